Context: an optimization exercise on an open-source flow, tuned for small area and a short achievable clock period. The choices shown serve that exercise and are no tape-out recipe. Where RTL was checked, it was by simulation tests only, not by an equivalence proof against the original. Runs are listed by start time; runs that overlapped did not see each other's results, and the first one shown may already differ from the original design. Some runs may be left out. An edit can pass the tests and still lose a function that they never use. Only the layout flow was run in run 4; the RTL was not checked for function there.

===== config.mk =====
export PLATFORM = sky130hd
export DESIGN_NAME = inst_mem_responder
export DESIGN_NICKNAME = inst_mem_responder
export VERILOG_FILES = /design/flow/design.v
export SDC_FILE = /design/flow/constraint.sdc
export NUM_CORES = 4
export LEC_CHECK = 0
export CAP_MARGIN = 20
export CORE_MARGIN = 2
export CORE_UTILIZATION = 40
export SLEW_MARGIN = 20
export SYNTH_MEMORY_MAX_BITS = 8192

===== constraint.sdc =====
create_clock -name core_clock -period 6.0 [get_ports {clk}]
set_input_delay 1.2000 -clock core_clock [delete_from_list [all_inputs] [get_ports {clk}]]
set_output_delay 1.2000 -clock core_clock [all_outputs]
set_load 0.01 [all_outputs]

===== design.v =====
module inst_mem_responder #(
    parameter int MEM_WORDS = 256,
    parameter int MISS_LAT  = 4
) (
    input  logic        clk,
    input  logic        rst,
    input  logic [15:0] Addr,
    input  logic [15:0] DataIn,
    input  logic        Rd,
    input  logic        Wr,
    input  logic        createdump,
    output logic [15:0] DataOut,
    output logic        Done,
    output logic        Stall,
    output logic        CacheHit,
    output logic        err
);
    localparam int AW = $clog2(MEM_WORDS);
    typedef enum logic [1:0] {IDLE, FILL, WRITE} state_t;
    state_t        state, state_nxt;
    logic [3:0]    cnt, cnt_nxt;
    logic [14:0]   lat_word;
    logic [15:0]   lat_data;
    logic          accept;
    logic          fill_we;
    logic          wr_we;
    logic [7:0]    line_vld;
    logic [11:0]   line_tag [8];
    logic [15:0]   line_dat [8];
    logic [15:0]   mem [MEM_WORDS];
    logic [15:0]   dat_out;
    logic          done, stall, hit_out, err_out;
    wire [2:0]     req_idx  = Addr[3:1];
    wire [11:0]    req_tag  = Addr[15:4];
    wire [2:0]     lat_idx  = lat_word[2:0];
    wire [11:0]    lat_tag  = lat_word[14:3];
    wire [AW-1:0]  lat_midx = lat_word[AW-1:0];
    wire           req_err  = (Rd & Wr) | ((Rd | Wr) & Addr[0]);
    wire           req_hit  = line_vld[req_idx] && (line_tag[req_idx] == req_tag);
    wire           unused_createdump = createdump;
    wire           wr_line  = line_vld[lat_idx] && (line_tag[lat_idx][AW-4:0] == lat_tag[AW-4:0]);
    always_comb begin
        state_nxt = state;
        cnt_nxt   = cnt;
        accept    = 1'b0;
        fill_we   = 1'b0;
        wr_we     = 1'b0;
        dat_out   = 16'h0000;
        done      = 1'b0;
        stall     = 1'b0;
        hit_out   = 1'b0;
        err_out   = 1'b0;
        case (state)
            IDLE: begin
                if (req_err) begin
                    done    = 1'b1;
                    err_out = 1'b1;
                end else if (Rd) begin
                    if (req_hit) begin
                        done    = 1'b1;
                        hit_out = 1'b1;
                        dat_out = line_dat[req_idx];
                    end else begin
                        stall     = 1'b1;
                        accept    = 1'b1;
                        cnt_nxt   = 4'(MISS_LAT - 1);
                        state_nxt = FILL;
                    end
                end else if (Wr) begin
                    stall     = 1'b1;
                    accept    = 1'b1;
                    state_nxt = WRITE;
                end
            end
            FILL: begin
                if (cnt == 4'd0) begin
                    done      = 1'b1;
                    dat_out   = mem[lat_midx];
                    fill_we   = 1'b1;
                    state_nxt = IDLE;
                end else begin
                    stall   = 1'b1;
                    cnt_nxt = cnt - 4'd1;
                end
            end
            WRITE: begin
                done      = 1'b1;
                wr_we     = 1'b1;
                state_nxt = IDLE;
            end
            default: state_nxt = IDLE;
        endcase
    end
    assign DataOut  = rst ? dat_out : 16'h0000;
    assign Done     = rst & done;
    assign Stall    = rst & stall;
    assign CacheHit = rst & hit_out;
    assign err      = rst & err_out;
    always_ff @(posedge clk) begin
        if (!rst) begin
            state    <= IDLE;
            cnt      <= 4'd0;
            line_vld <= 8'h00;
        end else begin
            state <= state_nxt;
            cnt   <= cnt_nxt;
            if (fill_we) line_vld[lat_idx] <= 1'b1;
        end
    end
    always_ff @(posedge clk) begin
        if (accept) begin
            lat_word <= Addr[15:1];
            lat_data <= DataIn;
        end
        if (rst && fill_we) begin
            line_tag[lat_idx] <= lat_tag;
            line_dat[lat_idx] <= mem[lat_midx];
        end
        if (rst && wr_we) begin
            mem[lat_midx] <= lat_data;
            if (wr_line)
                line_dat[lat_idx] <= lat_data;
        end
    end
endmodule

===== run.sh =====
#!/bin/bash
# synth_recipe.tcl (not shown) runs the flow's synth.tcl, then flattens the netlist and writes it again
# the make line also repeats each setting of config.mk as NAME=value (left out here)
make -C /OpenROAD-flow-scripts/flow DESIGN_CONFIG=/design/flow/config.mk WORK_HOME=/design/flow/orfs CLKGATE_MAP_FILE= SYNTH_SCRIPT=/design/flow/synth_recipe.tcl finish

==> results by group, run 1 <==
Synth
  • Syn_nets: 7768
  • Flops & latches, synth: 4373
  • Post-synth EDFFs: 4351
  • Yosys cell types: 89
  • Ranking of synthesized cells by area: edfxtp_1 (77%), mux4_2 (13%), mux2i_1 (1.9%)
  • Dominant synthesized flop cell: edfxtp_1
  • Area leader, netlist: edfxtp_1
  • Mapped Area: 169700 um^2
  • Average cell area after synthesis: 21.97 um^2
  • YS warnings: 1
  • Register area share after synthesis: 77.23%
  • Async S/R FF share, synth: 0%
  • Post-synth top area share: 76.97%
  • Cell count after synthesis: 7725

Timing
  • Hold Vio Cnt, Final: 0
  • Final number of setup-violating endpoints: 0
  • Part of the cycle the worst path needs: 99.53%
  • Max-slew headroom: 12.40%
  • Max Clk Rate: 167.5 MHz
  • Final worst path period need: 5.972 ns
  • Skew final: 0.08036 ns
  • Slew @ Worst Pin: 1.314 ns
  • RSZ-0062 raised after global routing: true
  • Final Slew Violations: 0

Cells and area
  • Layout Nets: 8489
  • Area of the multi-input gates: 36770 um^2
  • Layout area overhead: 15.63%
  • Register Area: 131100 um^2
  • Share of cells above drive strength 1: 30.34%
  • Finished Core Util: 46.39%
  • Fillers: 34570
  • Commonest cells after routing, fill and taps aside: edfxtp_1 (4351), mux4_2 (948), buf_4 (563), clkbuf_16 (443), mux2i_1 (311)
  • Most common cell after layout, fill and taps aside: edfxtp_1

Place
  • RePlAce Congestion: 0.8358
  • I/O Buffers: 55
  • Post-DP HPWL: 269800 um

Clock tree
  • Longest Clk Path Bufs: 4
  • CTS tree: built
  • CTS root buffer: clkbuf_16
  • TritonCTS buffer count: 430
  • # H-tree levels: 5
  • Clock sinks: 4373
  • CTS clk-pin slew, worst paths: 0.06 ns
  • Worst skew pair latency: 0.98 ns

Route
  • DRT Pass-1 Iters: 6
  • Drt drc: 0
  • Final WL: 447300 um
  • Via count: 83970
  • Vias per cell: 5.804
  • Initial DRC count: 10260
  • Wire per inst: 30.92 um
  • DRT antenna net count: 0

Critical path
  • Worst Setup End Kind: output port
  • Setup CP Type: register to output port
  • Crit path DAT: 4.77 ns
  • Startpoint types: register
  • CP required: 4.80 ns
  • Crit-path max FO: 18

Floorplanning
  • Die Span X: 655.4 um
  • FP Rows: 239
  • Die Ht: 655.4 um
  • Ports: 57
  • CORE AREA: 423100 um^2
  • DIE AREA: 429600 um^2
  • Starting density of the core: 40.12%

Outcome
  • Status: complete, no violations

GRT
  • Largest net degree at the start of global routing: 192
  • Initial antenna violation count: 18
  • Tot GR Track Use: 20.41%
  • Grt ovf: 0
  • Global-route wire length before repair: 629900 um
  • Vias in the first global route: 83570

Hold path
  • Min-Delay Path Class: register to register

Flow run
  • Max Cap Viol: 0
[logic make-up (layout without fill, tap and decap cells)]
family                   Yosys count  count (layout)  synth area share (%)
buffers and inverters            470            1542                 1.773
AO/OA/AOI/OAI                    665             665                 2.765
other                              0               8                     0
flip-flops                      4373            4373                 77.23
multiplexers                    1485            1485                 16.18
XOR/XNOR                          12              12               0.06192
AND/OR/NAND/NOR                  713             713                 1.933
adder cells (fa/ha/maj)            7               7               0.05012
[synthesized netlist by cell type, drive strengths merged (48+ instances only)]
library cell	number
buf	301
mux2	185
nand3	51
o22ai	128
nor2	325
o21ai	48
a221oi	69
a22oi	64
edfxtp	4351
mux4	978
nand2	162
mux2i	322
a21oi	124
clkbuf	158
[path summary, 6_finish.rpt]
| check | from | end | slack [ns] | cells past startpoint |
|---|---|---|---|---|
| worst max-delay path | register | DataOut[14] | 0.03 | 15 |
| worst min-delay path | line_vld[0] | line_vld[0] | 0.54 | 1 |
| worst max register to register | lat_word[1] | mem[36][15] | 1.94 | 7 |
| worst min register to register | line_vld[0] | line_vld[0] | 0.54 | 1 |
[metal layers]
layer	wire length (um)	track usage [%]	vias up	share of wire, %
met5	51	0	-	0.011
met4	14110	6.186	8	3.2
met3	40070	3.553	664	9.0
met2	212100	32.43	4009	47
met1	181000	28.92	45100	40
li1	-	-	34190	-
[final cells by class]
cell class	instances	area share [%]
Inverter	9	0.02614
Multi-Input combinational cell	2882	18.73
Timing Repair Buffer	750	3.795
Clock buffer	515	5.699
Antenna cell	8	0.01020
Tap cell	5663	3.610
Sequential cell	4373	66.80
Clock inverter	268	1.323
[registers in the layout, indices dropped and copies added (netlist names), named ones only]
signal	count
mem	4096
line_dat	128
line_tag	96
lat_data	16
lat_word	15
line_vld	8
cnt	4
state	2
[per-stage QoR]
stage                     hold slack, ns    TNS [ns]  setup WS (ns)  instance area [um^2]  cells
after floorplan                   0.4584           0          1.239                169700   7725
after global placement            0.4949    -0.05359       -0.05359                180400  13620
after detailed placement          0.5126  -0.0001954     -0.0001954                180500  13620
after CTS                         0.5269     -0.2356        -0.1134                195500  14430
after global routing              0.5516     -0.2266       -0.07418                196300  14460
final                             0.5355           0        0.02826                196300  14470
[worst max-delay path, cell delays in order, from the launching register on]
cell and delay [ns]:
dfxtp_4 0.38, buf_12 0.16, buf_12 0.18, buf_16 0.21
bufbuf_16 0.35, mux4_2 0.53, mux2_2 0.29, a21oi_1 0.15
buf_4 0.19, a22o_1 0.16, a211oi_2 0.05, buf_4 0.21
nand4b_1 0.11, buf_4 0.18, o22ai_1 0.09, clkdlybuf4s50_1 0.50
[repair_timing]
| action | in CTS | in global routing |
|---|---|---|
| setup buffers | 27 | 14 |
| pin swaps | 4 | 8 |
| endpoints found under the setup margin | 16 | 12 |
| hold buffers | 0 | 0 |
| cloned | 5 | 8 |
| endpoints found under the hold margin | 0 | 0 |
| resized for setup | 184 | 51 |
Power of run 1 is not shown: the default activity estimate is doubtful for this run.
==> inputs of run 2 (changes only) <==
==> design.v (replaced) <==
module inst_mem_responder #(
    parameter int MEM_WORDS = 256,
    parameter int MISS_LAT  = 4
) (
    input  logic        clk,
    input  logic        rst,
    input  logic [15:0] Addr,
    input  logic [15:0] DataIn,
    input  logic        Rd,
    input  logic        Wr,
    input  logic        createdump,
    output logic [15:0] DataOut,
    output logic        Done,
    output logic        Stall,
    output logic        CacheHit,
    output logic        err
);
    localparam int AW = $clog2(MEM_WORDS);
    localparam int CW = $clog2(MISS_LAT);
    logic          s_idle, s_fill, s_last, s_wr;
    logic [CW-1:0] cnt;
    logic [14:0]   lat_word;
    logic [15:0]   lat_data;
    logic [7:0]    line_vld;
    logic [11:0]   line_tag [8];
    logic [15:0]   line_dat [8];
    wire [2:0]     req_idx  = Addr[3:1];
    wire [11:0]    req_tag  = Addr[15:4];
    wire [2:0]     lat_idx  = lat_word[2:0];
    wire [11:0]    lat_tag  = lat_word[14:3];
    wire [AW-1:0]  lat_midx = lat_word[AW-1:0];
    wire           unused_createdump = createdump;
    wire           rd_ok    = Rd & ~Wr & ~Addr[0];
    wire           wr_ok    = Wr & ~Rd & ~Addr[0];
    wire           req_err  = (Rd & Wr) | ((Rd | Wr) & Addr[0]);
    logic [7:0]    line_hit;
    logic          req_hit;
    logic [15:0]   hit_dat;
    always_comb begin
        req_hit = 1'b0;
        hit_dat = 16'h0000;
        for (int i = 0; i < 8; i++) begin
            line_hit[i] = line_vld[i] && (line_tag[i] == req_tag);
            if (req_idx == 3'(i)) begin
                req_hit = line_hit[i];
                hit_dat = line_dat[i];
            end
        end
    end
    wire           wr_line  = line_vld[lat_idx] && (line_tag[lat_idx][AW-4:0] == lat_tag[AW-4:0]);
    wire           hit_go   = rst & s_idle & rd_ok & req_hit;
    wire           acc_rd   = s_idle & rd_ok & ~req_hit;
    wire           acc_wr   = s_idle & wr_ok;
    assign CacheHit = hit_go;
    assign err      = rst & s_idle & req_err;
    assign Done     = rst & ((s_idle & (req_err | (rd_ok & req_hit))) | s_last | s_wr);
    assign Stall    = rst & ((s_idle & (wr_ok | (rd_ok & ~req_hit))) | s_fill);
    assign DataOut  = ({16{hit_go}} & hit_dat) | ({16{rst & s_last}} & lat_data);
    localparam int NP = MEM_WORDS / 2;
    logic [15:0]   mem_a [NP];
    logic [15:0]   mem_b [NP];
    logic          ph;
    logic          pend;
    wire           in_a     = (lat_midx[0] == ph);
    wire           land     = (rst & s_wr & ~in_a) | pend;
    logic [NP-1:0] sel;
    logic [15:0]   mem_rd;
    always_comb begin
        mem_rd = 16'h0000;
        for (int i = 0; i < NP; i++) begin
            sel[i] = (lat_midx[AW-1:1] == (AW-1)'(i));
            mem_rd = mem_rd | ({16{sel[i]}} & mem_a[i]);
        end
    end
    always_ff @(posedge clk) begin
        ph   <= ~ph;
        pend <= rst & s_wr & in_a;
    end
    for (genvar p = 0; p < NP; p++) begin : g_pair
        always_ff @(posedge clk) begin
            mem_a[p] <= (land && sel[p]) ? lat_data : mem_b[p];
            mem_b[p] <= mem_a[p];
        end
    end
    always_ff @(posedge clk) begin
        if (!rst) begin
            s_idle   <= 1'b1;
            s_fill   <= 1'b0;
            s_last   <= 1'b0;
            s_wr     <= 1'b0;
            cnt      <= '0;
            line_vld <= 8'h00;
        end else begin
            s_idle <= (s_idle & ~acc_rd & ~acc_wr) | s_last | s_wr;
            s_wr   <= acc_wr;
            if (acc_rd) begin
                s_fill <= 1'b1;
                s_last <= 1'b0;
                cnt    <= CW'(MISS_LAT - 2);
            end else if (s_fill) begin
                s_fill <= (cnt != '0);
                s_last <= (cnt == '0);
                cnt    <= cnt - 1'b1;
            end else begin
                s_last <= 1'b0;
            end
            if (s_last) line_vld[lat_idx] <= 1'b1;
        end
    end
    always_ff @(posedge clk) begin
        if (acc_rd | acc_wr) lat_word <= Addr[15:1];
        if (acc_wr)
            lat_data <= DataIn;
        else if (s_fill && in_a)
            lat_data <= mem_rd;
        if (rst && s_last) begin
            line_tag[lat_idx] <= lat_tag;
            line_dat[lat_idx] <= lat_data;
        end
        if (rst && s_wr && wr_line)
            line_dat[lat_idx] <= lat_data;
    end
endmodule
==> results by group, run 2 <==
Synth
  • Register area share after synthesis: 67.57% (-9.7 points)
  • Cell with the most instances after synthesis: dfxtp_1
  • Post-synth top cells: dfxtp_1 (4115), mux2_2 (2062), a22oi_1 (660), clkbuf_1 (378), edfxtp_1 (255)
  • Ranking of synthesized cells by area: dfxtp_1 (62%), mux2_2 (17%), edfxtp_1 (5.7%)
  • Post-synth EDFFs: 255 (-94%)
  • Mapped Area: 133300 um^2 (-21%)
  • Post-synth top area share: 61.82% (-15 points)
  • Average cell area after synthesis: 13.99 um^2 (-36%)
  • Async S/R FF share, synth: 0% (unchanged)
  • YS warnings: 3 (+2)
  • Dominant synthesized flop cell: dfxtp_1
  • Area leader, netlist: dfxtp_1
  • Syn_nets: 9565 (+23%)
  • Cell count after synthesis: 9524 (+23%)
  • Flops & latches, synth: 4370 (-0.069%)
  • Yosys cell types: 80 (-10%)

GRT
  • Grt ovf: 0 (unchanged)
  • Global-route wire length before repair: 813100 um (+29%)
  • Tot GR Track Use: 35.86% (+15 points)
  • Initial antenna violation count: 94 (+76)
  • Vias in the first global route: 86550 (+3.6%)
  • Largest net degree at the start of global routing: 137 (-29%)

Timing
  • Skew final: 0.1010 ns (+0.02068 ns)
  • Part of the cycle the worst path needs: 95.88% (-3.6 points)
  • Max Clk Rate: 173.8 MHz (+3.8%)
  • Setup Total Neg Slack: 0 ns (unchanged)
  • Final number of setup-violating endpoints: 0 (unchanged)
  • Max-slew headroom: 6.480% (-5.9 points)
  • Final worst path period need: 5.753 ns (-0.2190 ns)
  • Slew @ Worst Pin: 1.398 ns (+0.08427 ns)
  • Final Slew Violations: 0 (unchanged)
  • RSZ-0062 raised after global routing: false
  • Hold Vio Cnt, Final: 0 (unchanged)

Route
  • DRT antenna net count: 0 (unchanged)
  • Initial DRC count: 15240 (+49%)
  • Vias per cell: 6.219 (+7.1%)
  • Drt drc: 0 (unchanged)
  • Wire per inst: 42.42 um (+37%)
  • DRT Pass-1 Iters: 9 (+3)
  • Via count: 91770 (+9.3%)
  • Final WL: 626000 um (+40%)

Clock tree
  • CTS root buffer: clkbuf_16
  • Worst skew pair latency: 1.05 ns (+0.07 ns)
  • CTS Hold Bufs: 0 (unchanged)
  • Post-CTS setup buffers: 0 (-100%)
  • Clock sinks: 4370 (-0.069%)
  • Longest Clk Path Bufs: 4 (unchanged)
  • Post-CTS resize count: 0 (-100%)
  • TritonCTS buffer count: 428 (-0.47%)
  • CTS clk-pin slew, worst paths: 0.06 ns (about the same)
  • # H-tree levels: 5 (unchanged)
  • CTS tree: built

Hold path
  • Min-Delay Path Class: register to register

Flow run
  • Max Cap Viol: 0 (unchanged)

Place
  • RePlAce Congestion: 1.013 (+21%)
  • I/O Buffers: 55 (unchanged)
  • Post-DP HPWL: 411300 um (+52%)

Cells and area
  • Biggest regs: mem_a x2048, mem_b x2048, line_dat x128
  • Layout area overhead: 18.73%
  • Commonest cells after routing, fill and taps aside: dfxtp_1 (4115), mux2_2 (2062), a22oi_1 (660), buf_4 (547), clkbuf_16 (436)
  • Most common cell after layout, fill and taps aside: dfxtp_1
  • Layout Nets: 10010 (+18%)
  • Share of cells above drive strength 1: 35.44% (+5.1 points)

Critical path
  • Reg2Reg Capture Point: lat_data[12]
  • Worst Reg-to-Reg Cells: 9 (+2)
  • WP depth: 11 (-4)
  • CP max stage delay: 0.63 ns (+0.10 ns)
  • Crit. Startpoint: Addr[11]
  • Setup CP Type: input pin to output port
  • CP required: 4.80 ns (about the same)
  • Crit-path cells: clkdlybuf4s50_1, xor2_1, nor4_1, buf_4, nand4_1, nor4_1, or4b_1, nand3_1, buf_4, o21ai_0, clkdlybuf4s50_1
  • Worst Setup End Kind: output port
  • CP top delay family: buffers and inverters
  • Crit path capture: DataOut[9]
  • Startpoint types: input pin
  • R2r setup slk: 0.52 ns (-1.42 ns)
  • Slowest cell on crit path: clkdlybuf4s50_1
  • Crit-path max FO: 17 (-1)
  • CP bufs+invs: 4 (-4)
  • Worst flop-to-flop path startpoint: lat_word[1]
  • Crit path DAT: 4.55 ns (-0.22 ns)

Floorplanning
  • Ports: 57 (unchanged)
  • Die Ht: 581.2 um (-11%)
  • FP Rows: 211 (-12%)
  • Starting density of the core: 40.25% (+0.14 points)
  • Die Span X: 581.2 um (-11%)
  • CORE AREA: 331100 um^2 (-22%)
  • DIE AREA: 337800 um^2 (-21%)

Outcome
  • Status: complete, no violations
[run 2: cell types whose count changed in the layout (fill, tap and decap cells not counted), moves of 84 or more]
cell,previous run,this run
nor2_1,265,160
nor3_4,2,124
mux4_2,948,13
mux2i_1,311,67
clkbuf_8,1,112
mux2_2,177,2062
dfxtp_1,15,4115
clkinv_1,102,0
xnor2_1,5,89
a22oi_1,63,660
edfxtp_1,4351,255
[run 2: final cells by class]
| type | count | area (um^2) |
|---|---|---|
| antenna | 70 | 175.2 |
| clock buffer | 624 | 12740 |
| clock inverter | 154 | 1854 |
| fill | 28690 | 172800 |
| inverter | 14 | 52.55 |
| multi-input combinational | 4470 | 41600 |
| sequential | 4370 | 90040 |
| tap | 4366 | 5463 |
| timing repair buffer | 689 | 6306 |
[run 2: metrics by stage]
stage	instance area, um^2	std cells	util [%]	setup slack [ns]	hold WS [ns]
floorplan	133300	9524	-	1.596	0.3231
global placement	143300	13900	43.27	0.05612	0.3286
detailed placement	143300	13900	43.29	0.1468	0.3314
CTS	157900	14680	47.70	0.1442	0.2883
global route	158100	14710	47.76	0.006630	0.2977
finish	158200	14760	47.79	0.2472	0.2925
[run 2: cell families after synthesis]
logic type	Yosys count	synth area share [%]
AO/OA/AOI/OAI	1327	7.388
XOR/XNOR	104	0.6836
adder cells (fa/ha/maj)	5	0.04507
buffers and inverters	684	2.251
flip-flops	4370	67.57
multiplexers	2145	18.17
AND/OR/NAND/NOR	889	3.893
[run 2: worst min-delay path by stage]
stage	startpoint	end	slack, ns	cells after the start
finish	mem_a[12][0]	mem_b[12][0]	0.29	0
global route	mem_a[12][0]	mem_b[12][0]	0.30	0
CTS	mem_a[12][0]	mem_b[12][0]	0.29	0
detailed placement	mem_a[109][8]	mem_b[109][8]	0.33	0
global placement	mem_a[46][13]	mem_b[46][13]	0.33	0
floorplan	mem_a[0][13]	mem_b[0][13]	0.32	0
[run 2: metal layers]
| metal | GRT usage, % | up-vias | wire length [um] | share of wire (%) |
|---|---|---|---|---|
| met4 | 29.47 | 46 | 60060 | 9.6 |
| met1 | 44.86 | 46810 | 233400 | 37 |
| li1 | - | 35440 | - | - |
| met5 | 0.3827 | - | 360 | 0.058 |
| met3 | 12.27 | 2103 | 80970 | 13 |
| met2 | 49.66 | 7378 | 251200 | 40 |
[run 2: worst reg2reg max path, cell delays in order, from the launching register on]
cell,delay [ns]
edfxtp_1,0.84
buf_4,0.62
and4bb_4,0.94
a222oi_1,0.31
nand2_1,0.19
nand3_1,0.84
nand4_1,0.33
buf_4,0.25
a21oi_1,0.09
a31oi_1,0.74
Power of run 2 is not shown: the default activity estimate is doubtful for this run.
==> inputs of run 3 (changes only) <==
--- a/design.v
+++ b/design.v
@@ -19,2 +19,4 @@
     localparam int CW = $clog2(MISS_LAT);
+    localparam int NG = MEM_WORDS / 4;
+    localparam int GW = AW - 2;
     logic          s_idle, s_fill, s_last, s_wr;
@@ -53,2 +55,3 @@
     wire           acc_wr   = s_idle & wr_ok;
+    wire           wr_go    = rst & s_wr;
     assign CacheHit = hit_go;
@@ -58,27 +61,57 @@
     assign DataOut  = ({16{hit_go}} & hit_dat) | ({16{rst & s_last}} & lat_data);
-    localparam int NP = MEM_WORDS / 2;
-    logic [15:0]   mem_a [NP];
-    logic [15:0]   mem_b [NP];
-    logic          ph;
-    logic          pend;
-    wire           in_a     = (lat_midx[0] == ph);
-    wire           land     = (rst & s_wr & ~in_a) | pend;
-    logic [NP-1:0] sel;
+    logic [15:0]   slot0 [NG];
+    logic [15:0]   slot1 [NG];
+    logic [15:0]   slot2 [NG];
+    logic [15:0]   slot3 [NG];
+    logic [1:0]    ph;
+    logic [1:0]    pv;
+    logic [AW-1:0] pa [2];
+    logic [15:0]   pd [2];
+    logic [1:0]    pl;           
+    logic [1:0]    pm;           
+    logic [1:0]    ins;
+    always_comb begin
+        for (int e = 0; e < 2; e++) begin
+            pl[e] = pv[e] & (2'(pa[e][1:0] + ph) == 2'd3);
+            pm[e] = pv[e] & (pa[e] == lat_midx);
+        end
+        ins[0] = wr_go & (~pv[0] | pl[0]);
+        ins[1] = wr_go & ~(~pv[0] | pl[0]);
+    end
+    always_ff @(posedge clk) begin
+        ph <= ph + 2'd1;
+        for (int e = 0; e < 2; e++) begin
+            if (ins[e]) begin
+                pv[e] <= 1'b1;
+                pa[e] <= lat_midx;
+                pd[e] <= lat_data;
+            end else if (pl[e] | (wr_go & pm[e])) begin
+                pv[e] <= 1'b0;
+            end
+        end
+    end
+    for (genvar g = 0; g < NG; g++) begin : g_grp
+        wire l0 = pl[0] & (pa[0][AW-1:2] == GW'(g));
+        wire l1 = pl[1] & (pa[1][AW-1:2] == GW'(g));
+        always_ff @(posedge clk) begin
+            slot0[g] <= ({16{l0}} & pd[0]) | ({16{l1}} & pd[1]) | ({16{~(l0 | l1)}} & slot3[g]);
+            slot1[g] <= slot0[g];
+            slot2[g] <= slot1[g];
+            slot3[g] <= slot2[g];
+        end
+    end
+    wire [AW-1:0]  rd_addr  = s_idle ? Addr[AW:1] : lat_midx;
+    wire           rd_in0   = (2'(rd_addr[1:0] + ph) == 2'd0);
     logic [15:0]   mem_rd;
+    logic [15:0]   rd_val;
     always_comb begin
         mem_rd = 16'h0000;
-        for (int i = 0; i < NP; i++) begin
-            sel[i] = (lat_midx[AW-1:1] == (AW-1)'(i));
-            mem_rd = mem_rd | ({16{sel[i]}} & mem_a[i]);
-        end
-    end
-    always_ff @(posedge clk) begin
-        ph   <= ~ph;
-        pend <= rst & s_wr & in_a;
-    end
-    for (genvar p = 0; p < NP; p++) begin : g_pair
-        always_ff @(posedge clk) begin
-            mem_a[p] <= (land && sel[p]) ? lat_data : mem_b[p];
-            mem_b[p] <= mem_a[p];
-        end
+        for (int g = 0; g < NG; g++)
+            mem_rd = mem_rd | ({16{rd_addr[AW-1:2] == GW'(g)}} & slot0[g]);
+        if (pv[0] && pa[0] == rd_addr)
+            rd_val = pd[0];
+        else if (pv[1] && pa[1] == rd_addr)
+            rd_val = pd[1];
+        else
+            rd_val = mem_rd;
     end
@@ -113,4 +146,4 @@
             lat_data <= DataIn;
-        else if (s_fill && in_a)
-            lat_data <= mem_rd;
+        else if ((s_idle | s_fill) && rd_in0)
+            lat_data <= rd_val;
         if (rst && s_last) begin
@@ -119,3 +152,3 @@
         end
-        if (rst && s_wr && wr_line)
+        if (wr_go && wr_line)
             line_dat[lat_idx] <= lat_data;
==> results by group, run 3 <==
Outcome
  • Status: complete, no violations

Hold path
  • Min-Delay Path Class: register to register
  • Hold_sp: slot2[54][11]

Route
  • DRT antenna net count: 0 (unchanged)
  • Initial DRC count: 15150 (-0.63%)
  • Wire per inst: 38.85 um (-8.4%)
  • Drt drc: 0 (unchanged)
  • Final WL: 565100 um (-9.7%)
  • Vias per cell: 6.012 (-3.3%)
  • DRT Pass-1 Iters: 18 (+9)
  • Via count: 87450 (-4.7%)

Place
  • RePlAce Congestion: 1.093 (+7.9%)
  • Post-DP Area: 129500 um^2 (-9.6%)
  • Post-DP HPWL: 359500 um (-13%)
  • Inst Count DP: 13760 (-1.0%)
  • I/O Buffers: 55 (unchanged)

Clock tree
  • CTS clk-pin slew, worst paths: 0.06 ns (about the same)
  • CTS tree: built
  • # H-tree levels: 5 (unchanged)
  • Clock sinks: 4420 (+1.1%)
  • TritonCTS buffer count: 414 (-3.3%)
  • Worst skew pair latency: 1.02 ns (-0.03 ns)
  • CTS Hold Bufs: 0 (unchanged)
  • CTS root buffer: clkbuf_16
  • Longest Clk Path Bufs: 4 (unchanged)

GRT
  • Largest net degree at the start of global routing: 67 (-51%)
  • Vias in the first global route: 81640 (-5.7%)
  • Global-route wire length before repair: 738600 um (-9.2%)
  • Tot GR Track Use: 35.58% (-0.28 points)
  • Grt ovf: 0 (unchanged)
  • Initial antenna violation count: 74 (-21%)

Timing
  • Hold Vio Cnt, Final: 0 (unchanged)
  • Slew @ Worst Pin: 1.384 ns (-0.01451 ns)
  • Final Slew Violations: 0 (unchanged)
  • Max-slew headroom: 7.750% (+1.3 points)
  • RSZ-0062 raised after global routing: false
  • Max Clk Rate: 170.0 MHz (-2.2%)
  • Part of the cycle the worst path needs: 98.05% (+2.2 points)
  • Setup Total Neg Slack: 0 ns (unchanged)
  • Final number of setup-violating endpoints: 0 (unchanged)
  • Skew final: 0.1160 ns (+0.01494 ns)
  • Final worst path period need: 5.883 ns (+0.1304 ns)

Synth
  • Ranking of synthesized cells by area: dfxtp_1 (68%), a22oi_1 (8.0%), edfxtp_1 (7.5%)
  • YS warnings: 7 (+4)
  • Area leader, netlist: dfxtp_1
  • Cell count after synthesis: 9750 (+2.4%)
  • Register area share after synthesis: 75.57% (+8.0 points)
  • Post-synth EDFFs: 303 (+19%)
  • Syn_nets: 9794 (+2.4%)
  • Post-synth top area share: 68.06% (+6.2 points)
  • Dominant synthesized flop cell: dfxtp_1
  • Post-synth top cells: dfxtp_1 (4117), nand2_1 (2165), a22oi_1 (1284), clkbuf_1 (502), edfxtp_1 (303)
  • Average cell area after synthesis: 12.42 um^2 (-11%)
  • Mapped Area: 121100 um^2 (-9.1%)
  • Async S/R FF share, synth: 0% (unchanged)
  • Yosys cell types: 69 (-14%)
  • Flops & latches, synth: 4420 (+1.1%)
  • Cell with the most instances after synthesis: dfxtp_1

Critical path
  • CP top delay family: buffers and inverters
  • Crit-path cells: clkdlybuf4s50_1, buf_4, xnor2_1, nand4_1, nor4_1, a211oi_1, o21ai_0, buf_4, a21boi_1, buf_4, o31ai_1, clkdlybuf4s50_1
  • CP required: 4.80 ns (about the same)
  • Crit. Startpoint: Addr[7]
  • CP bufs+invs: 5 (+1)
  • Setup CP Type: input pin to output port
  • Crit path DAT: 4.68 ns (+0.13 ns)
  • Most frequent CP cell: buf_4
  • Startpoint types: input pin
  • Worst Setup End Kind: output port
  • CP max stage delay: 0.71 ns (+0.08 ns)
  • Slowest cell on crit path: clkdlybuf4s50_1
  • Crit-path max FO: 18 (+1)
  • Worst flop-to-flop path startpoint: s_idle

Floorplanning
  • FP Rows: 202 (-4.3%)
  • Die Ht: 554.2 um (-4.6%)
  • Starting density of the core: 40.10% (-0.15 points)
  • CORE AREA: 302000 um^2 (-8.8%)
  • DIE AREA: 307200 um^2 (-9.1%)
  • Ports: 57 (unchanged)
  • Die Span X: 554.2 um (-4.6%)

Cells and area
  • Commonest cells after routing, fill and taps aside: dfxtp_1 (4116), nand2_1 (2164), a22oi_1 (1282), buf_4 (541), clkbuf_16 (418)
  • Layout Nets: 10240 (+2.3%)
  • Share of cells above drive strength 1: 13.04% (-22 points)
  • Most common cell after layout, fill and taps aside: dfxtp_1
  • Fin cells: 14550 (-1.4%)
  • Fillers: 26470 (-7.8%)
  • Layout area overhead: 18.77% (about the same)
  • Fin area: 143800 um^2 (-9.1%)

Flow run
  • Max Cap Viol: 0 (unchanged)
[run 3: cell count changes in the layout (fill, tap and decap cells not counted), sizes merged, moves of 34 or more]
cell,before,now
and3,41,7
o21ai,61,9
edfxtp,255,303
nor3,180,24
diode,70,31
a21oi,134,31
nand2,161,2165
mux2,2065,4
a22oi,660,1287
o22ai,95,2
nor2,209,245
buf,636,596
[run 3: path summary, 6_finish.rpt]
| kind | end | slack (ns) | cells past startpoint |
|---|---|---|---|
| hold reg to reg | slot3[54][11] | 0.28 | 0 |
| hold / removal | slot3[54][11] | 0.28 | 0 |
| setup / recovery | DataOut[0] | 0.12 | 12 |
| setup reg to reg | lat_data[15] | 1.01 | 8 |
[run 3: cells by family (layout without fill, tap and decap cells)]
kind of cell             Yosys count  count (layout)  share of synthesized area [%]
buffers and inverters            629            1415                          2.145
adder cells (fa/ha/maj)            8               8                        0.08058
AND/OR/NAND/NOR                 2717            2717                          9.063
multiplexers                      66              66                         0.7563
flip-flops                      4420            4420                          75.57
AO/OA/AOI/OAI                   1770            1770                          11.35
XOR/XNOR                         140             140                          1.036
other                              0              31                              0
[run 3: area by class of cell]
type,count,area [um^2],share of cell area [%]
flip-flops and latches,4420,91520,63.63
multi-input cells,4701,27380,19.03
clock buffers,601,12000,8.341
repair buffers,648,5619,3.907
well taps,3978,4977,3.460
clock inverters,155,2230,1.550
diodes,31,77.57,0.05393
inverters,11,41.29,0.02871
[run 3: repair_timing]
action	CTS	global route
endpoints found under the setup margin	0	6
gates resized for setup	0	1
setup buffers	0	0
[run 3: metal layers]
metal	part of all wire (%)	vias up	track usage (%)	wire length, um
li1	-	34720	-	-
met1	37	43340	44.07	210000
met2	39	7381	48.32	221500
met3	14	1981	15.30	81800
met4	9.1	24	27.29	51500
met5	0.039	-	0.5782	221
[run 3: per-stage QoR]
stage	hold slack, ns	util (%)	worst slack [ns]
after floorplan	0.3096	-	1.409
after global placement	0.3096	42.86	-0.04234
after detailed placement	0.3121	42.88	0.04612
after CTS	0.2789	47.59	0.1723
after global routing	0.2822	47.60	0.04037
final	0.2826	47.62	0.1168
Power of run 3 is not shown: the default activity estimate is doubtful for this run.
==> inputs of run 4 (changes only) <==
--- a/design.v
+++ b/design.v
@@ -65,3 +65,3 @@
     logic [15:0]   slot3 [NG];
-    logic [1:0]    ph;
+    logic [2:0]    ph;
     logic [1:0]    pv;
@@ -72,6 +72,10 @@
     logic [1:0]    ins;
+    logic [2:0]    pq [2];       
+    logic [15:0]   pdx [2];      
     always_comb begin
         for (int e = 0; e < 2; e++) begin
-            pl[e] = pv[e] & (2'(pa[e][1:0] + ph) == 2'd3);
-            pm[e] = pv[e] & (pa[e] == lat_midx);
+            pq[e]  = 3'({1'b0, pa[e][1:0]} + ph);
+            pl[e]  = pv[e] & (pq[e][1:0] == 2'd3);
+            pm[e]  = pv[e] & (pa[e] == lat_midx);
+            pdx[e] = pd[e] ^ {16{pq[e][2]}};
         end
@@ -81,3 +85,3 @@
     always_ff @(posedge clk) begin
-        ph <= ph + 2'd1;
+        ph <= ph + 3'd1;
         for (int e = 0; e < 2; e++) begin
@@ -96,3 +100,3 @@
         always_ff @(posedge clk) begin
-            slot0[g] <= ({16{l0}} & pd[0]) | ({16{l1}} & pd[1]) | ({16{~(l0 | l1)}} & slot3[g]);
+            slot0[g] <= ~(({16{l0}} & pdx[0]) | ({16{l1}} & pdx[1]) | ({16{~(l0 | l1)}} & slot3[g]));
             slot1[g] <= slot0[g];
@@ -103,3 +107,4 @@
     wire [AW-1:0]  rd_addr  = s_idle ? Addr[AW:1] : lat_midx;
-    wire           rd_in0   = (2'(rd_addr[1:0] + ph) == 2'd0);
+    wire [2:0]     rd_q     = 3'({1'b0, rd_addr[1:0]} + ph);
+    wire           rd_in0   = (rd_q[1:0] == 2'd0);
     logic [15:0]   mem_rd;
@@ -115,3 +120,3 @@
         else
-            rd_val = mem_rd;
+            rd_val = mem_rd ^ {16{rd_q[2]}};
     end
--- a/config.mk
+++ b/config.mk
@@ -10,2 +10,3 @@
 export CORE_UTILIZATION = 40
+export SETUP_SLACK_MARGIN = 1.8
 export SLEW_MARGIN = 20
==> results by group, run 4 <==
Outcome
  • Status: complete, no violations

Flow run
  • Max Cap Viol: 0 (unchanged)

Hold path
  • Worst Hold Path Cells: 0 (unchanged)
  • Hold Path Sink: slot3[24][12]
  • Min-Delay Path Class: register to register
  • Hold_sp: slot2[24][12]

Critical path
  • CP required: 4.80 ns (about the same)
  • R2r setup slk: 1.60 ns (+0.59 ns)
  • Worst flop-to-flop path startpoint: s_idle
  • Reg2Reg Capture Point: lat_data[9]
  • Setup CP Type: input pin to output port
  • Crit path DAT: 3.86 ns (-0.82 ns)
  • Startpoint types: input pin
  • Worst Reg-to-Reg Cells: 14 (+6)
  • Crit-path max FO: 6 (-12)
  • Worst Setup End Kind: output port

Clock tree
  • CTS tree: built
  • CTS clk-pin slew, worst paths: 0.06 ns (about the same)
  • TritonCTS buffer count: 411 (-0.72%)
  • CTS Hold Bufs: 0 (unchanged)
  • Clock sinks: 4421 (+0.023%)
  • CTS root buffer: clkbuf_16
  • # H-tree levels: 5 (unchanged)
  • Longest Clk Path Bufs: 4 (unchanged)
  • Worst skew pair latency: 1.02 ns (about the same)

Timing
  • Final Slew Violations: 0 (unchanged)
  • Max Clk Rate: 197.6 MHz (+16%)
  • Hold Vio Cnt, Final: 0 (unchanged)
  • Max-slew headroom: 7.965% (+0.21 points)
  • RSZ-0062 raised after global routing: true
  • Skew final: 0.09921 ns (-0.01676 ns)
  • Part of the cycle the worst path needs: 84.33% (-14 points)
  • Slew @ Worst Pin: 1.369 ns (-0.01492 ns)
  • Final worst path period need: 5.060 ns (-0.8232 ns)
  • Final number of setup-violating endpoints: 0 (unchanged)

GRT
  • Largest net degree at the start of global routing: 65 (-3.0%)
  • Global-route wire length before repair: 727300 um (-1.5%)
  • Vias in the first global route: 80230 (-1.7%)
  • Grt ovf: 0 (unchanged)
  • Initial antenna violation count: 60 (-19%)
  • Tot GR Track Use: 35.92% (+0.34 points)

Synth
  • Mapped Area: 118100 um^2 (-2.5%)
  • Area leader, netlist: dfxtp_1
  • Post-synth top area share: 69.80% (+1.7 points)
  • Flops & latches, synth: 4421 (+0.023%)
  • Post-synth top cells: dfxtp_1 (4118), a21oi_1 (1062), o22ai_1 (1037), clkbuf_1 (541), edfxtp_1 (303)
  • Ranking of synthesized cells by area: dfxtp_1 (70%), edfxtp_1 (7.7%), o22ai_1 (5.5%)
  • Cell with the most instances after synthesis: dfxtp_1
  • Post-synth EDFFs: 303 (unchanged)
  • YS warnings: 9 (+2)
  • Yosys cell types: 86 (+25%)
  • Cell count after synthesis: 8813 (-9.6%)
  • Average cell area after synthesis: 13.40 um^2 (+7.9%)
  • Register area share after synthesis: 77.51% (+1.9 points)
  • Syn_nets: 8862 (-9.5%)
  • Dominant synthesized flop cell: dfxtp_1
  • Async S/R FF share, synth: 0% (unchanged)

Route
  • Wire per inst: 40.93 um (+5.4%)
  • Drt drc: 0 (unchanged)
  • Final WL: 556100 um (-1.6%)
  • Initial DRC count: 14700 (-3.0%)
  • Vias per cell: 6.296 (+4.7%)
  • DRT antenna net count: 0 (unchanged)
  • Via count: 85540 (-2.2%)
  • DRT Pass-1 Iters: 22 (+4)

Cells and area
  • Fillers: 25450 (-3.9%)
  • Commonest cells after routing, fill and taps aside: dfxtp_1 (4117), a21oi_1 (1062), o22ai_1 (1037), buf_4 (555), clkbuf_16 (416)
  • Fin cells: 13590 (-6.6%)
  • Most common cell after layout, fill and taps aside: dfxtp_1
  • Share of cells above drive strength 1: 16.98% (+3.9 points)
  • Layout Nets: 9334 (-8.8%)
  • Layout area overhead: 20.45%

Floorplanning
  • DIE AREA: 299600 um^2 (-2.5%)
  • Die Ht: 547.4 um (-1.2%)
  • Die Span X: 547.4 um (-1.2%)
  • Starting density of the core: 40.20% (+0.099 points)
  • CORE AREA: 293800 um^2 (-2.7%)
  • Ports: 57 (unchanged)
  • FP Rows: 199 (-1.5%)

Place
  • I/O Buffers: 55 (unchanged)
  • Post-DP HPWL: 339800 um (-5.5%)
  • RePlAce Congestion: 1.082 (-1.0%)
  • Inst Count DP: 12760 (-7.3%)
[run 4: changes by cell type in the layout (fill, tap and decap cells not counted), moves of 28 or more]
cell / previous run / this run
a22oi_1: 1282 / 158
nand2_2: 1 / 36
a21oi_1: 30 / 1062
a32oi_1: 44 / 9
nand3_1: 70 / 33
a221oi_1: 77 / 124
clkdlybuf4s50_1: 52 / 21
nor2_1: 182 / 77
xnor2_2: 0 / 35
buf_12: 48 / 76
nand2_1: 2164 / 184
o21ai_0: 7 / 37
o22ai_1: 2 / 1037
[run 4: timing repair]
action,4_1_cts,5_1_grt
setup buffers,24,9
gates resized for setup,184,69
setup endpoints to repair,35,33
cloned,2,0
pin swaps,17,26
[run 4: final cells by class]
cell class                      count  area [um^2]  area share, %
Timing Repair inverter              1        11.26       0.007916
Tap cell                         3919         4903          3.447
Inverter                           19        83.83        0.05893
Clock inverter                    172         2360          1.659
Timing Repair Buffer              699         6287          4.420
Sequential cell                  4421        91540          64.35
Antenna cell                       39        97.59        0.06861
Clock buffer                      583        11980          8.420
Multi-Input combinational cell   3732        24990          17.57
[run 4: worst max path at each step]
stage,to,startpoint,slack [ns],depth (start not counted)
finish,DataOut[10],Addr[6],0.94,15
global route,DataOut[10],Addr[6],0.83,15
CTS,DataOut[10],line_tag[1][1],0.90,13
detailed placement,lat_data[6],Addr[4],-0.24,14
global placement,lat_data[15],Addr[7],-0.67,16
floorplan,DataOut[10],Addr[8],1.69,11
[run 4: cell families (layout without fill, tap and decap cells)]
group           count (synthesis)  in the layout  share of synthesized area (%)
other cells                     0             39                              0
flops                        4421           4421                          77.51
simple gates                  684            684                          3.046
compound gates               2770           2770                          14.71
xor+xnor                      187            187                          1.387
buf+inv                       660           1474                          2.247
fa+ha+maj                      13             13                         0.1547
mux                            78             78                         0.9514
[run 4: per-layer routing]
metal  part of all wire (%)  track usage [%]  vias to the layer above
met1                     37            43.84                    42840
met5                  0.089           0.7756                        -
li1                       -                -                    33010
met3                     14            15.74                     2091
met2                     40            49.10                     7569
met4                    9.3            28.27                       30
[run 4: through the flow]
step | hold slack [ns] | worst slack [ns] | utilization, % | setup TNS (ns) | instance area [um^2]
finish | 0.2641 | 0.9400 | 48.42 | 0 | 142300
global route | 0.2708 | 0.8290 | 48.39 | 0 | 142200
CTS | 0.2664 | 0.8980 | 48.25 | 0 | 141700
detailed placement | 0.3121 | -0.2444 | 43.25 | -0.6155 | 127100
global placement | 0.3095 | -0.6703 | 43.23 | -2.756 | 127000
floorplan | 0.3096 | 1.690 | - | 0 | 118200
[run 4: critical path, cell delays in order]
cell and delay, ns:
buf_6 0.10, buf_12 0.15, xnor2_2 0.13, nand4_1 0.14
nor4_2 0.07, o32ai_1 0.28, o2111ai_1 0.16, a222oi_1 0.61
buf_4 0.22, nand3b_1 0.15, buf_12 0.15, clkinv_8 0.06
buf_6 0.11, a22o_1 0.19, buf_2 0.14
Power of run 4 is not shown: the default activity estimate is doubtful for this run.
==> inputs of run 5 (changes only) <==
--- a/design.v
+++ b/design.v
@@ -36,19 +36,17 @@
     wire           wr_ok    = Wr & ~Rd & ~Addr[0];
-    wire           req_err  = (Rd & Wr) | ((Rd | Wr) & Addr[0]);
-    logic [7:0]    line_hit;
     logic          req_hit;
-    logic [15:0]   hit_dat;
-    always_comb begin
-        req_hit = 1'b0;
-        hit_dat = 16'h0000;
-        for (int i = 0; i < 8; i++) begin
-            line_hit[i] = line_vld[i] && (line_tag[i] == req_tag);
-            if (req_idx == 3'(i)) begin
-                req_hit = line_hit[i];
-                hit_dat = line_dat[i];
-            end
-        end
+    logic [95:0]   tag_flat;
+    logic [127:0]  dat_flat;
+    for (genvar i = 0; i < 8; i++) begin : g_flat
+        assign tag_flat[12*i +: 12] = line_tag[i];
+        assign dat_flat[16*i +: 16] = line_dat[i];
     end
+    imr_resp u_resp (
+        .Addr(Addr), .Rd(Rd), .Wr(Wr), .rst(rst),
+        .s_idle(s_idle), .s_fill(s_fill), .s_last(s_last), .s_wr(s_wr),
+        .line_vld(line_vld), .tag_flat(tag_flat), .dat_flat(dat_flat), .lat_data(lat_data),
+        .DataOut(DataOut), .Done(Done), .Stall(Stall), .CacheHit(CacheHit), .err(err),
+        .req_hit(req_hit)
+    );
     wire           wr_line  = line_vld[lat_idx] && (line_tag[lat_idx][AW-4:0] == lat_tag[AW-4:0]);
-    wire           hit_go   = rst & s_idle & rd_ok & req_hit;
     wire           acc_rd   = s_idle & rd_ok & ~req_hit;
@@ -56,7 +54,2 @@
     wire           wr_go    = rst & s_wr;
-    assign CacheHit = hit_go;
-    assign err      = rst & s_idle & req_err;
-    assign Done     = rst & ((s_idle & (req_err | (rd_ok & req_hit))) | s_last | s_wr);
-    assign Stall    = rst & ((s_idle & (wr_ok | (rd_ok & ~req_hit))) | s_fill);
-    assign DataOut  = ({16{hit_go}} & hit_dat) | ({16{rst & s_last}} & lat_data);
     logic [15:0]   slot0 [NG];
@@ -161 +154,44 @@
 endmodule
+module imr_resp (
+    input  logic [15:0]  Addr,
+    input  logic         Rd,
+    input  logic         Wr,
+    input  logic         rst,
+    input  logic         s_idle,
+    input  logic         s_fill,
+    input  logic         s_last,
+    input  logic         s_wr,
+    input  logic [7:0]   line_vld,
+    input  logic [95:0]  tag_flat,
+    input  logic [127:0] dat_flat,
+    input  logic [15:0]  lat_data,
+    output logic [15:0]  DataOut,
+    output logic         Done,
+    output logic         Stall,
+    output logic         CacheHit,
+    output logic         err,
+    output logic         req_hit
+);
+    wire [2:0]     req_idx  = Addr[3:1];
+    wire [11:0]    req_tag  = Addr[15:4];
+    wire           rd_ok    = Rd & ~Wr & ~Addr[0];
+    wire           wr_ok    = Wr & ~Rd & ~Addr[0];
+    wire           req_err  = (Rd & Wr) | ((Rd | Wr) & Addr[0]);
+    logic [15:0]   hit_dat;
+    always_comb begin
+        req_hit = 1'b0;
+        hit_dat = 16'h0000;
+        for (int i = 0; i < 8; i++) begin
+            if (req_idx == 3'(i)) begin
+                req_hit = line_vld[i] && (tag_flat[12*i +: 12] == req_tag);
+                hit_dat = dat_flat[16*i +: 16];
+            end
+        end
+    end
+    wire           hit_go   = rst & s_idle & rd_ok & req_hit;
+    assign CacheHit = hit_go;
+    assign err      = rst & s_idle & req_err;
+    assign Done     = rst & ((s_idle & (req_err | (rd_ok & req_hit))) | s_last | s_wr);
+    assign Stall    = rst & ((s_idle & (wr_ok | (rd_ok & ~req_hit))) | s_fill);
+    assign DataOut  = ({16{hit_go}} & hit_dat) | ({16{rst & s_last}} & lat_data);
+endmodule
--- a/config.mk
+++ b/config.mk
@@ -10,4 +10,5 @@
 export CORE_UTILIZATION = 40
-export SETUP_SLACK_MARGIN = 1.8
+export SETUP_SLACK_MARGIN = 2.0
 export SLEW_MARGIN = 20
+export SYNTH_HIERARCHICAL = 1
 export SYNTH_MEMORY_MAX_BITS = 8192
==> results by group, run 5 <==
Cells and area
  • Layout area overhead: 21.76%
  • Layout Nets: 9452 (+1.3%)
  • Fin cells: 13680 (+0.71%)
  • Share of cells above drive strength 1: 18.06% (+1.1 points)
  • Fin area: 143600 um^2 (+0.97%)
  • Most common cell after layout, fill and taps aside: dfxtp_1
  • Commonest cells after routing, fill and taps aside: dfxtp_1 (4117), a21oi_1 (1075), o22ai_1 (1039), buf_4 (543), clkbuf_16 (413)

GRT
  • Met3 usage: 14.28% (-1.5 points)
  • Tot GR Track Use: 32.85% (-3.1 points)
  • Met1 Use GR: 41.09% (-2.7 points)
  • GR Util met2: 45.15% (-3.9 points)
  • GR peak layer: met2
  • Grt ovf: 0 (unchanged)
  • Largest net degree at the start of global routing: 65 (unchanged)
  • Vias in the first global route: 79180 (-1.3%)
  • Initial antenna violation count: 48 (-20%)
  • Global-route wire length before repair: 677700 um (-6.8%)

Synth
  • Ranking of synthesized cells by area: dfxtp_1 (70%), edfxtp_1 (7.7%), o22ai_1 (5.5%)
  • Mapped Area: 118000 um^2 (-0.12%)
  • Yosys cell types: 77 (-10%)
  • Flops & latches, synth: 4421 (unchanged)
  • Area leader, netlist: dfxtp_1
  • Post-synth top area share: 69.89% (+0.084 points)
  • Dominant synthesized flop cell: dfxtp_1
  • Post-synth EDFFs: 303 (unchanged)
  • Syn_nets: 8932 (+0.79%)
  • Register area share after synthesis: 77.60% (+0.094 points)
  • Async S/R FF share, synth: 0% (unchanged)
  • Average cell area after synthesis: 13.28 um^2 (-0.91%)
  • Post-synth top cells: dfxtp_1 (4118), a21oi_1 (1075), o22ai_1 (1040), clkbuf_1 (595), edfxtp_1 (303)
  • Cell with the most instances after synthesis: dfxtp_1
  • Cell count after synthesis: 8883 (+0.79%)
  • YS warnings: 16 (+7)

Critical path
  • Crit path DAT: 3.30 ns (-0.56 ns)
  • R2r setup slk: 1.76 ns (+0.16 ns)
  • Startpoint types: input pin
  • Crit path capture: DataOut[6]
  • Worst Reg-to-Reg Cells: 12 (-2)
  • CP required: 4.80 ns (about the same)
  • Worst flop-to-flop path startpoint: s_idle
  • Reg2Reg Capture Point: lat_data[10]
  • Worst Setup End Kind: output port
  • Crit. Startpoint: Addr[9]
  • Crit-path max FO: 7 (+1)
  • Setup CP Type: input pin to output port

Clock tree
  • TritonCTS buffer count: 404 (-1.7%)
  • # H-tree levels: 5 (unchanged)
  • CTS root buffer: clkbuf_16
  • Worst skew pair latency: 0.98 ns (-0.04 ns)
  • Clock sinks: 4421 (unchanged)
  • CTS tree: built
  • CTS clk-pin slew, worst paths: 0.06 ns (about the same)
  • Longest Clk Path Bufs: 4 (unchanged)

Timing
  • Setup Total Neg Slack: 0 ns (unchanged)
  • Min Hold Slack: 0.2775 ns (+0.01342 ns)
  • Skew final: 0.07071 ns (-0.02850 ns)
  • Part of the cycle the worst path needs: 75.08% (-9.3 points)
  • Max Clk Rate: 222.0 MHz (+12%)
  • Final number of setup-violating endpoints: 0 (unchanged)
  • Max-slew headroom: 12.60% (+4.6 points)
  • Slew @ Worst Pin: 1.311 ns (-0.05787 ns)
  • Final Slew Violations: 0 (unchanged)
  • Hold Vio Cnt, Final: 0 (unchanged)
  • RSZ-0062 raised after global routing: true
  • Final worst path period need: 4.505 ns (-0.5553 ns)

Outcome
  • Status: complete, no violations

Route
  • Final WL: 513600 um (-7.6%)
  • Initial DRC count: 15170 (+3.2%)
  • Via count: 85230 (-0.36%)
  • Vias per cell: 6.229 (-1.1%)
  • Wire per inst: 37.54 um (-8.3%)
  • DRT antenna net count: 0 (unchanged)
  • Drt drc: 0 (unchanged)
  • DRT Pass-1 Iters: 13 (-41%)

Floorplanning
  • Die Span X: 547.0 um (about the same)
  • Starting density of the core: 40.18% (about the same)
  • Die Ht: 547.0 um (about the same)
  • Ports: 57 (unchanged)
  • FP Rows: 199 (unchanged)
  • CORE AREA: 293600 um^2 (about the same)
  • DIE AREA: 299300 um^2 (-0.12%)

Place
  • Post-DP Area: 126100 um^2 (-0.79%)
  • Post-DP HPWL: 302300 um (-11%)
  • Inst Count DP: 12720 (-0.26%)
  • RePlAce Congestion: 1.088 (+0.60%)
  • I/O Buffers: 55 (unchanged)

Hold path
  • Min-Delay Path Class: register to register

Flow run
  • Max Cap Viol: 0 (unchanged)
## run 5: cell count changes after synthesis, sizes merged, moves of 31 or more
cell	change
clkbuf	+55
a221oi	+32
nor2	-31
o21ai	+35
a22oi	-32
xnor2	-69
xor2	+56
nand2	+76
buf	-45
## run 5: layer usage
metal,part of all wire (%),vias to the layer above
li1,-,33250
met5,0.15,-
met2,40,7344
met4,8.1,42
met3,14,1883
met1,37,42720
## run 5: how the worst min path moves through the flow
stage                 startpoint      endpoint  slack, ns  depth (start not counted)
floorplan            slot1[0][0]   slot2[0][0]       0.31                          0
global placement    slot2[35][8]  slot3[35][8]       0.31                          0
detailed placement  slot1[15][2]  slot2[15][2]       0.31                          0
CTS                 slot1[59][5]  slot2[59][5]       0.28                          0
global route        slot2[54][5]  slot3[54][5]       0.29                          0
finish              slot2[54][5]  slot3[54][5]       0.28                          0
## run 5: kinds of logic (layout without fill, tap and decap cells)
family | Yosys count | count (layout) | share of synthesized area, %
flops | 4421 | 4421 | 77.60
compound gates | 2822 | 2822 | 14.99
simple gates | 712 | 713 | 3.017
buf+inv | 670 | 1521 | 2.224
xor+xnor | 174 | 174 | 1.292
mux | 71 | 71 | 0.7171
fa+ha+maj | 13 | 13 | 0.1549
other cells | 0 | 28 | 0
## run 5: repair_timing
action / in CTS / in global routing
hold endpoints to repair: 0 / 0
setup endpoints to repair: 174 / 49
resized for setup: 411 / 164
setup buffers: 91 / 86
hold buffers: 0 / 0
pin swaps: 77 / 80
cloned: 9 / 5
## run 5: Yosys stat by module (local to each module, per instance)
module | times used | cell area [um^2]
inst_mem_responder | 1 | 115100
imr_resp | 1 | 2853
## run 5: area by class of cell
cell class / count / area [um^2]
flip-flops and latches: 4421 / 91540
clock inverters: 142 / 1572
diodes: 28 / 70.07
well taps: 3919 / 4903
fillers: 25000 / 149900
multi-input cells: 3793 / 26000
clock buffers: 596 / 11940
repair buffers: 764 / 7525
inverters: 19 / 75.07
## run 5: through the flow
step / util (%) / worst slack, ns
5_1_grt: 48.90 / 1.465
6_report: 48.93 / 1.495
4_1_cts: 48.33 / 1.523
3_5_place_dp: 42.94 / -0.3680
2_1_floorplan: - / 1.991
3_3_place_gp: 42.94 / -0.3940
## run 5: critical path, cell delays in order
cell	delay, ns
buf_6	0.13
buf_6	0.13
xor2_1	0.16
nor4_2	0.40
nand4_1	0.24
o311ai_4	0.14
buf_4	0.18
nor3b_4	0.05
buf_6	0.14
buf_16	0.14
o31ai_4	0.21
buf_2	0.16
Power of run 5 is not shown: the default activity estimate is doubtful for this run.
==> inputs of run 6 (changes only) <==
==> flow/run.sh (new file) <==
#!/bin/bash
set -euo pipefail
export BUFFER_PORTS_ARGS="-buffer_cell sky130_fd_sc_hd__buf_4"
export CTS_ARGS="-sink_clustering_enable -repair_clock_nets -dont_use_dummy_load -buf_list sky130_fd_sc_hd__clkbuf_8 -sink_clustering_size 16 -sink_clustering_max_diameter 45"
bash standard.sh > flow_make.log 2>&1
==> standard.sh (new file) <==
#!/bin/bash
# synth_recipe.tcl (not shown) runs the flow's synth.tcl, then flattens the netlist and writes it again
# the make line also repeats each setting of config.mk as NAME=value (left out here)
make -C /OpenROAD-flow-scripts/flow DESIGN_CONFIG=/design/flow/config.mk WORK_HOME=/design/flow/orfs CLKGATE_MAP_FILE= SYNTH_SCRIPT=/design/flow/synth_recipe.tcl "${@:-finish}"
removed: run.sh
==> results by group, run 6 <==
Synth
  • Area leader, netlist: dfxtp_1
  • Cell count after synthesis: 8883 (unchanged)
  • Flops & latches, synth: 4421 (unchanged)
  • Post-synth top area share: 69.89% (unchanged)
  • Async S/R FF share, synth: 0% (unchanged)
  • Dominant synthesized flop cell: dfxtp_1
  • Post-synth EDFFs: 303 (unchanged)
  • YS warnings: 16 (unchanged)
  • Average cell area after synthesis: 13.28 um^2 (unchanged)
  • Syn_nets: 8932 (unchanged)
  • Register area share after synthesis: 77.60% (unchanged)
  • Mapped Area: 118000 um^2 (unchanged)
  • Ranking of synthesized cells by area: dfxtp_1 (70%), edfxtp_1 (7.7%), o22ai_1 (5.5%)
  • Yosys cell types: 77 (unchanged)
  • Post-synth top cells: dfxtp_1 (4118), a21oi_1 (1075), o22ai_1 (1040), clkbuf_1 (595), edfxtp_1 (303)
  • Cell with the most instances after synthesis: dfxtp_1

Critical path
  • CP required: 4.80 ns (about the same)
  • Reg2Reg Capture Point: lat_data[2]
  • Most frequent CP cell: buf_12
  • Slowest cell on crit path: nor3b_4
  • Crit-path max FO: 25 (+18)
  • Worst Setup End Kind: output port
  • Crit-path cells: buf_6, buf_16, and2b_1, and4_1, nand4_1, o311ai_4, nor3b_4, buf_12, buf_12, o31ai_4, buf_4
  • Worst Reg-to-Reg Cells: 14 (+2)
  • R2r setup slk: 1.74 ns (-0.02 ns)
  • CP max stage delay: 0.39 ns (about the same)
  • CP bufs+invs: 5 (-1)
  • Startpoint types: input pin
  • Crit path DAT: 3.32 ns (+0.02 ns)
  • CP top delay family: simple AND/OR/NAND/NOR gates
  • Setup CP Type: input pin to output port
  • Worst flop-to-flop path startpoint: lat_word[3]

Timing
  • Hold Vio Cnt, Final: 0 (unchanged)
  • Max Clk Rate: 221.4 MHz (-0.26%)
  • Final Slew Violations: 0 (unchanged)
  • RSZ-0062 raised after global routing: true
  • Max-slew headroom: 13.70% (+1.1 points)
  • Part of the cycle the worst path needs: 75.27% (+0.20 points)
  • Slew @ Worst Pin: 1.294 ns (-0.01652 ns)
  • Min Hold Slack: 0.1872 ns (-0.09028 ns)
  • Final number of setup-violating endpoints: 0 (unchanged)
  • Final worst path period need: 4.517 ns (+0.01183 ns)
  • Skew final: 0.1391 ns (+0.06837 ns)

Cells and area
  • Register Area: 91540 um^2 (unchanged)
  • Area of the multi-input gates: 25820 um^2 (-0.70%)
  • Share of cells above drive strength 1: 15.15% (-2.9 points)
  • Fin cells: 13250 (-3.2%)
  • Fillers: 25860 (+3.4%)
  • Finished Core Util: 45.66% (-3.3 points)
  • Commonest cells after routing, fill and taps aside: dfxtp_1 (4117), a21oi_1 (1075), o22ai_1 (1037), buf_4 (555), clkbuf_8 (386)
  • Layout area overhead: 13.62%
  • Layout Nets: 9353 (-1.0%)
  • Fin area: 134000 um^2 (-6.7%)
  • Most common cell after layout, fill and taps aside: dfxtp_1

Clock tree
  • TritonCTS buffer count: 386 (-4.5%)
  • # H-tree levels: 5 (unchanged)
  • Longest Clk Path Bufs: 4 (unchanged)
  • CTS Hold Bufs: 0 (unchanged)
  • CTS root buffer: clkbuf_8
  • CTS clk-pin slew, worst paths: 0.09 ns (+0.03 ns)
  • Worst skew pair latency: 1.12 ns (+0.14 ns)
  • Clock sinks: 4421 (unchanged)
  • CTS tree: built

Route
  • Drt drc: 0 (unchanged)
  • Vias per cell: 6.213 (-0.26%)
  • Metal1 wirelength: 187100 um (-2.5%)
  • DRT Pass-1 Iters: 14 (+1)
  • Max layer used: met5
  • Wire per inst: 37.58 um (+0.12%)
  • Met3 routed WL: 70930 um (-3.9%)
  • Met2 wire len: 199300 um (-3.1%)
  • Via count: 82320 (-3.4%)
  • Final WL: 497900 um (-3.0%)
  • DRT antenna net count: 0 (unchanged)
  • Initial DRC count: 13040 (-14%)

Floorplanning
  • Die Ht: 547.0 um (unchanged)
  • Ports: 57 (unchanged)
  • CORE AREA: 293600 um^2 (unchanged)
  • FP Rows: 199 (unchanged)
  • Die Span X: 547.0 um (unchanged)
  • Starting density of the core: 40.18% (unchanged)
  • DIE AREA: 299300 um^2 (unchanged)

Outcome
  • Status: complete, no violations

Hold path
  • Hold_sp: slot2[62][7]
  • Worst Hold Path Cells: 0 (unchanged)
  • Min-Delay Path Class: register to register
  • Hold Path Sink: slot3[62][7]

GRT
  • Vias in the first global route: 76740 (-3.1%)
  • Global-route wire length before repair: 658900 um (-2.8%)
  • Grt ovf: 0 (unchanged)
  • Largest net degree at the start of global routing: 65 (unchanged)
  • Initial antenna violation count: 32 (-33%)
  • Tot GR Track Use: 31.92% (-0.93 points)

Place
  • Post-DP HPWL: 303600 um (+0.43%)
  • I/O Buffers: 55 (unchanged)
  • RePlAce Congestion: 1.068 (-1.8%)
  • Inst Count DP: 12700 (-0.21%)
  • Post-DP Area: 125500 um^2 (-0.48%)

Flow run
  • Max Cap Viol: 0 (unchanged)
## run 6: Yosys stat by module (local to each module, per instance)
module | times used | flip-flops and latches | cells | area, um^2
inst_mem_responder | 1 | 4421 | 8479 | 115100
imr_resp | 1 | 0 | 404 | 2853
## run 6: worst max path at each step
stage,depth (start not counted),end,from
finish,11,DataOut[7],Addr[3]
global route,9,DataOut[6],line_tag[5][2]
CTS,9,DataOut[7],line_tag[5][2]
detailed placement,13,lat_data[13],Addr[4]
global placement,13,lat_data[13],Addr[4]
floorplan,8,DataOut[10],Addr[6]
## run 6: cells by family (layout without fill, tap and decap cells)
kind of cell | count (synthesis) | after routing | share of synthesized area, %
flip-flops | 4421 | 4421 | 77.60
AND/OR/NAND/NOR | 712 | 716 | 3.017
buffers and inverters | 670 | 1085 | 2.224
XOR/XNOR | 174 | 174 | 1.292
adder cells (fa/ha/maj) | 13 | 13 | 0.1549
other | 0 | 28 | 0
AO/OA/AOI/OAI | 2822 | 2822 | 14.99
multiplexers | 71 | 71 | 0.7171
## run 6: final cells by class
| class | count | area share (%) |
|---|---|---|
| Multi-Input combinational cell | 3796 | 19.26 |
| Inverter | 19 | 0.05975 |
| Sequential cell | 4421 | 68.30 |
| Antenna cell | 28 | 0.05228 |
| Clock buffer | 386 | 3.964 |
| Tap cell | 3919 | 3.658 |
| Timing Repair Buffer | 680 | 4.702 |
## run 6: worst register-to-register path, stage by stage, from the launching register on
cell      delay, ns
edfxtp_1       0.43
buf_6          0.16
buf_4          0.14
or3b_4         0.29
buf_4          0.14
buf_2          0.16
and2_2         0.27
nor2_4         0.17
buf_4          0.26
a22oi_1        0.78
nand4_1        0.31
nor4_1         0.40
buf_4          0.21
mux2i_1        0.21
nand2_1        0.07
## run 6: routing by layer
layer,global-route usage (%),up-vias
met3,13.05,1644
met4,21.12,16
met2,44.09,6704
met1,40.67,41280
met5,1.013,-
li1,-,32680
## run 6: per-stage QoR
stage | setup TNS (ns) | setup slack (ns)
4_1_cts | 0 | 1.387
3_5_place_dp | 0 | 0.3323
6_report | 0 | 1.484
3_3_place_gp | -0.1030 | -0.1030
2_1_floorplan | 0 | 1.991
5_1_grt | 0 | 1.386
## run 6: repair_timing
item / in CTS / in global routing
resized for setup: 203 / 171
pin swaps: 45 / 70
cloned: 3 / 5
setup endpoints to repair: 62 / 146
setup buffers: 64 / 68
Power of run 6 is not shown: the default activity estimate is doubtful for this run.
==> inputs of run 7 (changes only) <==
--- a/design.v
+++ b/design.v
@@ -179,15 +179,15 @@
     wire           req_err  = (Rd & Wr) | ((Rd | Wr) & Addr[0]);
-    logic [15:0]   hit_dat;
+    logic [7:0]    line_m;
+    for (genvar i = 0; i < 8; i++) begin : g_m
+        imr_match #(.IDX(i)) u_m (.tag(tag_flat[12*i +: 12]), .vld(line_vld[i]), .req_idx(req_idx),
+                       .req_tag(req_tag), .m(line_m[i]));
+    end
+    wire           g_rd     = rst & s_idle & rd_ok;
     always_comb begin
-        req_hit = 1'b0;
-        hit_dat = 16'h0000;
-        for (int i = 0; i < 8; i++) begin
-            if (req_idx == 3'(i)) begin
-                req_hit = line_vld[i] && (tag_flat[12*i +: 12] == req_tag);
-                hit_dat = dat_flat[16*i +: 16];
-            end
-        end
-    end
-    wire           hit_go   = rst & s_idle & rd_ok & req_hit;
-    assign CacheHit = hit_go;
+        req_hit = |line_m;
+        DataOut = {16{rst & s_last}} & lat_data;
+        for (int i = 0; i < 8; i++)
+            DataOut = DataOut | ({16{line_m[i]}} & {16{g_rd}} & dat_flat[16*i +: 16]);
+    end
+    assign CacheHit = g_rd & req_hit;
     assign err      = rst & s_idle & req_err;
@@ -195,3 +195,13 @@
     assign Stall    = rst & ((s_idle & (wr_ok | (rd_ok & ~req_hit))) | s_fill);
-    assign DataOut  = ({16{hit_go}} & hit_dat) | ({16{rst & s_last}} & lat_data);
 endmodule
+module imr_match #(
+    parameter int IDX = 0
+) (
+    input  logic [11:0] tag,
+    input  logic        vld,
+    input  logic [2:0]  req_idx,
+    input  logic [11:0] req_tag,
+    output logic        m
+);
+    assign m = vld & (req_idx == 3'(IDX)) & (tag == req_tag);
+endmodule
--- a/config.mk
+++ b/config.mk
@@ -7,5 +7,6 @@
 export LEC_CHECK = 0
-export CAP_MARGIN = 20
+export CAP_MARGIN = 25
 export CORE_MARGIN = 2
 export CORE_UTILIZATION = 40
+export GPL_TIMING_DRIVEN = 0
 export SETUP_SLACK_MARGIN = 2.0
==> results by group, run 7 <==
Timing
  • Hold Vio Cnt, Final: 0 (unchanged)
  • Max Clk Rate: 215.1 MHz (-2.9%)
  • Final number of setup-violating endpoints: 0 (unchanged)
  • RSZ-0062 raised after global routing: true
  • Skew final: 0.1853 ns (+0.04618 ns)
  • Final Slew Violations: 0 (unchanged)
  • Final worst path period need: 4.650 ns (+0.1336 ns)
  • Slew @ Worst Pin: 1.355 ns (+0.06101 ns)
  • Max-slew headroom: 9.636% (-4.1 points)
  • Part of the cycle the worst path needs: 77.50% (+2.2 points)
  • Min Hold Slack: 0.2415 ns (+0.05423 ns)
  • Setup Total Neg Slack: 0 ns (unchanged)

Cells and area
  • Fillers: 26460 (+2.3%)
  • Layout area overhead: 17.21%
  • Most common cell after layout, fill and taps aside: dfxtp_1
  • Commonest cells after routing, fill and taps aside: dfxtp_1 (4117), a21oi_1 (1060), o22ai_1 (1029), clkbuf_8 (470), clkbuf_1 (341)
  • Share of cells above drive strength 1: 16.78% (+1.6 points)
  • Layout Nets: 9970 (+6.6%)
  • Fin cells: 13890 (+4.9%)

Synth
  • Mapped Area: 118500 um^2 (+0.44%)
  • Register area share after synthesis: 77.26% (-0.34 points)
  • Flops & latches, synth: 4421 (unchanged)
  • Average cell area after synthesis: 13.25 um^2 (-0.23%)
  • Post-synth top cells: dfxtp_1 (4118), a21oi_1 (1061), o22ai_1 (1035), clkbuf_1 (526), edfxtp_1 (303)
  • Dominant synthesized flop cell: dfxtp_1
  • YS warnings: 16 (unchanged)
  • Area leader, netlist: dfxtp_1
  • Async S/R FF share, synth: 0% (unchanged)
  • Ranking of synthesized cells by area: dfxtp_1 (70%), edfxtp_1 (7.7%), o22ai_1 (5.5%)
  • Post-synth top area share: 69.58% (-0.30 points)
  • Syn_nets: 8991 (+0.66%)
  • Post-synth EDFFs: 303 (unchanged)
  • Cell count after synthesis: 8942 (+0.66%)
  • Yosys cell types: 67 (-13%)
  • Cell with the most instances after synthesis: dfxtp_1

Floorplanning
  • FP Rows: 199 (unchanged)
  • Die Ht: 548.2 um (+0.22%)
  • Starting density of the core: 40.26% (+0.073 points)
  • DIE AREA: 300600 um^2 (+0.43%)
  • Ports: 57 (unchanged)
  • CORE AREA: 294300 um^2 (+0.25%)
  • Die Span X: 548.2 um (+0.22%)

Critical path
  • Crit-path max FO: 8 (-68%)
  • Startpoint types: register
  • Worst Setup End Kind: register
  • Setup CP Type: register to register
  • CP required: 6.89 ns (+2.09 ns)
  • Crit path DAT: 5.54 ns (+2.22 ns)

Clock tree
  • CTS tree: built
  • Longest Clk Path Bufs: 4 (unchanged)
  • CTS clk-pin slew, worst paths: 0.07 ns (-0.02 ns)
  • TritonCTS buffer count: 457 (+18%)
  • Clock sinks: 4421 (unchanged)
  • Worst skew pair latency: 1.25 ns (+0.13 ns)
  • CTS Hold Bufs: 0 (unchanged)
  • # H-tree levels: 5 (unchanged)
  • CTS root buffer: clkbuf_8

Place
  • I/O Buffers: 55 (unchanged)
  • Post-DP HPWL: 467300 um (+54%)
  • Inst Count DP: 13240 (+4.3%)
  • RePlAce Congestion: 1.058 (-0.96%)

GRT
  • Tot GR Track Use: 39.34% (+7.4 points)
  • Grt ovf: 0 (unchanged)
  • Vias in the first global route: 78080 (+1.7%)
  • Global-route wire length before repair: 772700 um (+17%)
  • Largest net degree at the start of global routing: 23 (-65%)
  • Initial antenna violation count: 86 (+170%)

Route
  • Initial DRC count: 13030 (-0.046%)
  • DRT antenna net count: 0 (unchanged)
  • DRT Pass-1 Iters: 14 (unchanged)
  • Wire per inst: 43.82 um (+17%)
  • Final WL: 608800 um (+22%)
  • Via count: 84660 (+2.8%)
  • Vias per cell: 6.094 (-1.9%)
  • Drt drc: 0 (unchanged)

Flow run
  • Max Cap Viol: 0 (unchanged)

Outcome
  • Status: complete, no violations

Hold path
  • Min-Delay Path Class: register to register
[run 7: worst max-delay path, cell delays in order, from the launching register on]
cell,delay [ns]
edfxtp_1,0.46
buf_6,0.18
or3b_1,0.17
buf_6,0.16
a222oi_1,0.15
buf_4,0.19
buf_2,0.16
buf_4,0.20
buf_12,0.18
a221oi_4,0.65
and4_4,0.41
nand4_1,0.88
mux2i_1,0.44
nand2_1,0.09
[run 7: stage by stage]
stage / setup slack [ns] / area (um^2) / utilization, %
finish: 1.350 / 138900 / 47.18
floorplan: 2.147 / 118500 / -
global route: 1.366 / 138700 / 47.14
CTS: 1.318 / 137600 / 46.75
global placement: -4.159 / 123800 / 42.06
detailed placement: -1.048 / 127900 / 43.46
[run 7: layer usage]
metal	global-route usage [%]	part of all wire (%)
met4	19.02	5.8
met5	0	0.034
met3	13.54	12
met2	56.35	41
met1	52.88	41
[run 7: cell type report]
| type | count | area [um^2] | area share [%] |
|---|---|---|---|
| inverter | 15 | 56.30 | 0.04055 |
| timing repair buffer | 520 | 5296 | 3.814 |
| buffer | 657 | 4064 | 2.926 |
| clock buffer | 457 | 6290 | 4.529 |
| tap | 3919 | 4903 | 3.531 |
| multi-input combinational | 3849 | 26580 | 19.14 |
| antenna | 55 | 137.6 | 0.09911 |
| sequential | 4421 | 91540 | 65.92 |
[run 7: logic make-up (layout without fill, tap and decap cells)]
family / after synthesis / after routing / share of synthesized area, %
DFF: 4421 / 4421 / 77.26
AOI/OAI and AO/OA: 2857 / 2857 / 15.15
and+or+nand+nor: 766 / 766 / 3.395
buffers and inverters: 672 / 1649 / 2.308
xor gates and xnor gates: 174 / 174 / 1.286
muxes: 40 / 40 / 0.4541
adders and majority gates: 12 / 12 / 0.1457
other: 0 / 55 / 0
[run 7: worst paths after layout]
kind                            depth (start not counted)            to  slack [ns]          from
worst max-delay path                                   13   lat_data[1]        1.35   lat_word[7]
worst min-delay path                                    0  slot2[45][3]        0.24  slot1[45][3]
worst min register to register                          0  slot2[45][3]        0.24  slot1[45][3]
worst max register to register                         13   lat_data[1]        1.35   lat_word[7]
[run 7: what timing repair did]
action,CTS,global route
setup buffers,91,43
cloned,2,2
pin swaps,129,87
setup endpoints to repair,973,619
resized for setup,623,278
hold endpoints to repair,0,0
[run 7: modules after synthesis (local to each module, per instance), excerpt]
module / cell area [um^2] / flip-flops and latches / copies in the design / cells inside
imr_resp: 952.2 / 0 / 1 / 133
inst_mem_responder: 116300 / 4421 / 1 / 8665
Power of run 7 is not shown: the default activity estimate is doubtful for this run.
==> inputs of run 8 (changes only) <==
==> flow/run.sh (replaced) <==
#!/bin/bash
set -euo pipefail
export BUFFER_PORTS_ARGS="-buffer_cell sky130_fd_sc_hd__buf_4"
export CTS_ARGS="-sink_clustering_enable -repair_clock_nets -dont_use_dummy_load -buf_list sky130_fd_sc_hd__clkbuf_8 -sink_clustering_size 20 -sink_clustering_max_diameter 40"
bash standard.sh > flow_make.log 2>&1
--- a/config.mk
+++ b/config.mk
@@ -7,6 +7,5 @@
 export LEC_CHECK = 0
-export CAP_MARGIN = 25
+export CAP_MARGIN = 20
 export CORE_MARGIN = 2
 export CORE_UTILIZATION = 40
-export GPL_TIMING_DRIVEN = 0
 export SETUP_SLACK_MARGIN = 2.0
==> results by group, run 8 <==
Cells and area
  • Layout Nets: 9367 (-6.0%)
  • Share of cells above drive strength 1: 14.12% (-2.7 points)
  • Finished Core Util: 45.49% (-1.7 points)
  • Commonest cells after routing, fill and taps aside: dfxtp_1 (4116), a21oi_1 (1060), o22ai_1 (1034), buf_4 (467), clkbuf_8 (438)
  • Most common cell after layout, fill and taps aside: dfxtp_1
  • Layout area overhead: 12.99%
  • Fillers: 26380 (-0.32%)
  • Area of the multi-input gates: 25600 um^2 (-3.7%)
  • Register Area: 91540 um^2 (about the same)
  • Fin cells: 13250 (-4.6%)

Critical path
  • CP required: 6.80 ns (-0.09 ns)
  • Slowest cell on crit path: nor4_4
  • Worst Setup End Kind: register
  • WP depth: 13 (unchanged)
  • Crit path DAT: 5.19 ns (-0.35 ns)
  • Setup CP Type: register to register
  • Worst Reg-to-Reg Cells: 13 (unchanged)
  • CP bufs+invs: 5 (-1)
  • R2r setup slk: 1.61 ns (+0.26 ns)
  • Crit-path max FO: 30 (+22)
  • Most frequent CP cell: buf_4
  • CP max stage delay: 0.83 ns (-0.05 ns)
  • Worst flop-to-flop path startpoint: lat_word[5]
  • Startpoint types: register
  • Crit-path cells: nand3b_1, buf_12, buf_4, buf_4, nand2_1, buf_12, a32o_2, a221oi_2, nand4_1, nor4_4, buf_4, mux2i_1, nand2_1
  • CP top delay family: simple AND/OR/NAND/NOR gates
  • Reg2Reg Capture Point: lat_data[11]

Route
  • DRT Pass-1 Iters: 10 (-4)
  • Final WL: 503800 um (-17%)
  • DRT antenna net count: 0 (unchanged)
  • Via count: 82580 (-2.5%)
  • Vias per cell: 6.231 (+2.3%)
  • Initial DRC count: 13740 (+5.4%)
  • Wire per inst: 38.02 um (-13%)
  • Drt drc: 0 (unchanged)

Synth
  • Area leader, netlist: dfxtp_1
  • Post-synth top cells: dfxtp_1 (4118), a21oi_1 (1061), o22ai_1 (1035), clkbuf_1 (526), edfxtp_1 (303)
  • Flops & latches, synth: 4421 (unchanged)
  • Yosys cell types: 67 (unchanged)
  • Register area share after synthesis: 77.26% (unchanged)
  • Syn_nets: 8991 (unchanged)
  • Cell with the most instances after synthesis: dfxtp_1
  • Ranking of synthesized cells by area: dfxtp_1 (70%), edfxtp_1 (7.7%), o22ai_1 (5.5%)
  • Async S/R FF share, synth: 0% (unchanged)
  • Post-synth EDFFs: 303 (unchanged)
  • YS warnings: 16 (unchanged)
  • Dominant synthesized flop cell: dfxtp_1
  • Cell count after synthesis: 8942 (unchanged)
  • Average cell area after synthesis: 13.25 um^2 (unchanged)
  • Post-synth top area share: 69.58% (unchanged)
  • Mapped Area: 118500 um^2 (unchanged)

GRT
  • Tot GR Track Use: 32.20% (-7.1 points)
  • Vias in the first global route: 78170 (+0.12%)
  • Global-route wire length before repair: 664600 um (-14%)
  • Initial antenna violation count: 54 (-37%)
  • Grt ovf: 0 (unchanged)
  • Largest net degree at the start of global routing: 65 (+180%)

Clock tree
  • Longest Clk Path Bufs: 4 (unchanged)
  • CTS Hold Bufs: 0 (unchanged)
  • CTS root buffer: clkbuf_8
  • TritonCTS buffer count: 435 (-4.8%)
  • Worst skew pair latency: 1.23 ns (-0.02 ns)
  • CTS clk-pin slew, worst paths: 0.09 ns (+0.02 ns)
  • # H-tree levels: 5 (unchanged)
  • CTS tree: built
  • Clock sinks: 4421 (unchanged)

Floorplanning
  • Ports: 57 (unchanged)
  • Starting density of the core: 40.26% (unchanged)
  • Die Ht: 548.2 um (unchanged)
  • FP Rows: 199 (unchanged)
  • Die Span X: 548.2 um (unchanged)
  • DIE AREA: 300600 um^2 (unchanged)
  • CORE AREA: 294300 um^2 (unchanged)

Hold path
  • Min-Delay Path Class: register to register
  • Worst Hold Path Cells: 0 (unchanged)
  • Hold_sp: slot1[28][10]
  • Hold Path Sink: slot2[28][10]

Timing
  • Slew @ Worst Pin: 1.275 ns (-0.08006 ns)
  • RSZ-0062 raised after global routing: true
  • Final number of setup-violating endpoints: 0 (unchanged)
  • Setup Total Neg Slack: 0 ns (unchanged)
  • Min Hold Slack: 0.1896 ns (-0.05183 ns)
  • Max-slew headroom: 14.32% (+4.7 points)
  • Max Clk Rate: 228.0 MHz (+6.0%)
  • Part of the cycle the worst path needs: 73.10% (-4.4 points)
  • Final worst path period need: 4.386 ns (-0.2639 ns)
  • Hold Vio Cnt, Final: 0 (unchanged)
  • Skew final: 0.1992 ns (+0.01395 ns)
  • Final Slew Violations: 0 (unchanged)

Place
  • Post-DP HPWL: 307000 um (-34%)
  • RePlAce Congestion: 1.044 (-1.3%)
  • I/O Buffers: 55 (unchanged)
  • Inst Count DP: 12720 (-3.9%)

Outcome
  • Status: complete, no violations

Flow run
  • Max Cap Viol: 0 (unchanged)
-- run 8: cell counts after synthesis --
Identical to the previous run, type by type.
-- run 8: how the worst max path moves through the flow --
stage | from | to | slack, ns
after global routing | lat_word[5] | lat_data[11] | 1.58
after global placement | Addr[6] | lat_data[15] | 0.03
after floorplan | register | line_dat[0][0] | 2.15
after detailed placement | Addr[4] | lat_data[6] | 0.29
final | lat_word[5] | lat_data[11] | 1.61
after CTS | line_tag[5][0] | DataOut[1] | 1.66
-- run 8: logic make-up after synthesis --
group / count (synthesis) / synth area share, %
xor+xnor: 174 / 1.286
fa+ha+maj: 12 / 0.1457
simple gates: 766 / 3.395
flops: 4421 / 77.26
compound gates: 2857 / 15.15
mux: 40 / 0.4541
buf+inv: 672 / 2.308
-- run 8: through the flow --
step	worst slack (ns)	instance area (um^2)
finish	1.614	133900
CTS	1.662	132600
floorplan	2.147	118500
global placement	0.03414	125800
detailed placement	0.2944	125800
global route	1.582	133800
-- run 8: area by class of cell --
cell class                 count  share of cell area (%)
tap                         3919                   3.663
clock buffer                 435                   4.472
inverter                      15                 0.04206
multi-input combinational   3851                   19.13
sequential                  4421                   68.38
timing repair buffer         594                   4.278
antenna                       18                 0.03365
-- run 8: what timing repair did --
action                                  CTS  global route
setup buffers                            20            49
gates cloned                              5             7
hold endpoints to repair                  0             0
pin swaps                                23            61
gates resized for setup                 114           141
endpoints found under the setup margin   35           107
-- run 8: layer usage --
metal  wire length, um  share of wire (%)  global-route usage (%)  up-vias
li1                  -                  -                       -    32850
met2            199300                 40                   44.30     7042
met3             73680                 15                   13.26     1717
met1            187700                 37                   40.84    40950
met4             42600                8.5                   22.08       22
met5               542               0.11                  0.9497        -
-- run 8: Yosys stat by module (local to each module, per instance), excerpt --
module | cells inside | flops+latches | copies in the design
inst_mem_responder | 8665 | 4421 | 1
imr_resp | 133 | 0 | 1
Power of run 8 is not shown: the default activity estimate is doubtful for this run.
==> inputs of run 9 (changes only) <==
--- a/design.v
+++ b/design.v
@@ -25,2 +25,4 @@
     logic [15:0]   lat_data;
+    logic          lat_inv;
+    wire  [15:0]   lat_val  = lat_data ^ {16{lat_inv}};
     logic [7:0]    line_vld;
@@ -46,3 +48,3 @@
         .s_idle(s_idle), .s_fill(s_fill), .s_last(s_last), .s_wr(s_wr),
-        .line_vld(line_vld), .tag_flat(tag_flat), .dat_flat(dat_flat), .lat_data(lat_data),
+        .line_vld(line_vld), .tag_flat(tag_flat), .dat_flat(dat_flat), .lat_data(lat_val),
         .DataOut(DataOut), .Done(Done), .Stall(Stall), .CacheHit(CacheHit), .err(err),
@@ -102,8 +104,15 @@
     wire           rd_in0   = (rd_q[1:0] == 2'd0);
+    logic [16*NG-1:0] slot0_flat;
+    for (genvar g = 0; g < NG; g++) begin : g_s0
+        assign slot0_flat[16*g +: 16] = slot0[g];
+    end
     logic [15:0]   mem_rd;
+    imr_read #(.NG(NG), .GW(GW)) u_read (
+        .s_idle(s_idle), .req_grp(Addr[AW:3]), .lat_grp(lat_midx[AW-1:2]), .slot0_flat(slot0_flat),
+        .rd(mem_rd)
+    );
     logic [15:0]   rd_val;
-    always_comb begin
-        mem_rd = 16'h0000;
-        for (int g = 0; g < NG; g++)
-            mem_rd = mem_rd | ({16{rd_addr[AW-1:2] == GW'(g)}} & slot0[g]);
+    logic          rd_inv;
+    always_comb begin
+        rd_inv = 1'b0;
         if (pv[0] && pa[0] == rd_addr)
@@ -112,4 +121,6 @@
             rd_val = pd[1];
-        else
-            rd_val = mem_rd ^ {16{rd_q[2]}};
+        else begin
+            rd_val = mem_rd;
+            rd_inv = rd_q[2];
+        end
     end
@@ -142,9 +153,12 @@
         if (acc_rd | acc_wr) lat_word <= Addr[15:1];
-        if (acc_wr)
+        if (acc_wr) begin
             lat_data <= DataIn;
-        else if ((s_idle | s_fill) && rd_in0)
+            lat_inv  <= 1'b0;
+        end else if ((s_idle | s_fill) && rd_in0) begin
             lat_data <= rd_val;
+            lat_inv  <= rd_inv;
+        end
         if (rst && s_last) begin
             line_tag[lat_idx] <= lat_tag;
-            line_dat[lat_idx] <= lat_data;
+            line_dat[lat_idx] <= lat_val;
         end
@@ -207 +221,17 @@
 endmodule
+module imr_read #(
+    parameter int NG = 64,
+    parameter int GW = 6
+) (
+    input  logic             s_idle,
+    input  logic [GW-1:0]    req_grp,
+    input  logic [GW-1:0]    lat_grp,
+    input  logic [16*NG-1:0] slot0_flat,
+    output logic [15:0]      rd
+);
+    always_comb begin
+        rd = 16'h0000;
+        for (int g = 0; g < NG; g++)
+            rd = rd | ({16{s_idle ? (req_grp == GW'(g)) : (lat_grp == GW'(g))}} & slot0_flat[16*g +: 16]);
+    end
+endmodule
--- a/config.mk
+++ b/config.mk
@@ -10,3 +10,3 @@
 export CORE_UTILIZATION = 40
-export SETUP_SLACK_MARGIN = 2.0
+export SETUP_SLACK_MARGIN = 2.4
 export SLEW_MARGIN = 20
==> results by group, run 9 <==
Timing
  • Slew @ Worst Pin: 1.283 ns (+0.007607 ns)
  • Max-slew headroom: 14.00% (-0.32 points)
  • Final WS setup: 1.713 ns (+0.09928 ns)
  • Skew final: 0.1808 ns (-0.01837 ns)
  • Part of the cycle the worst path needs: 71.45% (-1.7 points)
  • Final worst path period need: 4.287 ns (-0.09928 ns)
  • Max Clk Rate: 233.3 MHz (+2.3%)
  • Final Slew Violations: 0 (unchanged)
  • RSZ-0062 raised after global routing: true
  • Final number of setup-violating endpoints: 0 (unchanged)
  • Setup Total Neg Slack: 0 ns (unchanged)
  • Hold Vio Cnt, Final: 0 (unchanged)

Place
  • Post-DP HPWL: 326000 um (+6.2%)
  • RePlAce Congestion: 1.072 (+2.7%)
  • Pre-CTS setup slack: 0.6383 ns (+0.3440 ns)
  • I/O Buffers: 55 (unchanged)

Floorplanning
  • DIE AREA: 301500 um^2 (+0.31%)
  • CORE AREA: 296300 um^2 (+0.67%)
  • Die Span X: 549.1 um (+0.15%)
  • Ports: 57 (unchanged)
  • Die Ht: 549.1 um (+0.15%)
  • FP Rows: 200 (+0.50%)
  • Starting density of the core: 40.11% (-0.15 points)

Route
  • DRT Pass-1 Iters: 13 (+3)
  • Via count: 84930 (+2.8%)
  • DRT antenna net count: 0 (unchanged)
  • Final WL: 530600 um (+5.3%)
  • Initial DRC count: 14190 (+3.3%)
  • Drt drc: 0 (unchanged)
  • Vias per cell: 6.293 (+0.98%)
  • Wire per inst: 39.32 um (+3.4%)

Synth
  • Register area share after synthesis: 77.04% (-0.22 points)
  • Yosys cell types: 73 (+9.0%)
  • Syn_nets: 9004 (+0.14%)
  • Ranking of synthesized cells by area: dfxtp_1 (69%), edfxtp_1 (7.7%), o22ai_1 (5.4%)
  • Post-synth EDFFs: 303 (unchanged)
  • Async S/R FF share, synth: 0% (unchanged)
  • Average cell area after synthesis: 13.27 um^2 (+0.16%)
  • Flops & latches, synth: 4422 (+0.023%)
  • Cell count after synthesis: 8955 (+0.15%)
  • Area leader, netlist: dfxtp_1
  • Cell with the most instances after synthesis: dfxtp_1
  • Dominant synthesized flop cell: dfxtp_1
  • Post-synth top area share: 69.39% (-0.20 points)
  • YS warnings: 17 (+1)
  • Post-synth top cells: dfxtp_1 (4119), a21oi_1 (1031), o22ai_1 (1027), clkbuf_1 (413), edfxtp_1 (303)
  • Mapped Area: 118800 um^2 (+0.31%)

Clock tree
  • # H-tree levels: 5 (unchanged)
  • CTS root buffer: clkbuf_8
  • TritonCTS buffer count: 445 (+2.3%)
  • Worst skew pair latency: 1.15 ns (-0.08 ns)
  • Clock sinks: 4422 (+0.023%)
  • CTS Hold Bufs: 0 (unchanged)
  • CTS clk-pin slew, worst paths: 0.09 ns (about the same)
  • CTS tree: built
  • Longest Clk Path Bufs: 4 (unchanged)

Cells and area
  • Fillers: 26350 (-0.11%)
  • Layout area overhead: 15.57%
  • Share of cells above drive strength 1: 17.02% (+2.9 points)
  • Commonest cells after routing, fill and taps aside: dfxtp_1 (4117), a21oi_1 (1031), o22ai_1 (1026), buf_4 (571), clkbuf_8 (449)
  • Register Area: 91560 um^2 (about the same)
  • Area of the multi-input gates: 26650 um^2 (+4.1%)
  • Layout Nets: 9586 (+2.3%)
  • Most common cell after layout, fill and taps aside: dfxtp_1

Flow run
  • Max Cap Viol: 0 (unchanged)

GRT
  • Vias in the first global route: 79130 (+1.2%)
  • Initial antenna violation count: 41 (-24%)
  • Tot GR Track Use: 33.62% (+1.4 points)
  • Global-route wire length before repair: 689700 um (+3.8%)
  • Grt ovf: 0 (unchanged)
  • Largest net degree at the start of global routing: 65 (unchanged)

Critical path
  • CP required: 4.80 ns (-2.00 ns)
  • Crit path DAT: 3.09 ns (-2.10 ns)
  • Worst Setup End Kind: output port
  • Setup CP Type: input pin to output port
  • Startpoint types: input pin
  • Crit-path max FO: 17 (-43%)

Outcome
  • Status: complete, no violations

Hold path
  • Min-Delay Path Class: register to register
[run 9: logic make-up (layout without fill, tap and decap cells)]
group | count (synthesis) | in the layout | share of synthesized area [%]
other | 0 | 23 | 0
AND/OR/NAND/NOR | 832 | 839 | 3.655
flip-flops | 4422 | 4422 | 77.04
multiplexers | 42 | 42 | 0.4622
AO/OA/AOI/OAI | 2777 | 2777 | 14.63
adder cells (fa/ha/maj) | 12 | 12 | 0.1453
XOR/XNOR | 204 | 204 | 1.642
buffers and inverters | 666 | 1239 | 2.417
[run 9: layer usage]
metal,GRT usage (%),share of wire (%)
met1,42.43,37
met2,46.54,40
met3,13.42,14
met4,23.88,8.4
met5,0,0.039
[run 9: modules after synthesis, one instance, submodules excluded, a selection]
module,cells,flip-flops and latches,area [um^2],times used
inst_mem_responder,7533,4422,109000,1
imr_resp,133,0,952.2,1
[run 9: area by class of cell]
cell class	instances	area share (%)
Antenna cell	23	0.04190
Clock buffer	445	4.459
Inverter	16	0.04373
Multi-Input combinational cell	3874	19.41
Sequential cell	4422	66.66
Tap cell	3939	3.588
Timing Repair Buffer	778	5.797
[run 9: stage by stage]
step	util, %	hold WS [ns]	instances	instance area (um^2)
6_report	46.36	0.2223	13500	137300
5_1_grt	46.34	0.2011	13480	137300
4_1_cts	45.14	0.2067	13290	133800
3_5_place_dp	42.70	0.3121	12800	126500
3_3_place_gp	42.65	0.3096	12790	126400
2_1_floorplan	-	0.3096	8955	118900
[run 9: worst max-delay path: stages]
cell,delay [ns]
buf_12,0.13
buf_12,0.15
xnor2_1,0.25
nand4_1,0.19
nor4_4,0.34
buf_12,0.22
a22oi_1,0.09
nand4_1,0.15
a22o_2,0.18
buf_4,0.12
[run 9: worst paths after layout]
kind / to / from / slack [ns] / depth (start not counted)
max: DataOut[12] / Addr[4] / 1.71 / 10
max reg2reg: lat_data[6] / s_idle / 1.72 / 16
min: slot3[10][15] / slot2[10][15] / 0.22 / 0
min reg2reg: slot3[10][15] / slot2[10][15] / 0.22 / 0
[run 9: what timing repair did]
action,CTS,global route
endpoints found under the hold margin,0,0
setup buffers,48,169
setup endpoints to repair,397,122
gates resized for setup,143,336
pin swaps,25,139
gates cloned,5,11
Power of run 9 is not shown: the default activity estimate is doubtful for this run.
==> inputs of run 10 (changes only) <==
--- a/config.mk
+++ b/config.mk
@@ -10,3 +10,3 @@
 export CORE_UTILIZATION = 40
-export SETUP_SLACK_MARGIN = 2.4
+export SETUP_SLACK_MARGIN = 2.0
 export SLEW_MARGIN = 20
==> results by group, run 10 <==
Floorplanning
  • FP Rows: 200 (unchanged)
  • Starting density of the core: 40.11% (unchanged)
  • Die Ht: 549.1 um (unchanged)
  • Die Span X: 549.1 um (unchanged)
  • DIE AREA: 301500 um^2 (unchanged)
  • CORE AREA: 296300 um^2 (unchanged)
  • Ports: 57 (unchanged)

Synth
  • Flops & latches, synth: 4422 (unchanged)
  • Ranking of synthesized cells by area: dfxtp_1 (69%), edfxtp_1 (7.7%), o22ai_1 (5.4%)
  • Area leader, netlist: dfxtp_1
  • Cell with the most instances after synthesis: dfxtp_1
  • Register area share after synthesis: 77.04% (unchanged)
  • Post-synth EDFFs: 303 (unchanged)
  • Dominant synthesized flop cell: dfxtp_1
  • Cell count after synthesis: 8955 (unchanged)
  • Yosys cell types: 73 (unchanged)
  • Post-synth top area share: 69.39% (unchanged)
  • Average cell area after synthesis: 13.27 um^2 (unchanged)
  • Async S/R FF share, synth: 0% (unchanged)
  • YS warnings: 17 (unchanged)
  • Mapped Area: 118800 um^2 (unchanged)
  • Syn_nets: 9004 (unchanged)
  • Post-synth top cells: dfxtp_1 (4119), a21oi_1 (1031), o22ai_1 (1027), clkbuf_1 (413), edfxtp_1 (303)

Timing
  • Skew final: 0.1949 ns (+0.01405 ns)
  • Max Clk Rate: 235.2 MHz (+0.81%)
  • Setup Total Neg Slack: 0 ns (unchanged)
  • Final number of setup-violating endpoints: 0 (unchanged)
  • Final worst path period need: 4.252 ns (-0.03441 ns)
  • Part of the cycle the worst path needs: 70.87% (-0.57 points)
  • Max-slew headroom: 16.21% (+2.2 points)
  • Final Slew Violations: 0 (unchanged)
  • Slew @ Worst Pin: 1.252 ns (-0.03080 ns)
  • RSZ-0062 raised after global routing: true
  • Hold Vio Cnt, Final: 0 (unchanged)

Cells and area
  • Layout Nets: 9352 (-2.4%)
  • Fin cells: 13260 (-1.7%)
  • Commonest cells after routing, fill and taps aside: dfxtp_1 (4118), a21oi_1 (1031), o22ai_1 (1026), clkbuf_8 (443), buf_4 (441)
  • Share of cells above drive strength 1: 13.46% (-3.6 points)
  • Layout area overhead: 12.42%
  • Most common cell after layout, fill and taps aside: dfxtp_1

Clock tree
  • # H-tree levels: 5 (unchanged)
  • CTS Hold Bufs: 0 (unchanged)
  • TritonCTS buffer count: 442 (-0.67%)
  • CTS root buffer: clkbuf_8
  • Clock sinks: 4422 (unchanged)
  • Worst skew pair latency: 1.14 ns (about the same)
  • CTS clk-pin slew, worst paths: 0.09 ns (about the same)
  • Longest Clk Path Bufs: 4 (unchanged)
  • CTS tree: built

Hold path
  • Worst Hold Path Cells: 0 (unchanged)
  • Min-Delay Path Class: register to register

Route
  • Initial DRC count: 14660 (+3.2%)
  • Wire per inst: 38.36 um (-2.4%)
  • Drt drc: 0 (unchanged)
  • DRT antenna net count: 0 (unchanged)
  • DRT Pass-1 Iters: 14 (+1)
  • Via count: 83000 (-2.3%)
  • Final WL: 508700 um (-4.1%)
  • Vias per cell: 6.258 (-0.54%)

GRT
  • Vias in the first global route: 78760 (-0.47%)
  • Largest net degree at the start of global routing: 65 (unchanged)
  • Global-route wire length before repair: 671700 um (-2.6%)
  • Initial antenna violation count: 42 (+2.4%)
  • Grt ovf: 0 (unchanged)
  • Tot GR Track Use: 32.53% (-1.1 points)

Outcome
  • Status: complete, no violations

Critical path
  • CP required: 6.75 ns (+1.95 ns)
  • Crit-path max FO: 18 (+1)
  • Setup CP Type: register to register
  • Worst Setup End Kind: register
  • Crit path DAT: 5.00 ns (+1.91 ns)
  • Worst Reg-to-Reg Cells: 13 (-3)
  • Startpoint types: register

Place
  • Inst Count DP: 12750 (-0.39%)
  • RePlAce Congestion: 1.068 (-0.42%)
  • Post-DP HPWL: 307500 um (-5.7%)
  • I/O Buffers: 55 (unchanged)

Flow run
  • Max Cap Viol: 0 (unchanged)
==> run 10: Yosys stat by module, one instance, submodules excluded, a selection <==
| module | flip-flops and latches | copies in the design | area, um^2 | cells |
|---|---|---|---|---|
| imr_resp | 0 | 1 | 952.2 | 133 |
| inst_mem_responder | 4422 | 1 | 109000 | 7533 |
==> run 10: stage by stage <==
stage	worst slack [ns]	util, %	hold slack (ns)	cell area [um^2]
floorplan	1.609	-	0.3096	118800
global placement	0.7139	42.51	0.3096	126000
detailed placement	0.7042	42.52	0.3121	126000
CTS	1.771	44.81	0.2106	132800
global route	1.672	45.08	0.2211	133600
finish	1.748	45.09	0.2192	133600
==> run 10: logic make-up after synthesis <==
kind of cell	count (synthesis)	synth area share, %
AOI/OAI and AO/OA	2777	14.63
xor gates and xnor gates	204	1.642
adders and majority gates	12	0.1453
DFF	4422	77.04
muxes	42	0.4622
buffers and inverters	666	2.417
and+or+nand+nor	832	3.655
==> run 10: path summary, 6_finish.rpt <==
check | start | to | slack (ns)
worst max-delay path | s_idle | lat_data[11] | 1.75
worst max register to register | s_idle | lat_data[11] | 1.75
worst min-delay path | slot1[9][9] | slot2[9][9] | 0.22
worst min register to register | slot1[9][9] | slot2[9][9] | 0.22
==> run 10: worst max-delay path: stages, from the launching register on <==
cell and delay [ns]:
dfxtp_4 0.40, buf_12 0.17, nand3b_2 0.42, nand2_1 0.17, buf_4 0.33, buf_4 0.28
nand4_1 0.12, nand4_1 0.36, nor4_2 0.40, buf_4 0.20, nand4_1 0.46, buf_4 0.34
mux2i_2 0.20, a211oi_2 0.09
==> run 10: metal layers <==
metal	routed length, um	track usage [%]	share of wire (%)	vias up
met4	44940	23.58	8.8	24
met1	187100	40.37	37	41310
met2	199600	44.45	39	7061
met5	432	0.9180	0.085	-
li1	-	-	-	32770
met3	76720	14.38	15	1842
==> run 10: timing repair <==
action                                  in CTS  in global routing
setup buffers                               16                 28
gates cloned                                 4                  3
gates resized for setup                    117                 85
pin swaps                                   48                 29
endpoints found under the setup margin      35                 58
==> run 10: area by class of cell <==
cell class                      count  area, um^2
Clock buffer                      442        6083
Timing Repair Buffer              552        5229
Antenna cell                       23       57.56
Fill cell                       26700      162700
Sequential cell                  4422       91560
Multi-Input combinational cell   3869       25680
Tap cell                         3939        4928
Inverter                           16       60.06
Power of run 10 is not shown: the default activity estimate is doubtful for this run.
==> inputs of run 11 (changes only) <==
==> flow/run.sh (replaced) <==
#!/bin/bash
set -euo pipefail
export BUFFER_PORTS_ARGS="-buffer_cell sky130_fd_sc_hd__buf_4"
export CTS_ARGS="-sink_clustering_enable -repair_clock_nets -dont_use_dummy_load -buf_list sky130_fd_sc_hd__clkbuf_8 -sink_clustering_size 18 -sink_clustering_max_diameter 55"
bash standard.sh > flow_make.log 2>&1
==> results by group, run 11 <==
Outcome
  • Status: complete, no violations

Timing
  • RSZ-0062 raised after global routing: true
  • Part of the cycle the worst path needs: 72.11% (+1.2 points)
  • Setup Total Neg Slack: 0 ns (unchanged)
  • Max-slew headroom: 15.69% (-0.52 points)
  • Min Hold Slack: 0.2369 ns (+0.01769 ns)
  • Skew final: 0.1512 ns (-0.04374 ns)
  • Final worst path period need: 4.327 ns (+0.07402 ns)
  • Final number of setup-violating endpoints: 0 (unchanged)
  • Max Clk Rate: 231.1 MHz (-1.7%)
  • Final Slew Violations: 0 (unchanged)
  • Hold Vio Cnt, Final: 0 (unchanged)
  • Slew @ Worst Pin: 1.251 ns (-0.0007798 ns)

Critical path
  • Crit-path max FO: 20 (+2)
  • Reg2Reg Capture Point: lat_data[12]
  • Crit path DAT: 5.04 ns (+0.04 ns)
  • Slowest cell on crit path: nor4_4
  • CP top delay family: simple AND/OR/NAND/NOR gates
  • CP bufs+invs: 4 (-1)
  • Worst flop-to-flop path startpoint: s_idle
  • CP max stage delay: 0.55 ns (+0.09 ns)
  • Crit-path cells: buf_12, buf_12, buf_4, nand3b_4, a222oi_1, buf_12, a22oi_1, nand2_1, nor4_4, nand4_1, mux2i_1, a211oi_2
  • Worst Reg-to-Reg Cells: 12 (-1)
  • Setup CP Type: register to register
  • Startpoint types: register
  • Most frequent CP cell: buf_12
  • CP required: 6.71 ns (-0.04 ns)
  • R2r setup slk: 1.67 ns (-0.07 ns)
  • Worst Setup End Kind: register

Synth
  • Syn_nets: 9004 (unchanged)
  • Post-synth top area share: 69.39% (unchanged)
  • Cell with the most instances after synthesis: dfxtp_1
  • Largest family of logic cells by synthesized area: compound AO/OA/AOI/OAI gates
  • YS warnings: 17 (unchanged)
  • Fraction of synthesized area in multiplexers: 0.4622% (unchanged)
  • Compound-cell area share of the yosys netlist: 14.63% (unchanged)
  • Mapped Area: 118800 um^2 (unchanged)
  • XOR/XNOR Fraction of Synth Area: 1.642% (unchanged)
  • Post-synth EDFFs: 303 (unchanged)
  • Yosys cell types: 73 (unchanged)
  • Dominant synthesized flop cell: dfxtp_1
  • Area leader, netlist: dfxtp_1
  • Register area share after synthesis: 77.04% (unchanged)
  • Async S/R FF share, synth: 0% (unchanged)
  • Ranking of synthesized cells by area: dfxtp_1 (69%), edfxtp_1 (7.7%), o22ai_1 (5.4%)
  • Flops & latches, synth: 4422 (unchanged)
  • Post-synthesis adder-cell area fraction: 0.1453% (unchanged)
  • Post-synthesis simple-gate area fraction: 3.655% (unchanged)
  • Average cell area after synthesis: 13.27 um^2 (unchanged)
  • Post-synth top cells: dfxtp_1 (4119), a21oi_1 (1031), o22ai_1 (1027), clkbuf_1 (413), edfxtp_1 (303)
  • Cell count after synthesis: 8955 (unchanged)

Clock tree
  • CTS Hold Bufs: 0 (unchanged)
  • CTS clk-pin slew, worst paths: 0.10 ns (about the same)
  • CTS tree: built
  • Clock sinks: 4422 (unchanged)
  • # H-tree levels: 5 (unchanged)
  • Longest Clk Path Bufs: 4 (unchanged)
  • Worst skew pair latency: 1.08 ns (-0.06 ns)
  • CTS root buffer: clkbuf_8
  • TritonCTS buffer count: 313 (-29%)

Hold path
  • Hold_sp: slot1[19][14]
  • Worst Hold Path Cells: 0 (unchanged)
  • Min-Delay Path Class: register to register
  • Hold Path Sink: slot2[19][14]

Place
  • RePlAce Congestion: 1.068 (unchanged)
  • Post-DP Area: 126000 um^2 (unchanged)
  • Post-DP HPWL: 307500 um (unchanged)
  • I/O Buffers: 55 (unchanged)

Floorplanning
  • Starting density of the core: 40.11% (unchanged)
  • Die Span X: 549.1 um (unchanged)
  • Die Ht: 549.1 um (unchanged)
  • Ports: 57 (unchanged)
  • FP Rows: 200 (unchanged)
  • CORE AREA: 296300 um^2 (unchanged)
  • DIE AREA: 301500 um^2 (unchanged)

GRT
  • Met3 usage: 13.74% (-0.64 points)
  • Initial antenna violation count: 40 (-4.8%)
  • GR Util met2: 44.54% (+0.084 points)
  • GR peak layer: met2
  • Tot GR Track Use: 32.38% (-0.15 points)
  • Global-route wire length before repair: 667500 um (-0.62%)
  • Grt ovf: 0 (unchanged)
  • Met1 Use GR: 40.55% (+0.18 points)
  • Largest net degree at the start of global routing: 65 (unchanged)
  • Vias in the first global route: 77440 (-1.7%)

Cells and area
  • Most common cell after layout, fill and taps aside: dfxtp_1
  • Share of cells above drive strength 1: 12.90% (-0.56 points)
  • Layout Nets: 9261 (-0.97%)
  • Layout area overhead: 11.61%
  • Commonest cells after routing, fill and taps aside: dfxtp_1 (4118), a21oi_1 (1031), o22ai_1 (1026), buf_4 (444), clkbuf_8 (314)
  • Fin area: 132600 um^2 (-0.73%)

Route
  • Final WL: 510000 um (+0.24%)
  • Wire per inst: 38.73 um (+0.98%)
  • Via count: 82550 (-0.54%)
  • DRT Pass-1 Iters: 15 (+1)
  • Drt drc: 0 (unchanged)
  • Vias per cell: 6.270 (+0.19%)
  • DRT antenna net count: 0 (unchanged)
  • Initial DRC count: 15070 (+2.8%)

Flow run
  • Max Cap Viol: 0 (unchanged)
## run 11: cell counts after synthesis
Identical to the previous run, type by type.
## run 11: cells by family after synthesis
family	after synthesis
flip-flops	4422
AO/OA/AOI/OAI	2777
AND/OR/NAND/NOR	832
buffers and inverters	666
XOR/XNOR	204
multiplexers	42
adder cells (fa/ha/maj)	12
## run 11: per-layer routing
metal | vias up | part of all wire, %
li1 | 32590 | -
met1 | 41120 | 37
met2 | 7046 | 40
met3 | 1760 | 15
met4 | 32 | 8.8
met5 | - | 0.078
## run 11: cell type report
| class | instances | area [um^2] |
|---|---|---|
| flip-flops and latches | 4422 | 91560 |
| diodes | 17 | 42.54 |
| multi-input cells | 3870 | 25920 |
| well taps | 3939 | 4928 |
| fillers | 26680 | 163700 |
| repair buffers | 589 | 5813 |
| inverters | 16 | 60.06 |
| clock buffers | 313 | 4308 |
## run 11: per-module statistics from Yosys, one instance, submodules excluded, a selection
module,cells inside,copies in the design,flops+latches,area [um^2]
inst_mem_responder,7533,1,4422,109000
imr_resp,133,1,0,952.2
## run 11: stage by stage
step	util [%]	std cells	setup slack [ns]
CTS	44.29	13090	1.810
finish	44.77	13170	1.673
global placement	42.51	12740	0.7139
global route	44.75	13150	1.680
floorplan	-	8955	1.609
detailed placement	42.52	12750	0.7042
## run 11: what timing repair did
action / in CTS / in global routing
gates resized for setup: 130 / 147
gates cloned: 7 / 10
endpoints found under the setup margin: 35 / 63
pin swaps: 49 / 77
setup buffers: 23 / 49
## run 11: worst max path at each step
stage	from	endpoint	slack (ns)	cells past startpoint
floorplan	rst	line_dat[0][0]	1.61	7
global placement	Addr[7]	lat_data[11]	0.71	11
detailed placement	Addr[3]	lat_data[12]	0.70	10
CTS	line_tag[6][0]	DataOut[4]	1.81	9
global route	line_tag[7][0]	DataOut[15]	1.68	9
finish	s_idle	lat_data[12]	1.67	12
Power of run 11 is not shown: the default activity estimate is doubtful for this run.
==> inputs of run 12 (changes only) <==
--- a/config.mk
+++ b/config.mk
@@ -10,3 +10,3 @@
 export CORE_UTILIZATION = 40
-export SETUP_SLACK_MARGIN = 2.0
+export SETUP_SLACK_MARGIN = 1.8
 export SLEW_MARGIN = 20
==> results by group, run 12 <==
Synth
  • Cell with the most instances after synthesis: dfxtp_1
  • Async S/R FF share, synth: 0% (unchanged)
  • Area leader, netlist: dfxtp_1
  • Mapped Area: 118800 um^2 (unchanged)
  • Post-synth top area share: 69.39% (unchanged)
  • Ranking of synthesized cells by area: dfxtp_1 (69%), edfxtp_1 (7.7%), o22ai_1 (5.4%)
  • Register area share after synthesis: 77.04% (unchanged)
  • Cell count after synthesis: 8955 (unchanged)
  • Post-synth top cells: dfxtp_1 (4119), a21oi_1 (1031), o22ai_1 (1027), clkbuf_1 (413), edfxtp_1 (303)
  • Yosys cell types: 73 (unchanged)
  • YS warnings: 17 (unchanged)
  • Post-synth EDFFs: 303 (unchanged)
  • Dominant synthesized flop cell: dfxtp_1
  • Average cell area after synthesis: 13.27 um^2 (unchanged)
  • Syn_nets: 9004 (unchanged)
  • Flops & latches, synth: 4422 (unchanged)

Place
  • Post-DP HPWL: 307500 um (unchanged)
  • Post-DP Area: 126000 um^2 (unchanged)
  • I/O Buffers: 55 (unchanged)
  • Inst Count DP: 12750 (unchanged)
  • RePlAce Congestion: 1.068 (unchanged)

Route
  • Drt drc: 0 (unchanged)
  • Via count: 82010 (-0.66%)
  • Wire per inst: 38.46 um (-0.69%)
  • Initial DRC count: 14080 (-6.6%)
  • DRT Pass-1 Iters: 14 (-1)
  • Vias per cell: 6.251 (-0.30%)
  • DRT antenna net count: 0 (unchanged)
  • Final WL: 504600 um (-1.0%)

Timing
  • Setup Total Neg Slack: 0 ns (unchanged)
  • Final number of setup-violating endpoints: 0 (unchanged)
  • RSZ-0062 raised after global routing: true
  • Final Slew Violations: 0 (unchanged)
  • Max-slew headroom: 7.986% (-7.7 points)
  • Min Hold Slack: 0.2392 ns (+0.002227 ns)
  • Part of the cycle the worst path needs: 74.63% (+2.5 points)
  • Slew @ Worst Pin: 1.375 ns (+0.1237 ns)
  • Max Clk Rate: 223.3 MHz (-3.4%)
  • Final worst path period need: 4.478 ns (+0.1514 ns)
  • Skew final: 0.1510 ns (-0.0001750 ns)
  • Hold Vio Cnt, Final: 0 (unchanged)

Clock tree
  • CTS tree: built
  • Longest Clk Path Bufs: 4 (unchanged)
  • TritonCTS buffer count: 313 (unchanged)
  • Clock sinks: 4422 (unchanged)
  • CTS clk-pin slew, worst paths: 0.10 ns (about the same)
  • # H-tree levels: 5 (unchanged)
  • CTS root buffer: clkbuf_8
  • Worst skew pair latency: 1.07 ns (about the same)
  • CTS Hold Bufs: 0 (unchanged)

Hold path
  • Worst Hold Path Cells: 0 (unchanged)
  • Hold_sp: slot1[19][14]
  • Hold Path Sink: slot2[19][14]
  • Min-Delay Path Class: register to register

Cells and area
  • Most common cell after layout, fill and taps aside: dfxtp_1
  • Share of cells above drive strength 1: 11.66% (-1.2 points)
  • Layout area overhead: 10.60%
  • Fillers: 26770 (+0.35%)
  • Fin area: 131400 um^2 (-0.90%)
  • Layout Nets: 9211 (-0.54%)
  • Commonest cells after routing, fill and taps aside: dfxtp_1 (4118), a21oi_1 (1031), o22ai_1 (1026), buf_4 (443), clkbuf_8 (313)
  • Fin cells: 13120 (-0.36%)

Critical path
  • Crit-path max FO: 16 (-20%)
  • Crit-path cells: nand2_1, nor2_1, nand2_1, buf_4, and2_1, buf_4, a21oi_1
  • CP required: 6.94 ns (+0.23 ns)
  • Setup CP Type: register to register
  • Startpoint types: register
  • Worst flop-to-flop path startpoint: pa[0][3]
  • R2r setup slk: 1.52 ns (-0.15 ns)
  • Crit path DAT: 5.42 ns (+0.38 ns)
  • Worst Setup End Kind: register
  • CP max stage delay: 1.13 ns (+0.58 ns)
  • Worst Reg-to-Reg Cells: 7 (-5)
  • Reg2Reg Capture Point: slot0[7][14]
  • Slowest cell on crit path: nor2_1

GRT
  • Initial antenna violation count: 38 (-5.0%)
  • Largest net degree at the start of global routing: 65 (unchanged)
  • Global-route wire length before repair: 665700 um (-0.26%)
  • Vias in the first global route: 77260 (-0.22%)
  • Grt ovf: 0 (unchanged)
  • Tot GR Track Use: 32.28% (-0.096 points)

Outcome
  • Status: complete, no violations

Floorplanning
  • Die Ht: 549.1 um (unchanged)
  • FP Rows: 200 (unchanged)
  • Die Span X: 549.1 um (unchanged)
  • DIE AREA: 301500 um^2 (unchanged)
  • CORE AREA: 296300 um^2 (unchanged)
  • Ports: 57 (unchanged)
  • Starting density of the core: 40.11% (unchanged)

Flow run
  • Max Cap Viol: 0 (unchanged)
run 12: cell counts after synthesis:
Identical to the previous run, type by type.
run 12: what timing repair did:
item / in CTS / in global routing
endpoints found under the setup margin: 34 / 27
gates resized for setup: 83 / 60
gates cloned: 2 / 4
setup buffers: 16 / 16
pin swaps: 27 / 38
run 12: layout make-up:
class | instances | area (um^2) | share of cell area [%]
Multi-Input combinational cell | 3868 | 25450 | 19.36
Antenna cell | 20 | 50.05 | 0.03808
Inverter | 16 | 60.06 | 0.04569
Clock buffer | 313 | 4308 | 3.278
Tap cell | 3939 | 4928 | 3.750
Timing Repair Buffer | 541 | 5077 | 3.863
Sequential cell | 4422 | 91560 | 69.66
run 12: worst max path at each step:
stage                     endpoint  cells after the start      startpoint
finish                slot0[7][14]                      7        pa[0][3]
global route            DataOut[7]                      9  line_tag[1][3]
CTS                    lat_data[4]                     13          s_idle
detailed placement    lat_data[12]                     10         Addr[3]
global placement      lat_data[11]                     11         Addr[7]
floorplan           line_dat[0][0]                      7             rst
run 12: Yosys stat by module, one instance, submodules excluded, a selection:
module | times used | cells | flops+latches | area (um^2)
inst_mem_responder | 1 | 7533 | 4422 | 109000
imr_resp | 1 | 133 | 0 | 952.2
run 12: kinds of logic (layout without fill, tap and decap cells):
family / after synthesis / after routing / share of synthesized area, %
mux: 42 / 42 / 0.4622
flops: 4422 / 4422 / 77.04
xor+xnor: 204 / 204 / 1.642
other cells: 0 / 20 / 0
fa+ha+maj: 12 / 12 / 0.1453
simple gates: 832 / 833 / 3.655
buf+inv: 666 / 870 / 2.417
compound gates: 2777 / 2777 / 14.63
run 12: worst max-delay path: cells and delay by family (launching register included):
family,cells,cell delay (ns)
buffers and inverters,2,0.68
AND/OR/NAND/NOR,4,2.46
flip-flops,1,0.99
AO/OA/AOI/OAI,1,0.24
run 12: per-layer routing:
metal | GRT usage, % | routed length (um)
met1 | 40.61 | 187300
met2 | 44.31 | 199100
met3 | 13.44 | 73630
met4 | 22.88 | 43720
met5 | 1.203 | 880
run 12: per-stage QoR:
step | setup WS (ns) | util, %
after floorplan | 1.609 | -
after global placement | 0.7139 | 42.51
after detailed placement | 0.7042 | 42.52
after CTS | 1.774 | 44.15
after global routing | 1.709 | 44.34
final | 1.522 | 44.36
Power of run 12 is not shown: the default activity estimate is doubtful for this run.

-- what the ideal ports hide --
Ports are ideal in the flow. The routed layouts listed here were re-timed in OpenROAD.
Step 1 assumes that a clkbuf_16 drives the clock port and a buf_2 every other input.
Step 2 moves the port delays by t, midway between the first and last clock arrival at a register: inputs arrive t later, outputs are due t later. That takes back most of the time a late clock gives input paths.
a / b / c = no drivers / after step 1 / after step 2; a / b = the first two.
| run | shift t [ns] | setup slack, ns | slew at the worst register clock pin (ns) |
|---|---|---|---|
| run 1 | 1.056 | 0.028 / -0.080 / 0.234 | 0.07 / 0.07 |
| run 2 | 1.102 | 0.247 / 0.220 / 0.220 | 0.07 / 0.07 |
| run 3 | 1.075 | 0.117 / 0.085 / -0.425 | 0.07 / 0.07 |
| run 4 | 1.091 | 0.940 / 0.850 / 0.600 | 0.07 / 0.07 |
| run 5 | 1.033 | 1.495 / 1.462 / 0.692 | 0.07 / 0.07 |
| run 6 | 1.125 | 1.484 / 1.426 / 0.883 | 0.11 / 0.11 |
| run 7 | 1.246 | 1.350 / 1.319 / 0.310 | 0.11 / 0.11 |
| run 8 | 1.234 | 1.614 / 1.610 / 0.545 | 0.11 / 0.11 |
| run 9 | 1.149 | 1.713 / 1.666 / 0.877 | 0.12 / 0.12 |
| run 10 | 1.139 | 1.748 / 1.725 / 0.744 | 0.12 / 0.12 |
| run 11 | 1.095 | 1.673 / 1.673 / 0.794 | 0.12 / 0.12 |
| run 12 | 1.088 | 1.522 / 1.522 / 0.588 | 0.12 / 0.12 |
Met with ideal ports but missed after step 2: setup timing in run 3. The setup slack of run 8, which loses most, moves by -0.004 ns with the drivers and by -1.069 ns with both steps.
